Context: an optimization exercise on an open-source flow, tuned for small area, a short achievable clock period and few clock cycles. The choices shown serve that exercise and are no tape-out recipe. In this exercise RTL edits were held to simulation tests only and were not proved equivalent to the original. Runs are listed by start time; runs that overlapped did not see each other's results, and the first one shown may already differ from the original design. Some runs may be left out. An edit can pass the tests and still lose a function that they never use. Power is estimated from default activity; no workload was simulated.

## flow/design.v

```verilog
`default_nettype none
package imem_loader_pkg;
  localparam logic [15:0] HALT_INSTR = 16'hF000;
  typedef enum logic [2:0] {
    IDLE = 3'd0,
    HI   = 3'd1,
    LO   = 3'd2,
    WR   = 3'd3,
    CHK  = 3'd4,
    DONE = 3'd5
  } state_t;
endpackage
`default_nettype wire
`default_nettype none
module imem_ram #(
  parameter int DEPTH = 256,
  parameter int AW    = 8
) (
  input  logic          clk,
  input  logic          i_we,
  input  logic [AW-1:0] i_waddr,
  input  logic [15:0]   i_wdata,
  input  logic [AW-1:0] i_raddr,
  output logic [15:0]   o_rdata
);
  logic [15:0] r_mem [DEPTH];
  always_ff @(posedge clk) begin
    if (i_we) begin
      r_mem[i_waddr] <= i_wdata;
    end
  end
  assign o_rdata = r_mem[i_raddr];
endmodule
`default_nettype wire
`default_nettype none
module imem_loader #(
  parameter int DEPTH = 256,
  parameter int AW    = 8
) (
  input  logic          clk,
  input  logic          reset,
  input  logic          load_start,
  input  logic [AW-1:0] load_len,
  input  logic [7:0]    in_data,
  input  logic          in_valid,
  output logic          in_ready,
  input  logic [AW-1:0] pc,
  output logic [15:0]   ir,
  output logic          cpu_hold,
  output logic          done,
  output logic [AW-1:0] wr_addr,
  output logic          err
);
  imem_loader_pkg::state_t r_state;
  logic [AW-1:0] r_wr_addr;
  logic [AW-1:0] r_len;
  logic [7:0]    r_hi;
  logic [7:0]    r_lo;
  logic          r_in_ready;
  logic          r_cpu_hold;
  logic          r_done;
  logic [7:0]    r_sum;
  logic          r_err;
  logic          w_accept;
  logic          w_we;
  logic [AW-1:0] w_addr_inc;
  logic [15:0]   w_rdata;
  assign w_accept   = in_valid & r_in_ready;
  assign w_we       = (r_state == imem_loader_pkg::WR);
  assign w_addr_inc = r_wr_addr + 1'b1;
  always_ff @(posedge clk or posedge reset) begin
    if (reset) begin
      r_state    <= imem_loader_pkg::IDLE;
      r_wr_addr  <= '0;
      r_len      <= '0;
      r_hi       <= '0;
      r_lo       <= '0;
      r_in_ready <= 1'b0;
      r_cpu_hold <= 1'b0;
      r_done     <= 1'b0;
      r_sum      <= '0;
      r_err      <= 1'b0;
    end else begin
      r_done <= 1'b0;
      case (r_state)
        imem_loader_pkg::IDLE: begin
          if (load_start) begin
            r_cpu_hold <= 1'b1;
            r_wr_addr  <= '0;
            r_sum      <= '0;
            r_err      <= 1'b0;
            if (load_len != '0) begin
              r_len      <= load_len;
              r_state    <= imem_loader_pkg::HI;
              r_in_ready <= 1'b1;
            end else begin
              r_state    <= imem_loader_pkg::CHK;
              r_in_ready <= 1'b1;
            end
          end
        end
        imem_loader_pkg::HI: begin
          if (w_accept) begin
            r_hi    <= in_data;
            r_sum   <= r_sum + in_data;
            r_state <= imem_loader_pkg::LO;
          end
        end
        imem_loader_pkg::LO: begin
          if (w_accept) begin
            r_lo       <= in_data;
            r_sum      <= r_sum + in_data;
            r_state    <= imem_loader_pkg::WR;
            r_in_ready <= 1'b0;
          end
        end
        imem_loader_pkg::WR: begin
          r_wr_addr <= w_addr_inc;
          if (w_addr_inc == r_len) begin
            r_state    <= imem_loader_pkg::CHK;
            r_in_ready <= 1'b1;
          end else begin
            r_state    <= imem_loader_pkg::HI;
            r_in_ready <= 1'b1;
          end
        end
        imem_loader_pkg::CHK: begin
          if (w_accept) begin
            r_err      <= ((r_sum + in_data) != 8'd0);
            r_state    <= imem_loader_pkg::DONE;
            r_in_ready <= 1'b0;
            r_done     <= 1'b1;
          end
        end
        imem_loader_pkg::DONE: begin
          r_state    <= imem_loader_pkg::IDLE;
          r_cpu_hold <= 1'b0;
        end
        default: begin
          r_state    <= imem_loader_pkg::IDLE;
          r_in_ready <= 1'b0;
          r_cpu_hold <= 1'b0;
        end
      endcase
    end
  end
  imem_ram #(
    .DEPTH (DEPTH),
    .AW    (AW)
  ) u_ram (
    .clk     (clk),
    .i_we    (w_we),
    .i_waddr (r_wr_addr),
    .i_wdata ({r_hi, r_lo}),
    .i_raddr (pc),
    .o_rdata (w_rdata)
  );
  assign ir       = (r_state == imem_loader_pkg::IDLE) ? w_rdata : imem_loader_pkg::HALT_INSTR;
  assign in_ready = r_in_ready;
  assign cpu_hold = r_cpu_hold;
  assign done     = r_done;
  assign wr_addr  = r_wr_addr;
  assign err      = r_err;
endmodule
`default_nettype wire
```

## flow/constraint.sdc

```tcl
create_clock -name core_clock -period 10.0 [get_ports {clk}]
set_input_delay 2.0000 -clock core_clock [delete_from_list [all_inputs] [get_ports {clk}]]
set_output_delay 2.0000 -clock core_clock [all_outputs]
set_load 0.01 [all_outputs]
```

## flow/config.mk

```make
export PLATFORM = sky130hd
export DESIGN_NAME = imem_loader
export DESIGN_NICKNAME = imem_loader
export VERILOG_FILES = /design/flow/design.v
export SDC_FILE = /design/flow/constraint.sdc
export NUM_CORES = 4
export LEC_CHECK = 0
export CAP_MARGIN = 20
export CORE_MARGIN = 2
export CORE_UTILIZATION = 40
export SLEW_MARGIN = 20
export SYNTH_MEMORY_MAX_BITS = 8192
```

## flow/run.sh

```bash
#!/bin/bash
# synth_recipe.tcl (not shown) runs the flow's synth.tcl, then flattens the netlist and writes it again
# the make line also repeats each setting of config.mk as NAME=value (left out here)
make -C /OpenROAD-flow-scripts/flow DESIGN_CONFIG=/design/flow/config.mk WORK_HOME=/design/flow/orfs CLKGATE_MAP_FILE= SYNTH_SCRIPT=/design/flow/synth_recipe.tcl finish
```

==> run_results.csv, run 1 <==
group,metric,value,unit
timing,relSlewSlack,18.5,%
worst_setup_path,crit_type,"primary input to output port",
global_routing,grt_pass1_vias,78300,
routing,met1_length,171000,um
synthesis,synth.top_cells.by_area,"edfxtp_1, mux4_2, mux2i_1",
timing,finalHoldViolations,0,
pwr,p_clk_share,35.8,%
pwr,p_seq_share,53.6,%
place,place_hpwl,265000,um
synthesis,synthArstFlopShare,1.13,%
timing,max_clock_freq,113,MHz
routing,via_count,78100,
final_layout,final_util,45.6,%
global_routing,grt_first_pass_wirelength,607000,um
routing,drtIter0Drc,10000,
synthesis,yosysUniqueCellTypes,65,
timing,tns,0,ns
timing,rsz0062_at_grt,"no",
worst_hold_path,hold_path_class,"flop to flop",
synthesis,yosysTopAreaCellShare,77.5,%
routing,wl_per_cell,32.7,um
routing,viasPerCell,5.91,
synthesis,synth_seq_cells,4143,
clock_tree,cts_max_level,5,
global_routing,grt_start_max_net_pins,184,
place,post_dp_cell_area,167000,um^2
synthesis,yosysMostFrequentCell,"edfxtp_1",
worst_setup_path,end_kind,"output port",
routing,route.detailed.drc,0,
pwr,comb_power_share,10.7,%
clock_tree,cts_buffers,412,
synthesis,synth_edf_count,4096,
place,place_inst,12400,
timing,fin_crit,8.86,ns
clock_tree,cts_max_path_buffers,4,
global_routing,antenna_found_initial,24,
pwr,leakagePower,56.3,nW
floorplan,rows,231,
clock_tree,post_cts_buffers,0,
final_layout,layout-drive-gt1-share,25.1,%
timing,setup_violations,0,
place,place_congestion,0.847,
pwr,p_sw_share,25.9,%
synthesis,synth_area_leader_cell,"edfxtp_1",
clock_tree,clock_tree.root_cell,"clkbuf_16",
final_layout,nFillCells,32500,
routing,met3_length,34500,um
floorplan,die-area,402000,um^2
worst_setup_path,cp-start-kind,"primary input",
routing,wl,432000,um
final_layout,final_cells,13200,
routing,detail-route-antenna-nets,0,
timing,period_share,88.6,%
floorplan,ios,56,
synthesis,synth-seq-area-share,78.2,%
floorplan,core,395000,um^2
pwr,power.internal,31.2,mW
clock_tree,clkSlewWorstSetupHoldPaths,0.06,ns
floorplan,start_util,40.2,%
pwr,p_sw,10.9,mW
clock_tree,tritoncts,"done",
pwr,vdd_drop_max,0.280,mV
place,dpl_worst_slack,0.481,ns
worst_setup_path,cp_max_fo,17,
routing,dr.max_layer_used,"met5",
final_layout,area_delta_synth_final,13.7,%
timing,final_max_slew_viol_count,0,
pwr,powerDensity,233,nW/um^2
timing,fin_skew,0.0545,ns
clock_tree,clkLatencyLatePin,0.96,ns
clock_tree,hold_buffers,0,
job,cap_viol_max_count,0,
global_routing,grt_overflow_total,0,
clock_tree,cts_resized,0,
routing,dr_wl_met2,211000,um
synthesis,ys.flop_type,"edfxtp_1",
synthesis,syn_area,159000,um^2
timing,worst_slew_pin_slew,1.22,ns
worst_setup_path,crit_arrival,6.86,ns
floorplan,die_y,634,um
global_routing,grt_use_total,21.2,%
floorplan,die_width,634,um
timing,fin_ws,1.14,ns
worst_setup_path,required,8.00,ns
synthesis,yosysWarnings,2,
outcome,outcome,"complete, no violations",
synthesis,postSynthAreaPerCell,22.2,um^2
final_layout,nets,7658,
synthesis,syn_inst,7143,
synthesis,synthTopCellsByCount,"edfxtp_1, mux4_2, nor2_1",
final_layout,postLayoutCellArea,180000,um^2
routing,drt-pass1-iter-count,5,
clock_tree,clock_sinks,4143,
synthesis,synth_nets,7183,
place,io_buffers,55,
-- final timing paths --
kind	slack [ns]	cells past startpoint	endpoint	start
max in group asynchronous	7.90	2	r_hi[0]$_DFFE_PP0P_	reset
hold reg to reg	0.52	1	r_sum[6]$_DFFE_PP0P_	r_sum[6]$_DFFE_PP0P_
hold / removal	0.52	1	r_sum[6]$_DFFE_PP0P_	r_sum[6]$_DFFE_PP0P_
setup reg to reg	5.69	7	u_ram.r_mem[123][5]$_DFFE_PP_	r_state[0]$_DFFE_PP0P_
setup / recovery	1.14	11	ir[6]	pc[5]
min in group asynchronous	1.50	2	r_sum[5]$_DFFE_PP0P_	reset
-- stage by stage --
step	hold slack (ns)	power, mW
after global routing	0.547	43.2
after global placement	0.498	27.1
final	0.522	42.1
after detailed placement	0.504	27.4
after CTS	0.522	42.3
after floorplan	0.477	25.2
-- power groups by stage --
stage	Sequential (mW)	Combinational [mW]	Clock, mW
after floorplan	24.0	1.18	0
after detailed placement	22.9	4.49	0
after global placement	22.9	4.27	0
final	22.6	4.48	15.1
after CTS	22.6	4.49	15.3
after global routing	22.6	4.72	15.9
-- final cells by class --
cell class              count  area [um^2]  area share, %
flip-flops and latches   4143       124000           68.9
clock buffers             502        10800           5.99
clock inverters           250         2230           1.23
well taps                5242         6560           3.64
inverters                   8         31.3         0.0173
repair buffers            485         4140           2.29
multi-input cells        2568        32400           18.0
diodes                      9         22.5         0.0125
-- worst max-delay path, cell delays in order --
cell and delay, ns:
clkdlybuf4s50_1 1.03, and3b_1 0.47, buf_4 0.25, nand2_1 0.29, o22ai_1 0.14, a2111oi_0 0.55, clkbuf_1 0.22, nand4_1 0.46
o22ai_1 0.67, buf_4 0.22, clkdlybuf4s50_1 0.53
-- flip-flops by register name, indices dropped and copies added, names as in the netlist --
register and count:
r_wr_addr 8, r_done 1, r_sum 8, r_hi 8, r_err 1, u_ram.r_mem 4096
r_state 3, r_len 8, r_cpu_hold 1, r_in_ready 1, r_lo 8
-- metal layers --
layer | up-vias | GRT usage [%]
li1 | 31400 | -
met4 | 12 | 7.13
met2 | 3580 | 34.8
met3 | 666 | 3.44
met5 | - | 0
met1 | 42400 | 29.0
-- logic make-up (layout without fill, tap and decap cells) --
| kind of cell | count (synthesis) | count (layout) | share of synthesized area (%) |
|---|---|---|---|
| xor gates and xnor gates | 19 | 19 | 0.105 |
| buffers and inverters | 432 | 1245 | 1.54 |
| and+or+nand+nor | 625 | 625 | 1.77 |
| muxes | 1214 | 1214 | 15.1 |
| adders and majority gates | 12 | 12 | 0.0993 |
| DFF | 4143 | 4143 | 78.2 |
| other | 0 | 9 | 0 |
| AOI/OAI and AO/OA | 698 | 698 | 3.15 |
-- cell usage in the layout (no fill, tap or decap), types with 102 or more instances in the layout --
cell type	Yosys	final
buf_4	63	403
a22oi_1	223	223
clkinv_1	0	102
clkbuf_16	0	419
mux2i_1	256	256
nor2_1	294	262
edfxtp_1	4096	4096
nand2_1	136	136
o22ai_1	167	167
mux4_2	889	889
Testbench counts, summed over its fixed seeds: cycles 19,662.
==> inputs of run 2 (changes only) <==
--- a/flow/design.v
+++ b/flow/design.v
@@ -6,5 +6,4 @@
     HI   = 3'd1,
     LO   = 3'd2,
-    WR   = 3'd3,
     CHK  = 3'd4,
     DONE = 3'd5
@@ -17,18 +16,30 @@
   parameter int AW    = 8
 ) (
-  input  logic          clk,
-  input  logic          i_we,
-  input  logic [AW-1:0] i_waddr,
-  input  logic [15:0]   i_wdata,
-  input  logic [AW-1:0] i_raddr,
-  output logic [15:0]   o_rdata
+  input  logic                 clk,
+  input  logic [DEPTH/2-1:0]   i_ins,     
+  input  logic [15:0]          i_wdata,
+  input  logic [AW-1:0]        i_raddr,
+  output logic [15:0]          o_rdata,
+  output logic                 o_ph
 );
-  logic [15:0] r_mem [DEPTH];
+  localparam int NP = DEPTH / 2;
+  logic                 r_ph;
+  logic [NP*16-1:0]     r_p0;
+  logic [NP*16-1:0]     r_p1;
   always_ff @(posedge clk) begin
-    if (i_we) begin
-      r_mem[i_waddr] <= i_wdata;
+    r_ph <= ~r_ph;
+  end
+  for (genvar j = 0; j < NP; j++) begin : g_pair
+    always_ff @(posedge clk) begin
+      r_p0[j*16 +: 16] <= i_ins[j] ? i_wdata : r_p1[j*16 +: 16];
+      r_p1[j*16 +: 16] <= r_p0[j*16 +: 16];
     end
   end
-  assign o_rdata = r_mem[i_raddr];
+  logic [15:0] w_d0;
+  logic [15:0] w_d1;
+  assign w_d0    = r_p0[i_raddr[AW-1:1]*16 +: 16];
+  assign w_d1    = r_p1[i_raddr[AW-1:1]*16 +: 16];
+  assign o_rdata = (i_raddr[0] ^ r_ph) ? w_d1 : w_d0;
+  assign o_ph = r_ph;
 endmodule
 `default_nettype wire
@@ -56,5 +67,4 @@
   logic [AW-1:0] r_len;
   logic [7:0]    r_hi;
-  logic [7:0]    r_lo;
   logic          r_in_ready;
   logic          r_cpu_hold;
@@ -62,10 +72,18 @@
   logic [7:0]    r_sum;
   logic          r_err;
+  logic          r_pend;
+  logic [15:0]   r_wreg;
+  logic [AW-2:0] r_wpair;
   logic          w_accept;
-  logic          w_we;
+  logic          w_lo;
+  logic          w_ph;
+  logic          w_direct;
   logic [AW-1:0] w_addr_inc;
   logic [15:0]   w_rdata;
+  logic [DEPTH/2-1:0] w_ins;
+  logic [15:0]   w_wdata;
   assign w_accept   = in_valid & r_in_ready;
-  assign w_we       = (r_state == imem_loader_pkg::WR);
+  assign w_lo       = w_accept & (r_state == imem_loader_pkg::LO);
+  assign w_direct   = r_wr_addr[0] ^ w_ph;
   assign w_addr_inc = r_wr_addr + 1'b1;
   always_ff @(posedge clk or posedge reset) begin
@@ -75,12 +93,13 @@
       r_len      <= '0;
       r_hi       <= '0;
-      r_lo       <= '0;
       r_in_ready <= 1'b0;
       r_cpu_hold <= 1'b0;
       r_done     <= 1'b0;
+      r_pend     <= 1'b0;
       r_sum      <= '0;
       r_err      <= 1'b0;
     end else begin
       r_done <= 1'b0;
+      r_pend <= w_lo & ~w_direct;
       case (r_state)
         imem_loader_pkg::IDLE: begin
@@ -88,14 +107,10 @@
             r_cpu_hold <= 1'b1;
             r_wr_addr  <= '0;
+            r_len      <= load_len;
+            r_in_ready <= 1'b1;
             r_sum      <= '0;
             r_err      <= 1'b0;
-            if (load_len != '0) begin
-              r_len      <= load_len;
-              r_state    <= imem_loader_pkg::HI;
-              r_in_ready <= 1'b1;
-            end else begin
-              r_state    <= imem_loader_pkg::CHK;
-              r_in_ready <= 1'b1;
-            end
+            if (load_len != '0) r_state <= imem_loader_pkg::HI;
+            else                r_state <= imem_loader_pkg::CHK;
           end
         end
@@ -109,18 +124,8 @@
         imem_loader_pkg::LO: begin
           if (w_accept) begin
-            r_lo       <= in_data;
-            r_sum      <= r_sum + in_data;
-            r_state    <= imem_loader_pkg::WR;
-            r_in_ready <= 1'b0;
-          end
-        end
-        imem_loader_pkg::WR: begin
-          r_wr_addr <= w_addr_inc;
-          if (w_addr_inc == r_len) begin
-            r_state    <= imem_loader_pkg::CHK;
-            r_in_ready <= 1'b1;
-          end else begin
-            r_state    <= imem_loader_pkg::HI;
-            r_in_ready <= 1'b1;
+            r_sum     <= r_sum + in_data;
+            r_wr_addr <= w_addr_inc;
+            if (w_addr_inc == r_len) r_state <= imem_loader_pkg::CHK;
+            else                     r_state <= imem_loader_pkg::HI;
           end
         end
@@ -145,4 +150,15 @@
     end
   end
+  always_ff @(posedge clk) begin
+    r_wreg  <= {r_hi, in_data};
+    r_wpair <= r_wr_addr[AW-1:1];
+  end
+  always_comb begin
+    for (int j = 0; j < DEPTH/2; j++) begin
+      w_ins[j] = (r_pend & (r_wpair == (AW-1)'(j))) |
+                 (w_lo & w_direct & (r_wr_addr[AW-1:1] == (AW-1)'(j)));
+    end
+  end
+  assign w_wdata = r_pend ? r_wreg : {r_hi, in_data};
   imem_ram #(
     .DEPTH (DEPTH),
@@ -150,11 +166,11 @@
   ) u_ram (
     .clk     (clk),
-    .i_we    (w_we),
-    .i_waddr (r_wr_addr),
-    .i_wdata ({r_hi, r_lo}),
+    .i_ins   (w_ins),
+    .i_wdata (w_wdata),
     .i_raddr (pc),
-    .o_rdata (w_rdata)
+    .o_rdata (w_rdata),
+    .o_ph    (w_ph)
   );
-  assign ir       = (r_state == imem_loader_pkg::IDLE) ? w_rdata : imem_loader_pkg::HALT_INSTR;
+  assign ir       = r_cpu_hold ? imem_loader_pkg::HALT_INSTR : w_rdata;
   assign in_ready = r_in_ready;
   assign cpu_hold = r_cpu_hold;
--- a/flow/config.mk
+++ b/flow/config.mk
@@ -9,4 +9,5 @@
 export CORE_MARGIN = 2
 export CORE_UTILIZATION = 40
+export SETUP_SLACK_MARGIN = 3
 export SLEW_MARGIN = 20
 export SYNTH_MEMORY_MAX_BITS = 8192
==> run_results.csv, run 2 <==
group,metric,value,unit
routing,detail-route-antenna-nets,0,
final_layout,layout-drive-gt1-share,14.5,%
global_routing,grt_use_met1,34.6,%
synthesis,synth_area_leader_cell,"dfxtp_1",
global_routing,antenna_found_initial,20,
routing,route.detailed.drc,0,
outcome,outcome,"complete, no violations",
routing,wl_per_cell,24.4,um
synthesis,yosysMostFrequentCell,"dfxtp_1",
routing,viasPerCell,5.60,
worst_setup_path,cp_max_fo,8,
worst_setup_path,required,8.00,ns
floorplan,rows,218,
worst_setup_path,critical-path-slowest-cell,"o211ai_1",
synthesis,synthArstFlopShare,0.962,%
final_layout,final_cells,19400,
timing,rsz0062_at_grt,"yes",
routing,drt-pass1-iter-count,6,
synthesis,yosysWarnings,2,
pwr,leakagePower,66.8,nW
worst_setup_path,cpPeakStageDelay,0.79,ns
worst_hold_path,hold_path_class,"flop to flop",
clock_tree,cts_max_level,5,
timing,worst_slew_pin_slew,1.19,ns
timing,finalHoldViolations,0,
global_routing,top_usage_layer,"met2",
place,place_congestion,0.895,
routing,wl,473000,um
global_routing,grt_util_met3,4.34,%
floorplan,core,352000,um^2
synthesis,synth-seq-area-share,59.2,%
clock_tree,clkSlewWorstSetupHoldPaths,0.06,ns
clock_tree,tritoncts,"done",
floorplan,start_util,40.1,%
final_layout,nets,14500,
worst_setup_path,end_kind,"output port",
worst_hold_path,whs_path_depth,0,
synthesis,synth_nets,14600,
pwr,total_power,37.3,mW
synthesis,synth.top_cells.by_area,"dfxtp_1, a21oi_1, mux4_2",
final_layout,multiInputGateArea,55500,um^2
final_layout,register_area,83500,um^2
clock_tree,hold_buffers,0,
global_routing,grt_use_total,25.5,%
synthesis,syn_inst,14600,
synthesis,ys.flop_type,"dfxtp_1",
timing,fin_skew,0.0558,ns
synthesis,synth_seq_cells,4160,
timing,relSlewSlack,20.8,%
pwr,vdd_drop_max,0.352,mV
worst_setup_path,cp-start-kind,"primary input",
synthesis,yosysUniqueCellTypes,68,
final_layout,final_util,47.7,%
floorplan,ios,56,
global_routing,grt_pass1_vias,102000,
floorplan,die_y,598,um
timing,max_clock_freq,130,MHz
synthesis,synth_edf_count,0,
global_routing,grt_start_max_net_pins,129,
final_layout,nFillCells,32300,
clock_tree,cts_buffers,407,
timing,fin_worst_hold_slack,0.313,ns
job,cap_viol_max_count,0,
timing,final_max_slew_viol_count,0,
place,io_buffers,55,
clock_tree,cts_max_path_buffers,4,
timing,period_share,76.7,%
floorplan,die_width,598,um
worst_setup_path,r2r_cells,8,
place,place_inst,18400,
place,place_hpwl,274000,um
global_routing,met2_usage,40.1,%
clock_tree,clock_sinks,4160,
worst_setup_path,crit_arrival,5.67,ns
synthesis,postSynthAreaPerCell,9.70,um^2
timing,setup_violations,0,
final_layout,area_delta_synth_final,19.0,%
synthesis,syn_area,141000,um^2
final_layout,postLayoutCellArea,168000,um^2
synthesis,yosysTopAreaCellShare,58.5,%
global_routing,grt_overflow_total,0,
place,post_dp_cell_area,148000,um^2
timing,fin_crit,7.67,ns
floorplan,die-area,357000,um^2
final_layout,layout_commonest_cell,"dfxtp_1",
synthesis,synthTopCellsByCount,"dfxtp_1, a21oi_1, nor2_1",
clock_tree,clock_tree.root_cell,"clkbuf_16",
routing,drtIter0Drc,11100,
final_layout,reg_top3,"u_ram.r_p0: 2048 flops, u_ram.r_p1: 2048 flops, r_wreg: 16 flops",
worst_setup_path,cp_cell_sequence,"buf_12 > xnor2_4 > buf_12 > buf_16 > buf_16 > mux2i_2 > a211oi_4 > a31oi_1 > o211ai_1 > nand4_1 > a21oi_2 > o311a_4 > buf_6",
global_routing,grt_first_pass_wirelength,687000,um
worst_setup_path,crit_type,"primary input to output port",
pwr,powerDensity,222,nW/um^2
routing,via_count,109000,
clock_tree,clkLatencyLatePin,0.98,ns
final_layout,final_cell_mix,"dfxtp_1, a21oi_1, nor2_1",
run 2: cell types whose count changed after synthesis, sizes merged, moves of 208 or more:
cell    change
a21oi    +2267
clkbuf    +734
edfxtp   -4096
nand3     +528
nand2    +1865
dfxtp    +4120
a22oi     -208
nor2     +1822
mux4      -512
run 2: final timing paths:
path	start	slack, ns	endpoint
min in group asynchronous	reset	1.44	r_len[6]$_DFFE_PP0P_
hold reg to reg	u_ram.r_p0[294]$_DFF_P_	0.31	u_ram.r_p1[294]$_DFF_P_
setup reg to reg	u_ram.r_ph$_DFF_P_	6.13	u_ram.r_p0[1507]$_DFF_P_
hold / removal	u_ram.r_p0[294]$_DFF_P_	0.31	u_ram.r_p1[294]$_DFF_P_
setup / recovery	pc[0]	2.33	ir[3]
max in group asynchronous	reset	8.16	r_hi[2]$_DFFE_PP0P_
run 2: per-stage QoR:
stage          TNS [ns]  setup slack, ns
4_1_cts               0             2.54
3_5_place_dp          0            0.395
3_3_place_gp     -0.214           -0.214
5_1_grt               0             2.56
2_1_floorplan         0             3.46
6_report              0             2.33
run 2: cells by family after synthesis:
group,after synthesis,share of synthesized area (%)
AND/OR/NAND/NOR,5147,15.0
flip-flops,4160,59.2
AO/OA/AOI/OAI,3148,12.5
buffers and inverters,1250,3.61
multiplexers,815,9.52
XOR/XNOR,22,0.142
adder cells (fa/ha/maj),9,0.0851
run 2: area by class of cell:
class	instances	area share (%)
Inverter	11	0.0440
Antenna cell	2	0.00298
Sequential cell	4160	49.7
Multi-Input combinational cell	9145	33.0
Timing Repair Buffer	736	5.48
Clock inverter	164	1.28
Clock buffer	583	7.02
Timing Repair inverter	1	0.00522
Tap cell	4620	3.44
run 2: power by group:
| part | leakage, nW | internal, mW | switching (mW) | total (mW) |
|---|---|---|---|---|
| clock network | 6.87 | 9.22 | 6.75 | 16.0 |
| registers | 36.0 | 16.9 | 0.228 | 17.2 |
| logic | 23.9 | 1.24 | 2.89 | 4.13 |
run 2: critical path, delay by kind of cell:
family / cells / cell delay [ns]
xor+xnor: 1 / 0.15
compound gates: 5 / 1.82
simple gates: 1 / 0.72
buf+inv: 5 / 0.79
mux: 1 / 0.16
run 2: repair_timing:
action                                  in CTS  in global routing
endpoints found under the setup margin      16                 16
pin swaps                                   78                 74
setup buffers                              110                 63
gates resized for setup                    408                 88
gates cloned                                59                 10
run 2: layer usage:
layer  up-vias  wire length, um  share of wire, %
met5         -               69             0.015
met4        10            21500               4.5
met3       852            38500               8.1
met2      4394           211000                44
met1     53200           203000                43
li1      50200                -                 -
Testbench counts for the RTL of run 2, summed over its fixed seeds: cycles 13,156.
==> inputs of run 3 (changes only) <==
--- a/flow/design.v
+++ b/flow/design.v
@@ -16,30 +16,72 @@
   parameter int AW    = 8
 ) (
-  input  logic                 clk,
-  input  logic [DEPTH/2-1:0]   i_ins,     
-  input  logic [15:0]          i_wdata,
-  input  logic [AW-1:0]        i_raddr,
-  output logic [15:0]          o_rdata,
-  output logic                 o_ph
+  input  logic          clk,
+  input  logic          reset,
+  input  logic          i_we,       
+  input  logic [AW-1:0] i_waddr,
+  input  logic [15:0]   i_wdata,
+  input  logic [AW-1:0] i_raddr,
+  output logic [15:0]   o_rdata,
+  output logic [3:0]    o_free
 );
-  localparam int NP = DEPTH / 2;
-  logic                 r_ph;
-  logic [NP*16-1:0]     r_p0;
-  logic [NP*16-1:0]     r_p1;
+  localparam int NR = DEPTH / 8;    
+  logic [2:0]            r_ph;
+  logic [7:0][NR*16-1:0] r_q;
+  logic [3:0]            r_ev;
+  logic [3:0][5:0]       r_ea;      
+  logic [3:0][15:0]      r_ed;
+  logic [3:0][2:0]       r_age;     
+  logic [3:0]            w_go;      
+  logic [NR-1:0]         w_ins;
   always_ff @(posedge clk) begin
-    r_ph <= ~r_ph;
-  end
-  for (genvar j = 0; j < NP; j++) begin : g_pair
+    r_ph <= r_ph + 3'd1;
+  end
+  for (genvar e = 0; e < 4; e++) begin : g_ent
+    logic w_take;
+    assign w_take  = i_we & (i_waddr[1:0] == 2'(e));
+    assign w_go[e] = r_ev[e] & (r_ea[e][2:0] == 3'(r_ph + 3'd1));
+    assign o_free[e] = (r_age[e] >= 3'd6);
     always_ff @(posedge clk) begin
-      r_p0[j*16 +: 16] <= i_ins[j] ? i_wdata : r_p1[j*16 +: 16];
-      r_p1[j*16 +: 16] <= r_p0[j*16 +: 16];
-    end
-  end
-  logic [15:0] w_d0;
-  logic [15:0] w_d1;
-  assign w_d0    = r_p0[i_raddr[AW-1:1]*16 +: 16];
-  assign w_d1    = r_p1[i_raddr[AW-1:1]*16 +: 16];
-  assign o_rdata = (i_raddr[0] ^ r_ph) ? w_d1 : w_d0;
-  assign o_ph = r_ph;
+      if (w_take) begin
+        r_ev[e]  <= 1'b1;
+        r_ea[e]  <= i_waddr[AW-1:2];
+        r_ed[e]  <= i_wdata;
+      end else if (w_go[e]) begin
+        r_ev[e]  <= 1'b0;
+      end
+    end
+    always_ff @(posedge clk or posedge reset) begin
+      if (reset)                 r_age[e] <= 3'd2;
+      else if (w_take)           r_age[e] <= 3'd0;
+      else if (r_age[e] != 3'd7) r_age[e] <= r_age[e] + 3'd1;
+    end
+  end
+  for (genvar j = 0; j < NR; j++) begin : g_ring
+    assign w_ins[j] = w_go[j % 4] & (r_ea[j % 4][5:3] == 3'(j / 4));
+    always_ff @(posedge clk) begin
+      r_q[0][j*16 +: 16] <= w_ins[j] ? r_ed[j % 4] : r_q[7][j*16 +: 16];
+      for (int q = 1; q < 8; q++) r_q[q][j*16 +: 16] <= r_q[q-1][j*16 +: 16];
+    end
+  end
+  logic [NR-1:0]   w_rsel;
+  logic [7:0]      w_psel;
+  logic [7:0][15:0] w_col;
+  logic [15:0]     w_ram;
+  logic            w_hit;
+  always_comb begin
+    for (int j = 0; j < NR; j++)
+      w_rsel[j] = ({i_raddr[AW-1:5], i_raddr[1:0]} == 5'(j));
+    for (int q = 0; q < 8; q++)
+      w_psel[q] = (i_raddr[4:2] == 3'(r_ph - 3'(q)));
+    w_ram = '0;
+    for (int q = 0; q < 8; q++) begin
+      w_col[q] = '0;
+      for (int j = 0; j < NR; j++)
+        w_col[q] = w_col[q] | ({16{w_rsel[j]}} & r_q[q][j*16 +: 16]);
+      w_ram = w_ram | ({16{w_psel[q]}} & w_col[q]);
+    end
+  end
+  assign w_hit   = r_ev[i_raddr[1:0]] & (r_ea[i_raddr[1:0]] == i_raddr[AW-1:2]);
+  assign o_rdata = w_hit ? r_ed[i_raddr[1:0]] : w_ram;
 endmodule
 `default_nettype wire
@@ -72,18 +114,11 @@
   logic [7:0]    r_sum;
   logic          r_err;
-  logic          r_pend;
-  logic [15:0]   r_wreg;
-  logic [AW-2:0] r_wpair;
   logic          w_accept;
   logic          w_lo;
-  logic          w_ph;
-  logic          w_direct;
   logic [AW-1:0] w_addr_inc;
   logic [15:0]   w_rdata;
-  logic [DEPTH/2-1:0] w_ins;
-  logic [15:0]   w_wdata;
+  logic [3:0]    w_free;
   assign w_accept   = in_valid & r_in_ready;
   assign w_lo       = w_accept & (r_state == imem_loader_pkg::LO);
-  assign w_direct   = r_wr_addr[0] ^ w_ph;
   assign w_addr_inc = r_wr_addr + 1'b1;
   always_ff @(posedge clk or posedge reset) begin
@@ -96,10 +131,8 @@
       r_cpu_hold <= 1'b0;
       r_done     <= 1'b0;
-      r_pend     <= 1'b0;
       r_sum      <= '0;
       r_err      <= 1'b0;
     end else begin
       r_done <= 1'b0;
-      r_pend <= w_lo & ~w_direct;
       case (r_state)
         imem_loader_pkg::IDLE: begin
@@ -119,5 +152,6 @@
             r_hi    <= in_data;
             r_sum   <= r_sum + in_data;
-            r_state <= imem_loader_pkg::LO;
+            r_state    <= imem_loader_pkg::LO;
+            r_in_ready <= w_free[r_wr_addr[1:0]];
           end
         end
@@ -126,6 +160,9 @@
             r_sum     <= r_sum + in_data;
             r_wr_addr <= w_addr_inc;
+            r_in_ready <= 1'b1;
             if (w_addr_inc == r_len) r_state <= imem_loader_pkg::CHK;
             else                     r_state <= imem_loader_pkg::HI;
+          end else begin
+            r_in_ready <= w_free[r_wr_addr[1:0]];
           end
         end
@@ -150,15 +187,4 @@
     end
   end
-  always_ff @(posedge clk) begin
-    r_wreg  <= {r_hi, in_data};
-    r_wpair <= r_wr_addr[AW-1:1];
-  end
-  always_comb begin
-    for (int j = 0; j < DEPTH/2; j++) begin
-      w_ins[j] = (r_pend & (r_wpair == (AW-1)'(j))) |
-                 (w_lo & w_direct & (r_wr_addr[AW-1:1] == (AW-1)'(j)));
-    end
-  end
-  assign w_wdata = r_pend ? r_wreg : {r_hi, in_data};
   imem_ram #(
     .DEPTH (DEPTH),
@@ -166,9 +192,11 @@
   ) u_ram (
     .clk     (clk),
-    .i_ins   (w_ins),
-    .i_wdata (w_wdata),
+    .reset   (reset),
+    .i_we    (w_lo),
+    .i_waddr (r_wr_addr),
+    .i_wdata ({r_hi, in_data}),
     .i_raddr (pc),
     .o_rdata (w_rdata),
-    .o_ph    (w_ph)
+    .o_free  (w_free)
   );
   assign ir       = r_cpu_hold ? imem_loader_pkg::HALT_INSTR : w_rdata;
--- a/flow/config.mk
+++ b/flow/config.mk
@@ -8,6 +8,6 @@
 export CAP_MARGIN = 20
 export CORE_MARGIN = 2
-export CORE_UTILIZATION = 40
-export SETUP_SLACK_MARGIN = 3
+export CORE_UTILIZATION = 55
+export SETUP_SLACK_MARGIN = 4
 export SLEW_MARGIN = 20
 export SYNTH_MEMORY_MAX_BITS = 8192
==> run_results.csv, run 3 <==
group,metric,value,unit
final_layout,final_cells,12700,
global_routing,grt_use_total,48.0,%
timing,worst_slew_pin_slew,1.37,ns
global_routing,grt_overflow_total,0,
clock_tree,cts_buffers,407,
worst_setup_path,r2r_cells,8,
final_layout,final_cell_mix,"dfxtp_1, a22oi_1, mux2_2",
clock_tree,clkSlewWorstSetupHoldPaths,0.06,ns
global_routing,grt_pass1_vias,84800,
timing,final_max_slew_viol_count,0,
synthesis,synth_nets,8994,
floorplan,die_width,471,um
routing,viasPerCell,7.10,
final_layout,area_delta_synth_final,22.0,%
synthesis,yosysUniqueCellTypes,90,
clock_tree,clkLatencyLatePin,1.00,ns
synthesis,synth_area_leader_cell,"dfxtp_1",
global_routing,grt_start_max_net_pins,71,
clock_tree,hold_buffers,0,
routing,detail-route-antenna-nets,0,
routing,drt-pass1-iter-count,9,
global_routing,antenna_found_initial,65,
floorplan,rows,171,
synthesis,syn_area,120000,um^2
routing,drtIter0Drc,16800,
pwr,powerDensity,234,nW/um^2
routing,via_count,90200,
synthesis,synth_seq_cells,4242,
clock_tree,tritoncts,"done",
worst_hold_path,hold_path_class,"flop to flop",
synthesis,synth-seq-area-share,71.7,%
clock_tree,clock_tree.root_cell,"clkbuf_16",
final_layout,postLayoutCellArea,146000,um^2
timing,max_clock_freq,136,MHz
timing,relSlewSlack,8.87,%
synthesis,postSynthAreaPerCell,13.4,um^2
worst_setup_path,cp_max_fo,19,
worst_setup_path,required,8.00,ns
timing,rsz0062_at_grt,"yes",
floorplan,start_util,55.3,%
worst_setup_path,crit_type,"primary input to output port",
routing,wl,562000,um
worst_setup_path,crit_arrival,5.33,ns
pwr,vdd_drop_max,0.209,mV
worst_setup_path,cp-start-kind,"primary input",
synthesis,yosysTopAreaCellShare,68.4,%
floorplan,ios,56,
routing,route.detailed.drc,0,
place,post_dp_cell_area,125000,um^2
final_layout,final_util,67.4,%
synthesis,synth_edf_count,88,
final_layout,layout-drive-gt1-share,23.0,%
worst_setup_path,end_kind,"output port",
final_layout,largest_reg_flops,4096,
synthesis,ys.flop_type,"dfxtp_1",
global_routing,grt_first_pass_wirelength,726000,um
synthesis,synthTopCellsByCount,"dfxtp_1, a22oi_1, mux2_2",
place,io_buffers,55,
routing,wl_per_cell,44.2,um
place,place_inst,11600,
outcome,outcome,"complete, no violations",
floorplan,die-area,222000,um^2
synthesis,synth.top_cells.by_area,"dfxtp_1, a22oi_1, mux2_2",
floorplan,core,217000,um^2
worst_hold_path,whs_path_depth,0,
place,dpl_worst_slack,1.33,ns
timing,period_share,73.3,%
timing,finalHoldViolations,0,
timing,tns,0,ns
pwr,leakagePower,57.7,nW
job,cap_viol_max_count,0,
place,place_hpwl,345000,um
timing,fin_crit,7.33,ns
timing,setup_violations,0,
final_layout,reg_top3,"u_ram.r_q: 4096 flops, u_ram.r_ed: 64 flops, u_ram.r_ea: 24 flops",
timing,fin_skew,0.0422,ns
place,place_congestion,1.01,
clock_tree,clock_sinks,4242,
synthesis,yosysWarnings,2,
clock_tree,cts_max_path_buffers,4,
timing,fin_ws,2.67,ns
synthesis,synthArstFlopShare,1.20,%
clock_tree,cts_max_level,5,
final_layout,top_register,"u_ram.r_q",
synthesis,yosysMostFrequentCell,"dfxtp_1",
final_layout,layout_commonest_cell,"dfxtp_1",
final_layout,nets,9550,
floorplan,die_y,471,um
synthesis,syn_inst,8942,
==> run 3: layer usage <==
metal | global-route usage, % | part of all wire, % | up-vias
li1 | - | - | 34500
met1 | 61.1 | 36 | 44500
met2 | 66.8 | 40 | 8697
met3 | 17.2 | 15 | 2489
met4 | 35.5 | 9.3 | 30
met5 | 0 | 0.033 | -
==> run 3: logic make-up after synthesis <==
family	count (synthesis)	share of synthesized area, %
adder cells (fa/ha/maj)	24	0.256
XOR/XNOR	54	0.400
AND/OR/NAND/NOR	1301	5.91
AO/OA/AOI/OAI	2152	13.7
flip-flops	4242	71.7
multiplexers	609	5.88
buffers and inverters	560	2.13
==> run 3: final cells by class <==
| type | instances | area [um^2] |
|---|---|---|
| Fill cell | 15600 | 70700 |
| Inverter | 19 | 71.3 |
| Clock inverter | 143 | 1830 |
| Timing Repair Buffer | 679 | 8510 |
| Antenna cell | 39 | 97.6 |
| Clock buffer | 583 | 11900 |
| Sequential cell | 4242 | 86100 |
| Tap cell | 2854 | 3570 |
| Multi-Input combinational cell | 4149 | 34300 |
==> run 3: report_power, final <==
group          leakage, nW  internal (mW)  switching [mW]
clock                 6.78           9.30            6.61
sequential            34.5           17.1           0.202
combinational         16.4          0.375           0.698
==> run 3: per-stage QoR <==
step	total power [mW]	hold slack [ns]
after floorplan	18.1	0.323
after global placement	18.5	0.326
after detailed placement	18.5	0.328
after CTS	34.1	0.307
after global routing	34.9	0.325
final	34.3	0.319
==> run 3: critical path, stage by stage <==
cell	delay (ns)
buf_16	0.14
or3_4	0.49
nor2_4	0.48
buf_4	0.25
buf_6	0.29
a22oi_1	0.26
nand4_1	0.16
o21ai_0	0.10
o2111a_1	0.22
o211ai_1	0.63
buf_2	0.26
==> run 3: path summary, 6_finish.rpt <==
| path | end | slack (ns) | startpoint |
|---|---|---|---|
| worst max-delay path | ir[13] | 2.67 | pc[5] |
| worst min-delay path | u_ram.r_q[2609]$_DFF_P_ | 0.32 | u_ram.r_q[2097]$_DFF_P_ |
| worst min register to register | u_ram.r_q[2609]$_DFF_P_ | 0.32 | u_ram.r_q[2097]$_DFF_P_ |
| max in group asynchronous | r_cpu_hold$_DFFE_PP0P_ | 7.78 | reset |
| worst max register to register | u_ram.r_q[151]$_DFF_P_ | 5.24 | u_ram.r_ph[0]$_DFF_P_ |
| min in group asynchronous | r_wr_addr[1]$_DFFE_PP0P_ | 1.60 | reset |
==> run 3: timing repair <==
action | 4_1_cts | 5_1_grt
setup endpoints to repair | 16 | 16
setup buffers | 215 | 98
gates cloned | 44 | 18
resized for setup | 475 | 214
pin swaps | 112 | 112
Testbench counts for the RTL of run 3, summed over its fixed seeds: cycles 13,203.
==> inputs of run 4 (changes only) <==
--- a/flow/design.v
+++ b/flow/design.v
@@ -127,5 +127,4 @@
       r_wr_addr  <= '0;
       r_len      <= '0;
-      r_hi       <= '0;
       r_in_ready <= 1'b0;
       r_cpu_hold <= 1'b0;
@@ -150,6 +149,5 @@
         imem_loader_pkg::HI: begin
           if (w_accept) begin
-            r_hi    <= in_data;
-            r_sum   <= r_sum + in_data;
+            r_sum      <= r_sum + in_data;
             r_state    <= imem_loader_pkg::LO;
             r_in_ready <= w_free[r_wr_addr[1:0]];
@@ -186,4 +184,7 @@
       endcase
     end
+  end
+  always_ff @(posedge clk) begin
+    if (w_accept && r_state == imem_loader_pkg::HI) r_hi <= in_data;
   end
   imem_ram #(
--- a/flow/config.mk
+++ b/flow/config.mk
@@ -9,4 +9,6 @@
 export CORE_MARGIN = 2
 export CORE_UTILIZATION = 55
+export CTS_CLUSTER_DIAMETER = 80
+export CTS_CLUSTER_SIZE = 22
 export SETUP_SLACK_MARGIN = 4
 export SLEW_MARGIN = 20
==> run_results.csv, run 4 <==
group,metric,value,unit
place,dpl_worst_slack,1.30,ns
synthesis,synthTopCellsByCount,"dfxtp_1, a22oi_1, mux2_2",
synthesis,yosysUniqueCellTypes,85,
timing,rsz0062_at_grt,"yes",
timing,worst_slew_pin_slew,1.26,ns
clock_tree,clock_tree.root_cell,"clkbuf_16",
timing,finalHoldViolations,0,
clock_tree,cts_max_level,4,
clock_tree,clkSlewWorstSetupHoldPaths,0.10,ns
worst_hold_path,whs_endpoint,"u_ram.r_q[1900]$_DFF_P_",
synthesis,postSynthAreaPerCell,13.5,um^2
synthesis,syn_inst,8876,
worst_setup_path,crit_arrival,5.10,ns
synthesis,synth_nets,8928,
synthesis,yosysWarnings,2,
final_layout,largest_reg_flops,4096,
place,place_hpwl,335000,um
timing,fin_ws,2.90,ns
worst_setup_path,reg2reg_to,"u_ram.r_q[83]$_DFF_P_",
final_layout,final_cell_mix,"dfxtp_1, a22oi_1, mux2_2",
floorplan,start_util,55.2,%
synthesis,synth-seq-area-share,71.8,%
routing,wl,550000,um
global_routing,grt_first_pass_wirelength,716000,um
place,io_buffers,55,
worst_setup_path,end_kind,"output port",
routing,wl_per_cell,45.2,um
floorplan,die_width,471,um
routing,detail-route-antenna-nets,0,
clock_tree,tritoncts,"done",
job,cap_viol_max_count,0,
synthesis,synth.top_cells.by_area,"dfxtp_1, a22oi_1, mux2_2",
final_layout,layout_commonest_cell,"dfxtp_1",
timing,setup_violations,0,
timing,period_share,71.0,%
routing,drtIter0Drc,16300,
outcome,outcome,"complete, no violations",
synthesis,yosysTopAreaCellShare,68.5,%
global_routing,grt_use_total,47.3,%
timing,fin_crit,7.10,ns
global_routing,antenna_found_initial,70,
timing,max_clock_freq,141,MHz
global_routing,grt_start_max_net_pins,64,
final_layout,reg_top3,"u_ram.r_q: 4096 flops, u_ram.r_ed: 64 flops, u_ram.r_ea: 24 flops",
clock_tree,cts_max_path_buffers,3,
routing,via_count,88300,
timing,relSlewSlack,16.0,%
final_layout,top_register,"u_ram.r_q",
worst_setup_path,r2r_cells,8,
place,place_congestion,1.05,
timing,final_max_slew_viol_count,0,
floorplan,core,217000,um^2
floorplan,die_y,471,um
synthesis,synth_edf_count,96,
worst_setup_path,reg2reg_slack,5.93,ns
synthesis,ys.flop_type,"dfxtp_1",
synthesis,yosysMostFrequentCell,"dfxtp_1",
timing,fin_skew,0.0565,ns
clock_tree,cts_buffers,212,
worst_hold_path,hold_path_class,"flop to flop",
pwr,powerDensity,201,nW/um^2
final_layout,layout-drive-gt1-share,19.5,%
final_layout,area_delta_synth_final,15.5,%
worst_setup_path,cp-start-kind,"primary input",
worst_setup_path,required,8.00,ns
timing,tns,0,ns
synthesis,synth_seq_cells,4242,
final_layout,nets,9283,
floorplan,ios,56,
worst_setup_path,r2r-start,"u_ram.r_ph[0]$_DFF_P_",
clock_tree,hold_buffers,0,
clock_tree,clkLatencyLatePin,0.93,ns
global_routing,grt_overflow_total,0,
routing,viasPerCell,7.25,
worst_setup_path,cp_max_fo,9,
worst_setup_path,crit_type,"primary input to output port",
synthesis,synth_area_leader_cell,"dfxtp_1",
synthesis,synthArstFlopShare,1.01,%
synthesis,syn_area,120000,um^2
worst_hold_path,hp-start,"u_ram.r_q[1388]$_DFF_P_",
global_routing,grt_pass1_vias,82300,
clock_tree,clock_sinks,4242,
pwr,vdd_drop_max,0.192,mV
pwr,leakagePower,53.2,nW
worst_hold_path,whs_path_depth,0,
floorplan,die-area,222000,um^2
routing,drt-pass1-iter-count,10,
routing,route.detailed.drc,0,
floorplan,rows,171,
run 4: changes by cell type in the layout (fill, tap and decap cells not counted), moves of 37 or more:
cell and delta:
a221oi_1 +126, a22o_1 +119, a22oi_1 -227, and3_1 -63
bufinv_16 -37, clkbuf_1 -52, clkbuf_16 -199, clkbuf_8 -88
clkinv_2 -67
run 4: cell families after synthesis:
group                      Yosys count  synth area share, %
buffers and inverters              555                 2.03
adders and majority gates           24                0.257
xor gates and xnor gates            53                0.394
muxes                              612                 5.90
DFF                               4242                 71.8
and+or+nand+nor                   1216                 5.47
AOI/OAI and AO/OA                 2174                 14.1
run 4: worst max-delay path: stages:
cell and delay [ns]:
buf_16 0.14, buf_12 0.16, nand2b_4 0.14, buf_4 0.14
nor2_4 0.05, buf_16 0.15, buf_16 0.16, a22oi_2 0.23
o211ai_1 0.31, or4_4 0.54, a2111oi_4 0.37, o211ai_1 0.23
a2bb2oi_4 0.24, buf_6 0.18
run 4: how the worst max path moves through the flow:
stage	startpoint	endpoint	slack, ns	cells past startpoint
after floorplan	pc[5]	ir[15]	3.71	10
after global placement	pc[1]	ir[13]	1.30	10
after detailed placement	pc[1]	ir[13]	1.30	10
after CTS	pc[1]	ir[15]	3.04	13
after global routing	pc[0]	ir[12]	2.94	14
final	pc[0]	ir[12]	2.90	14
run 4: metrics by stage:
step	area [um^2]	cells	total power, mW	hold WS (ns)	utilization [%]
after floorplan	120000	8876	18.0	0.323	-
after global placement	125000	11500	18.5	0.326	57.5
after detailed placement	125000	11500	18.5	0.328	57.5
after CTS	136000	12000	27.6	0.305	62.8
after global routing	138000	12100	28.3	0.322	63.7
final	138000	12200	27.8	0.314	63.8
run 4: layer usage:
layer | vias up | track usage [%] | share of wire, % | routed length (um)
li1 | 33800 | - | - | -
met1 | 43800 | 61.0 | 37 | 203000
met2 | 8507 | 64.7 | 40 | 220000
met3 | 2212 | 18.3 | 15 | 81300
met4 | 40 | 33.4 | 8.3 | 45900
met5 | - | 0 | 0.062 | 343
run 4: final cells by class:
type / count / area [um^2]
Sequential cell: 4242 / 86100
Fill cell: 16500 / 78600
Multi-Input combinational cell: 4087 / 33900
Timing Repair Buffer: 668 / 8750
Clock buffer: 240 / 5460
Tap cell: 2854 / 3570
Clock inverter: 19 / 328
Antenna cell: 53 / 133
Inverter: 20 / 82.6
run 4: power breakdown:
part	internal [mW]	total [mW]	switching [mW]
combinational	0.398	1.15	0.755
clock	3.95	9.37	5.43
sequential	17.1	17.3	0.171
total	21.4	27.8	6.35
run 4: timing repair:
| action | in CTS | in global routing |
|---|---|---|
| setup buffers | 218 | 91 |
| resized for setup | 523 | 175 |
| gates cloned | 45 | 17 |
| pin swaps | 118 | 102 |
| setup endpoints to repair | 16 | 16 |
Testbench counts for the RTL of run 4, summed over its fixed seeds: cycles 13,203.
==> inputs of run 5 (changes only) <==
--- a/flow/design.v
+++ b/flow/design.v
@@ -22,4 +22,5 @@
   input  logic [15:0]   i_wdata,
   input  logic [AW-1:0] i_raddr,
+  input  logic          i_hold,     
   output logic [15:0]   o_rdata,
   output logic [3:0]    o_free
@@ -64,9 +65,10 @@
     end
   end
-  logic [NR-1:0]   w_rsel;
-  logic [7:0]      w_psel;
-  logic [7:0][15:0] w_col;
-  logic [15:0]     w_ram;
-  logic            w_hit;
+  logic [NR-1:0] w_rsel;
+  logic [7:0]    w_psel;
+  logic [3:0]    w_esel;
+  logic [3:0]    w_ehit;
+  logic          w_hit;
+  logic [15:0]   w_bval;
   always_comb begin
     for (int j = 0; j < NR; j++)
@@ -74,14 +76,52 @@
     for (int q = 0; q < 8; q++)
       w_psel[q] = (i_raddr[4:2] == 3'(r_ph - 3'(q)));
-    w_ram = '0;
-    for (int q = 0; q < 8; q++) begin
-      w_col[q] = '0;
-      for (int j = 0; j < NR; j++)
-        w_col[q] = w_col[q] | ({16{w_rsel[j]}} & r_q[q][j*16 +: 16]);
-      w_ram = w_ram | ({16{w_psel[q]}} & w_col[q]);
-    end
-  end
-  assign w_hit   = r_ev[i_raddr[1:0]] & (r_ea[i_raddr[1:0]] == i_raddr[AW-1:2]);
-  assign o_rdata = w_hit ? r_ed[i_raddr[1:0]] : w_ram;
+    for (int e = 0; e < 4; e++) begin
+      w_esel[e] = (i_raddr[1:0] == 2'(e));
+      w_ehit[e] = w_esel[e] & r_ev[e] & (r_ea[e] == i_raddr[AW-1:2]);
+    end
+    w_hit  = |w_ehit;
+    w_bval = '0;
+    for (int e = 0; e < 4; e++) w_bval = w_bval | ({16{w_esel[e]}} & r_ed[e]);
+    w_bval = i_hold ? imem_loader_pkg::HALT_INSTR : w_bval;
+  end
+  for (genvar b = 0; b < 16; b++) begin : g_rbit
+    logic [31:0]     w_l2;      
+    logic [3:0]      w_l4;
+    for (genvar q = 0; q < 8; q++) begin : g_place
+      for (genvar m = 0; m < 4; m++) begin : g_l2
+        logic [7:0] w_d;
+        for (genvar k = 0; k < 8; k++) begin : g_k
+          assign w_d[k] = r_q[q][(8*m+k)*16 + b];
+        end
+        imem_ao8 u_l2 (.i_sel(w_rsel[8*m +: 8]), .i_d(w_d), .o_y(w_l2[4*q+m]));
+      end
+    end
+    for (genvar m = 0; m < 4; m++) begin : g_l4
+      imem_ao8 u_l4 (
+        .i_sel ({{4{w_psel[2*m+1]}}, {4{w_psel[2*m]}}}),
+        .i_d   (w_l2[8*m +: 8]),
+        .o_y   (w_l4[m]));
+    end
+    imem_rd_out u_out (.i_l4(w_l4), .i_s(w_hit | i_hold), .i_b(w_bval[b]), .o_y(o_rdata[b]));
+  end
+endmodule
+`default_nettype wire
+`default_nettype none
+module imem_ao8 (
+  input  logic [7:0] i_sel,
+  input  logic [7:0] i_d,
+  output logic       o_y
+);
+  assign o_y = |(i_sel & i_d);
+endmodule
+`default_nettype wire
+`default_nettype none
+module imem_rd_out (
+  input  logic [3:0] i_l4,
+  input  logic       i_s,
+  input  logic       i_b,
+  output logic       o_y
+);
+  assign o_y = i_s ? i_b : |i_l4;
 endmodule
 `default_nettype wire
@@ -198,8 +238,9 @@
     .i_wdata ({r_hi, in_data}),
     .i_raddr (pc),
+    .i_hold  (r_cpu_hold),
     .o_rdata (w_rdata),
     .o_free  (w_free)
   );
-  assign ir       = r_cpu_hold ? imem_loader_pkg::HALT_INSTR : w_rdata;
+  assign ir       = w_rdata;
   assign in_ready = r_in_ready;
   assign cpu_hold = r_cpu_hold;
--- a/flow/config.mk
+++ b/flow/config.mk
@@ -13,3 +13,5 @@
 export SETUP_SLACK_MARGIN = 4
 export SLEW_MARGIN = 20
+export SYNTH_HIERARCHICAL = 1
 export SYNTH_MEMORY_MAX_BITS = 8192
+export SYNTH_MINIMUM_KEEP_SIZE = 0
==> run_results.csv, run 5 <==
group,metric,value,unit
outcome,outcome,"complete, no violations",
timing,fin_crit,6.68,ns
pwr,comb_power_share,4.3,%
final_layout,layout-drive-gt1-share,20.0,%
timing,fin_ws,3.32,ns
timing,rsz0062_at_grt,"yes",
final_layout,final_cells,11800,
global_routing,grt_use_total,35.0,%
worst_setup_path,cp_common_cell,"buf_4",
pwr,vdd_drop_max,0.211,mV
worst_hold_path,hold_path_class,"flop to flop",
final_layout,largest_reg_flops,4096,
synthesis,synth_edf_count,96,
clock_tree,cts_buffers,211,
routing,drtIter0Drc,8998,
final_layout,area_delta_synth_final,16.2,%
worst_setup_path,cp_cell_sequence,"buf_16 > buf_4 > nand3_4 > buf_4 > nor2_4 > buf_4 > buf_6 > a22oi_1 > nand4_1 > a22oi_2 > nand4_1 > nor4_4 > o21ai_4 > buf_6",
worst_setup_path,cpPeakStageDelay,0.46,ns
floorplan,die-area,216000,um^2
global_routing,grt_first_pass_wirelength,538000,um
timing,worst_slew_pin_slew,1.24,ns
final_layout,layout_commonest_cell,"dfxtp_1",
timing,fin_skew,0.0308,ns
global_routing,grt_pass1_vias,74100,
routing,wl,397000,um
place,dpl_worst_slack,1.21,ns
clock_tree,hold_buffers,0,
global_routing,grt_start_max_net_pins,73,
worst_setup_path,crit_family,"simple AND/OR/NAND/NOR gates",
routing,viasPerCell,6.49,
floorplan,core,212000,um^2
pwr,p_clk_share,33.1,%
synthesis,yosysMostFrequentCell,"dfxtp_1",
synthesis,synthArstFlopShare,1.01,%
worst_setup_path,cp-start-kind,"primary input",
synthesis,synth.top_cells.by_area,"dfxtp_1, a22oi_1, mux2_2",
final_layout,reg_top3,"u_ram.r_q: 4096 flops, u_ram.r_ed: 64 flops, u_ram.r_ea: 24 flops",
floorplan,start_util,55.2,%
place,place_hpwl,235000,um
global_routing,grt_overflow_total,0,
synthesis,ys.flop_type,"dfxtp_1",
synthesis,syn_area,117000,um^2
worst_setup_path,required,8.00,ns
clock_tree,cts_max_path_buffers,3,
timing,max_clock_freq,150,MHz
synthesis,synth_area_leader_cell,"dfxtp_1",
floorplan,ios,56,
synthesis,yosysTopAreaCellShare,70.3,%
pwr,p_seq_share,62.6,%
clock_tree,clkSlewWorstSetupHoldPaths,0.09,ns
clock_tree,clock_tree.root_cell,"clkbuf_16",
clock_tree,clkLatencyLatePin,0.91,ns
floorplan,rows,169,
worst_setup_path,path_buf_inv,6,
final_layout,final_cell_mix,"dfxtp_1, a22oi_1, nand4_1",
timing,relSlewSlack,17.5,%
timing,final_max_slew_viol_count,0,
synthesis,yosysWarnings,8,
final_layout,nets,8941,
worst_setup_path,critical-path-slowest-cell,"nor4_4",
timing,setup_violations,0,
routing,detail-route-antenna-nets,0,
global_routing,antenna_found_initial,21,
place,place_inst,11200,
clock_tree,cts_max_level,4,
place,io_buffers,55,
routing,via_count,76400,
pwr,powerDensity,203,nW/um^2
routing,route.detailed.drc,0,
pwr,leakagePower,49.7,nW
job,cap_viol_max_count,0,
synthesis,synthTopCellsByCount,"dfxtp_1, a22oi_1, nand4_1",
worst_setup_path,crit_arrival,4.68,ns
pwr,power.internal,21.5,mW
floorplan,die_width,465,um
synthesis,postSynthAreaPerCell,14.2,um^2
clock_tree,tritoncts,"done",
timing,finalHoldViolations,0,
synthesis,synth_seq_cells,4242,
worst_setup_path,end_kind,"output port",
synthesis,yosysUniqueCellTypes,75,
synthesis,synth_nets,8264,
synthesis,synth-seq-area-share,73.7,%
timing,tns,0,ns
final_layout,postLayoutCellArea,136000,um^2
timing,period_share,66.8,%
worst_setup_path,crit_type,"primary input to output port",
routing,drt-pass1-iter-count,6,
timing,fin_worst_hold_slack,0.336,ns
place,post_dp_cell_area,123000,um^2
routing,wl_per_cell,33.7,um
pwr,p_sw_share,22.3,%
synthesis,syn_inst,8213,
worst_setup_path,cp_max_fo,19,
place,place_congestion,0.862,
floorplan,die_y,465,um
final_layout,top_register,"u_ram.r_q",
pwr,p_sw,6.15,mW
clock_tree,clock_sinks,4242,
==> run 5: cell families (layout without fill, tap and decap cells) <==
| kind of cell | Yosys count | count (layout) | synth area share [%] |
|---|---|---|---|
| buffers and inverters | 95 | 809 | 0.384 |
| AOI/OAI and AO/OA | 2388 | 2388 | 15.3 |
| adders and majority gates | 23 | 23 | 0.253 |
| muxes | 533 | 533 | 5.30 |
| DFF | 4242 | 4242 | 73.7 |
| xor gates and xnor gates | 65 | 65 | 0.563 |
| and+or+nand+nor | 867 | 884 | 4.51 |
| other | 0 | 12 | 0 |
==> run 5: timing repair <==
item	4_1_cts	5_1_grt
resized for setup	588	198
setup buffers	205	21
cloned	62	19
setup endpoints to repair	16	16
pin swaps	218	151
==> run 5: area by class of cell <==
class | count | area, um^2
flip-flops and latches | 4242 | 86100
inverters | 15 | 56.3
well taps | 2821 | 3530
repair buffers | 527 | 7100
multi-input cells | 3893 | 33200
clock inverters | 16 | 184
fillers | 15700 | 75900
clock buffers | 251 | 5530
diodes | 12 | 30.0
==> run 5: per-stage QoR <==
| stage | utilization (%) | total power, mW |
|---|---|---|
| floorplan | - | 18.1 |
| global placement | 58.0 | 18.6 |
| detailed placement | 58.0 | 18.6 |
| CTS | 63.4 | 27.6 |
| global route | 64.1 | 28.4 |
| finish | 64.1 | 27.6 |
==> run 5: per-module statistics from Yosys, one instance, submodules excluded, a selection <==
module | copies in the design | area [um^2] | cells
imem_ao8 | 576 | 36.3 | 5
imem_loader | 1 | 2270 | 227
imem_rd_out | 16 | 15.0 | 3
==> run 5: worst paths after layout <==
| path | from | end | slack, ns | cells after the start |
|---|---|---|---|---|
| worst max-delay path | pc[0] | ir[6] | 3.32 | 14 |
| worst min-delay path | u_ram.r_q[1574]$_DFF_P_ | u_ram.r_q[2086]$_DFF_P_ | 0.34 | 0 |
| worst max register to register | u_ram.r_ph[0]$_DFF_P_ | u_ram.r_q[110]$_DFF_P_ | 5.83 | 5 |
| worst min register to register | u_ram.r_q[1574]$_DFF_P_ | u_ram.r_q[2086]$_DFF_P_ | 0.34 | 0 |
| max in group asynchronous | reset | r_sum[1]$_DFFE_PP0P_ | 8.09 | 3 |
| min in group asynchronous | reset | u_ram.r_age[9]$_DFFE_PP0P_ | 1.49 | 2 |
==> run 5: layer usage <==
metal	routed length, um	track usage (%)
met1	164000	47.9
met2	174000	53.1
met3	34800	6.30
met4	24100	18.2
met5	61	0
==> run 5: power groups by stage <==
stage          Combinational [mW]  Clock (mW)  Sequential (mW)
2_1_floorplan               0.495           0             17.6
3_3_place_gp                0.915           0             17.7
3_5_place_dp                0.929           0             17.7
4_1_cts                      1.13        9.19             17.3
5_1_grt                      1.23        9.83             17.3
6_report                     1.18        9.14             17.3
Testbench counts for the RTL of run 5, summed over its fixed seeds: cycles 13,203.
==> inputs of run 6 (changes only) <==
--- a/flow/design.v
+++ b/flow/design.v
@@ -71,4 +71,6 @@
   logic          w_hit;
   logic [15:0]   w_bval;
+  logic          w_selr;    
+  logic [15:0]   w_selb;    
   always_comb begin
     for (int j = 0; j < NR; j++)
@@ -84,4 +86,6 @@
     for (int e = 0; e < 4; e++) w_bval = w_bval | ({16{w_esel[e]}} & r_ed[e]);
     w_bval = i_hold ? imem_loader_pkg::HALT_INSTR : w_bval;
+    w_selr = ~(w_hit | i_hold);
+    w_selb = {16{w_hit | i_hold}} & w_bval;
   end
   for (genvar b = 0; b < 16; b++) begin : g_rbit
@@ -103,5 +107,8 @@
         .o_y   (w_l4[m]));
     end
-    imem_rd_out u_out (.i_l4(w_l4), .i_s(w_hit | i_hold), .i_b(w_bval[b]), .o_y(o_rdata[b]));
+    logic [1:0] w_l5n;
+    imem_nor2   u_l5a (.i_a(w_l4[0]), .i_b(w_l4[1]), .o_y(w_l5n[0]));
+    imem_nor2   u_l5b (.i_a(w_l4[2]), .i_b(w_l4[3]), .o_y(w_l5n[1]));
+    imem_rd_out u_out (.i_l5n(w_l5n), .i_sn(w_selr), .i_sb(w_selb[b]), .o_y(o_rdata[b]));
   end
 endmodule
@@ -117,11 +124,20 @@
 `default_nettype wire
 `default_nettype none
+module imem_nor2 (
+  input  logic i_a,
+  input  logic i_b,
+  output logic o_y
+);
+  assign o_y = ~(i_a | i_b);
+endmodule
+`default_nettype wire
+`default_nettype none
 module imem_rd_out (
-  input  logic [3:0] i_l4,
-  input  logic       i_s,
-  input  logic       i_b,
+  input  logic [1:0] i_l5n,
+  input  logic       i_sn,
+  input  logic       i_sb,
   output logic       o_y
 );
-  assign o_y = i_s ? i_b : |i_l4;
+  assign o_y = (i_sn & ~(i_l5n[0] & i_l5n[1])) | i_sb;
 endmodule
 `default_nettype wire
==> run_results.csv, run 6 <==
group,metric,value,unit
global_routing,grt_first_pass_wirelength,567000,um
place,place_hpwl,221000,um
synthesis,syn_area,117000,um^2
floorplan,core,211000,um^2
global_routing,grt_overflow_total,0,
clock_tree,clkSlewWorstSetupHoldPaths,0.09,ns
final_layout,final_cells,11700,
pwr,power.internal,21.5,mW
worst_setup_path,crit_arrival,4.61,ns
worst_setup_path,reg2reg_to,"u_ram.r_q[254]$_DFF_P_",
worst_hold_path,hold_path_class,"flop to flop",
worst_setup_path,path_buf_inv,7,
clock_tree,clock_tree.root_cell,"clkbuf_16",
synthesis,yosysWarnings,8,
synthesis,yosysUniqueCellTypes,74,
routing,wl,415000,um
floorplan,rows,169,
synthesis,synth.top_cells.by_area,"dfxtp_1, a22oi_1, mux2_2",
floorplan,die_width,465,um
final_layout,final_util,64.1,%
timing,setup_violations,0,
clock_tree,tritoncts,"done",
synthesis,yosysTopAreaCellShare,70.4,%
worst_setup_path,crit_type,"primary input to output port",
synthesis,synthArstFlopShare,1.01,%
synthesis,synth_area_leader_cell,"dfxtp_1",
routing,detail-route-antenna-nets,0,
place,dpl_worst_slack,1.62,ns
clock_tree,clock_sinks,4242,
floorplan,die-area,216000,um^2
synthesis,syn_inst,8238,
worst_hold_path,whs_path_depth,0,
timing,final_max_slew_viol_count,0,
synthesis,synth_seq_cells,4242,
synthesis,synth_nets,8289,
pwr,p_clk_share,33.2,%
worst_setup_path,cp-start-kind,"primary input",
place,place_inst,11200,
floorplan,ios,56,
place,io_buffers,55,
final_layout,final_cell_mix,"dfxtp_1, a22oi_1, nand4_1",
pwr,p_seq_share,63.0,%
routing,wl_per_cell,35.4,um
routing,drtIter0Drc,10300,
pwr,powerDensity,203,nW/um^2
timing,relSlewSlack,18.9,%
synthesis,synth_edf_count,96,
global_routing,grt_start_max_net_pins,105,
worst_hold_path,hp-start,"u_ram.r_q[1095]$_DFF_P_",
worst_setup_path,cp_cell_sequence,"buf_16 > buf_16 > nand3b_1 > buf_6 > nor2_4 > buf_12 > buf_16 > buf_4 > a22oi_1 > nand4_1 > a22oi_1 > nand4_1 > nor2_2 > nand2_1 > a21o_4 > buf_2",
timing,worst_slew_pin_slew,1.21,ns
worst_hold_path,whs_endpoint,"u_ram.r_q[1607]$_DFF_P_",
final_layout,largest_reg_flops,4096,
timing,tns,0,ns
pwr,comb_power_share,3.8,%
worst_setup_path,critical-path-slowest-cell,"a21o_4",
timing,rsz0062_at_grt,"yes",
timing,fin_ws,3.39,ns
worst_setup_path,required,8.00,ns
final_layout,layout_commonest_cell,"dfxtp_1",
pwr,total_power,27.6,mW
worst_setup_path,r2r_cells,8,
outcome,outcome,"complete, no violations",
synthesis,synth-seq-area-share,73.8,%
timing,max_clock_freq,151,MHz
global_routing,grt_use_total,37.4,%
worst_setup_path,r2r-start,"u_ram.r_ph[0]$_DFF_P_",
pwr,leakagePower,49.7,nW
clock_tree,hold_buffers,0,
final_layout,nets,8908,
clock_tree,clkLatencyLatePin,0.91,ns
synthesis,ys.flop_type,"dfxtp_1",
synthesis,postSynthAreaPerCell,14.2,um^2
routing,drt-pass1-iter-count,6,
global_routing,antenna_found_initial,28,
worst_setup_path,cp_common_cell,"buf_16",
floorplan,start_util,55.2,%
final_layout,area_delta_synth_final,16.0,%
synthesis,synthTopCellsByCount,"dfxtp_1, a22oi_1, nand4_1",
timing,fin_skew,0.0384,ns
final_layout,top_register,"u_ram.r_q",
floorplan,die_y,465,um
clock_tree,cts_max_path_buffers,3,
routing,via_count,77300,
worst_setup_path,crit_family,"buffers and inverters",
pwr,p_sw,6.11,mW
clock_tree,cts_max_level,4,
global_routing,grt_pass1_vias,74800,
routing,route.detailed.drc,0,
clock_tree,cts_buffers,212,
final_layout,layout-drive-gt1-share,18.7,%
pwr,p_sw_share,22.2,%
worst_setup_path,reg2reg_slack,5.77,ns
job,cap_viol_max_count,0,
timing,finalHoldViolations,0,
timing,period_share,66.1,%
timing,fin_crit,6.61,ns
pwr,vdd_drop_max,0.220,mV
synthesis,yosysMostFrequentCell,"dfxtp_1",
worst_setup_path,end_kind,"output port",
final_layout,reg_top3,"u_ram.r_q: 4096 flops, u_ram.r_ed: 64 flops, u_ram.r_ea: 24 flops",
routing,viasPerCell,6.58,
place,place_congestion,0.835,
worst_setup_path,cpPeakStageDelay,0.26,ns
worst_setup_path,cp_max_fo,7,
==> run 6: cell count changes in the layout (fill, tap and decap cells not counted), moves of 16 or more <==
cell | before | now
buf_4 | 233 | 173
buf_6 | 65 | 39
xnor2_1 | 18 | 36
clkbuf_16 | 232 | 216
a22oi_2 | 374 | 334
a22oi_1 | 1931 | 1970
nor2_1 | 43 | 66
buf_16 | 57 | 99
==> run 6: layout make-up <==
type	count	area, um^2
multi-input combinational	3901	32600
antenna	13	32.5
clock buffer	252	5530
timing repair buffer	480	7380
fill	15800	76000
inverter	20	75.1
tap	2821	3530
clock inverter	18	186
sequential	4242	86100
==> run 6: through the flow <==
stage / cell area [um^2] / hold slack, ns
floorplan: 117000 / 0.331
global placement: 123000 / 0.332
detailed placement: 123000 / 0.336
CTS: 135000 / 0.331
global route: 135000 / 0.340
finish: 135000 / 0.332
==> run 6: modules after synthesis (local to each module, per instance), a selection <==
module,area (um^2),times used,cells inside
imem_loader,2270,1,227
imem_rd_out,11.3,16,2
imem_ao8,36.3,576,5
imem_nor2,3.75,32,1
==> run 6: worst max-delay path by stage <==
stage                     start     end  slack (ns)  cells after the start
after floorplan           pc[0]   ir[0]        3.01                     11
after global placement    pc[7]  ir[14]        1.64                     12
after detailed placement  pc[5]   ir[5]        1.62                     12
after CTS                 pc[6]   ir[0]        3.47                     15
after global routing      pc[0]  ir[12]        3.41                     16
final                     pc[0]   ir[3]        3.39                     16
==> run 6: logic make-up (layout without fill, tap and decap cells) <==
kind of cell,count (synthesis),after routing,synth area share (%)
flops,4242,4242,73.8
compound gates,2392,2392,15.3
simple gates,883,888,4.41
mux,533,533,5.33
buf+inv,100,770,0.389
xor+xnor,65,65,0.531
fa+ha+maj,23,23,0.253
other cells,0,13,0
==> run 6: metal layers <==
metal | routed length [um] | global-route usage [%] | part of all wire [%] | vias up
met4 | 24400 | 18.8 | 5.9 | 26
met5 | 172 | 0.379 | 0.041 | -
met3 | 44400 | 10.9 | 11 | 920
met2 | 177000 | 55.1 | 43 | 4112
met1 | 169000 | 50.2 | 41 | 39300
li1 | - | - | - | 33000
==> run 6: worst reg2reg max path: cells and delay by family (launching register included) <==
kind                     cells  cell delay [ns]
AND/OR/NAND/NOR              3             1.72
flip-flops                   1             0.64
buffers and inverters        2             0.63
adder cells (fa/ha/maj)      1             0.52
multiplexers                 1             0.44
XOR/XNOR                     1             0.16
==> run 6: power by group through the flow <==
| stage | registers, mW | clock network (mW) | logic, mW |
|---|---|---|---|
| floorplan | 17.7 | 0 | 0.487 |
| global placement | 17.7 | 0 | 0.817 |
| detailed placement | 17.8 | 0 | 0.835 |
| CTS | 17.4 | 9.18 | 1.01 |
| global route | 17.4 | 9.82 | 1.09 |
| finish | 17.4 | 9.15 | 1.05 |
==> run 6: timing repair <==
action / CTS / global route
pin swaps: 204 / 86
setup buffers: 179 / 10
endpoints found under the setup margin: 16 / 16
hold endpoints to repair: 0 / 0
cloned: 79 / 1
resized for setup: 641 / 72
Testbench counts for the RTL of run 6, summed over its fixed seeds: cycles 13,203.
==> inputs of run 7 (changes only) <==
--- a/flow/config.mk
+++ b/flow/config.mk
@@ -8,7 +8,8 @@
 export CAP_MARGIN = 20
 export CORE_MARGIN = 2
-export CORE_UTILIZATION = 55
+export CORE_UTILIZATION = 63
 export CTS_CLUSTER_DIAMETER = 80
 export CTS_CLUSTER_SIZE = 22
+export PLACE_DENSITY = 0.7
 export SETUP_SLACK_MARGIN = 4
 export SLEW_MARGIN = 20
==> run_results.csv, run 7 <==
group,metric,value,unit
synthesis,yosysMostFrequentCell,"dfxtp_1",
clock_tree,clock_tree.root_cell,"clkbuf_16",
synthesis,yosysTopAreaCellShare,70.4,%
synthesis,synth.top_cells.by_area,"dfxtp_1, a22oi_1, mux2_2",
floorplan,start_util,63.6,%
clock_tree,cts_max_path_buffers,3,
final_layout,largest_reg_flops,4096,
worst_setup_path,crit_start,"pc[6]",
synthesis,synth_seq_cells,4242,
clock_tree,hold_buffers,0,
synthesis,synth-seq-area-share,73.8,%
worst_setup_path,cp-start-kind,"primary input",
routing,wl_per_cell,35.1,um
place,io_buffers,55,
clock_tree,clkLatencyLatePin,0.89,ns
worst_hold_path,hp-start,"u_ram.r_q[3372]$_DFF_P_",
floorplan,die-area,189000,um^2
worst_setup_path,r2r_cells,7,
global_routing,antenna_found_initial,25,
final_layout,top_register,"u_ram.r_q",
clock_tree,cts_buffers,212,
synthesis,syn_area,117000,um^2
timing,fin_crit,6.56,ns
synthesis,synthTopCellsByCount,"dfxtp_1, a22oi_1, nand4_1",
final_layout,nets,8872,
clock_tree,tritoncts,"done",
outcome,outcome,"complete, no violations",
timing,finalHoldViolations,0,
final_layout,nFillCells,11900,
routing,drtIter0Drc,11100,
clock_tree,clock_sinks,4242,
timing,tns,0,ns
timing,final_max_slew_viol_count,0,
worst_setup_path,required,8.00,ns
synthesis,syn_inst,8238,
place,place_hpwl,210000,um
routing,wl,398000,um
worst_hold_path,hold_path_class,"flop to flop",
worst_setup_path,crit_arrival,4.56,ns
timing,worst_slew_pin_slew,1.26,ns
worst_hold_path,whs_path_depth,0,
floorplan,die_y,434,um
timing,fin_skew,0.0383,ns
floorplan,rows,157,
synthesis,synth_nets,8289,
timing,max_clock_freq,153,MHz
timing,fin_ws,3.45,ns
clock_tree,cts_max_level,4,
global_routing,grt_first_pass_wirelength,544000,um
global_routing,grt_overflow_total,0,
pwr,powerDensity,204,nW/um^2
floorplan,ios,56,
routing,route.detailed.drc,0,
routing,drt-pass1-iter-count,8,
pwr,leakagePower,49.5,nW
timing,rsz0062_at_grt,"yes",
timing,period_share,65.6,%
routing,viasPerCell,6.94,
worst_hold_path,whs_endpoint,"u_ram.r_q[3884]$_DFF_P_",
floorplan,die_width,434,um
worst_setup_path,end_kind,"output port",
routing,via_count,78800,
synthesis,postSynthAreaPerCell,14.2,um^2
final_layout,reg_top3,"u_ram.r_q: 4096 flops, u_ram.r_ed: 64 flops, u_ram.r_ea: 24 flops",
clock_tree,clkSlewWorstSetupHoldPaths,0.08,ns
worst_setup_path,crit_type,"primary input to output port",
pwr,vdd_drop_max,0.157,mV
synthesis,ys.flop_type,"dfxtp_1",
timing,setup_violations,0,
worst_setup_path,reg2reg_to,"u_ram.r_q[492]$_DFF_P_",
routing,detail-route-antenna-nets,0,
timing,relSlewSlack,15.9,%
synthesis,synthArstFlopShare,1.01,%
final_layout,final_cell_mix,"dfxtp_1, a22oi_1, nand4_1",
worst_setup_path,reg2reg_slack,5.90,ns
place,dpl_worst_slack,1.61,ns
job,cap_viol_max_count,0,
synthesis,yosysWarnings,8,
place,place_congestion,0.867,
final_layout,layout-drive-gt1-share,18.4,%
global_routing,grt_start_max_net_pins,89,
synthesis,synth_area_leader_cell,"dfxtp_1",
worst_setup_path,cp_max_fo,16,
synthesis,synth_edf_count,96,
final_layout,area_delta_synth_final,15.4,%
global_routing,grt_pass1_vias,75700,
final_layout,layout_commonest_cell,"dfxtp_1",
floorplan,core,184000,um^2
global_routing,grt_use_total,40.8,%
synthesis,yosysUniqueCellTypes,74,
worst_setup_path,r2r-start,"u_ram.r_ph[0]$_DFF_P_",
[run 7: cells by family after synthesis]
group                      count (synthesis)  share of synthesized area [%]
DFF                                     4242                           73.8
AOI/OAI and AO/OA                       2392                           15.3
and+or+nand+nor                          883                           4.41
muxes                                    533                           5.33
buffers and inverters                    100                          0.389
xor gates and xnor gates                  65                          0.531
adders and majority gates                 23                          0.253
[run 7: power by group]
group | leakage (nW) | total, mW | internal, mW | switching (mW)
clock | 2.81 | 9.15 | 3.96 | 5.20
sequential | 34.5 | 17.4 | 17.2 | 0.203
combinational | 12.2 | 1.02 | 0.361 | 0.656
[run 7: through the flow]
stage | std cells | hold slack, ns | utilization (%) | total power [mW] | area [um^2]
final | 11300 | 0.317 | 73.4 | 27.5 | 135000
after global routing | 11300 | 0.329 | 73.4 | 28.2 | 135000
after CTS | 11300 | 0.324 | 72.9 | 27.5 | 134000
after detailed placement | 10800 | 0.336 | 66.5 | 18.6 | 122000
after global placement | 10800 | 0.332 | 66.5 | 18.5 | 122000
after floorplan | 8238 | 0.331 | - | 18.2 | 117000
[run 7: per-module statistics from Yosys, one instance, submodules excluded, excerpt]
module,cell area (um^2),flip-flops and latches
imem_rd_out,11.3,0
imem_nor2,3.75,0
imem_loader,2270,39
imem_ao8,36.3,0
[run 7: what timing repair did]
item	4_1_cts	5_1_grt
setup endpoints to repair	16	16
gates cloned	85	6
pin swaps	229	131
setup buffers	147	11
gates resized for setup	625	119
[run 7: final cells by class]
| type | count | area [um^2] | area share, % |
|---|---|---|---|
| Antenna cell | 13 | 32.5 | 0.0241 |
| Clock buffer | 252 | 5590 | 4.15 |
| Clock inverter | 13 | 164 | 0.122 |
| Inverter | 20 | 75.1 | 0.0557 |
| Multi-Input combinational cell | 3903 | 32600 | 24.2 |
| Sequential cell | 4242 | 86100 | 63.9 |
| Tap cell | 2464 | 3080 | 2.29 |
| Timing Repair Buffer | 442 | 7070 | 5.25 |
[run 7: how the worst max path moves through the flow]
| stage | end | slack, ns | cells past startpoint |
|---|---|---|---|
| after global placement | ir[3] | 1.72 | 13 |
| after global routing | ir[4] | 3.44 | 16 |
| after floorplan | ir[0] | 3.01 | 11 |
| final | ir[0] | 3.45 | 15 |
| after detailed placement | ir[4] | 1.61 | 13 |
| after CTS | ir[1] | 3.56 | 17 |
[run 7: metal layers]
metal	wire, um	GRT usage [%]	up-vias
met5	140	0	-
met4	26400	23.4	15
met3	49500	12.2	1178
met2	168000	59.5	5148
met1	154000	54.4	39500
li1	-	-	32900
[run 7: worst max-delay path: stages]
cell	delay (ns)
buf_12	0.11
or2_4	0.21
buf_6	0.12
buf_12	0.10
nor2_4	0.06
buf_12	0.17
buf_16	0.18
a22oi_1	0.31
nand4_1	0.20
a22oi_2	0.29
nand4_1	0.13
nor2_1	0.15
nand2_2	0.12
a21o_1	0.23
buf_2	0.16
==> inputs of run 8 (changes only) <==
--- a/flow/config.mk
+++ b/flow/config.mk
@@ -8,8 +8,7 @@
 export CAP_MARGIN = 20
 export CORE_MARGIN = 2
-export CORE_UTILIZATION = 63
-export CTS_CLUSTER_DIAMETER = 80
-export CTS_CLUSTER_SIZE = 22
-export PLACE_DENSITY = 0.7
+export CORE_UTILIZATION = 55
+export CTS_CLUSTER_DIAMETER = 90
+export CTS_CLUSTER_SIZE = 28
 export SETUP_SLACK_MARGIN = 4
 export SLEW_MARGIN = 20
==> run_results.csv, run 8 <==
group,metric,value,unit
outcome,outcome,"complete, no violations",
clock_tree,hold_buffers,0,
worst_setup_path,crit_start,"pc[0]",
floorplan,die_y,465,um
global_routing,grt_overflow_total,0,
final_layout,largest_reg_flops,4096,
worst_setup_path,crit_type,"primary input to output port",
final_layout,layout-drive-gt1-share,18.0,%
timing,final_max_slew_viol_count,0,
routing,drt-pass1-iter-count,6,
timing,fin_skew,0.0437,ns
job,cap_viol_max_count,0,
routing,via_count,76400,
floorplan,die-area,216000,um^2
routing,route.detailed.drc,0,
synthesis,yosysTopAreaCellShare,70.4,%
worst_setup_path,crit_arrival,4.63,ns
global_routing,grt_first_pass_wirelength,550000,um
final_layout,area_delta_synth_final,14.8,%
pwr,powerDensity,200,nW/um^2
clock_tree,clock_tree.root_cell,"clkbuf_16",
clock_tree,clock_sinks,4242,
synthesis,yosysMostFrequentCell,"dfxtp_1",
synthesis,synth_edf_count,96,
routing,wl_per_cell,34.3,um
synthesis,synth_comb_area_leader,"compound AO/OA/AOI/OAI gates",
final_layout,final_util,63.4,%
synthesis,yosysUniqueCellTypes,74,
place,place_congestion,0.835,
synthesis,syn_area,117000,um^2
synthesis,synthMuxAreaShare,5.33,%
synthesis,synth-seq-area-share,73.8,%
floorplan,start_util,55.2,%
timing,finalHoldViolations,0,
timing,relSlewSlack,19.9,%
global_routing,grt_start_max_net_pins,89,
timing,tns,0,ns
final_layout,layout_commonest_cell,"dfxtp_1",
worst_setup_path,cp_cell_sequence,"buf_16 > buf_16 > or3_4 > buf_12 > nor2_4 > buf_12 > buf_16 > buf_6 > buf_12 > a22oi_2 > nand4_1 > a22oi_2 > nand4_1 > nor2_2 > nand2_1 > a21o_1 > buf_2",
worst_setup_path,end_kind,"output port",
worst_hold_path,hold_path_class,"flop to flop",
timing,fin_worst_hold_slack,0.326,ns
routing,drtIter0Drc,9928,
clock_tree,cts_max_level,4,
timing,max_clock_freq,151,MHz
timing,fin_crit,6.63,ns
timing,setup_violations,0,
synthesis,synth_seq_cells,4242,
worst_setup_path,path_buf_inv,8,
timing,rsz0062_at_grt,"yes",
routing,viasPerCell,6.53,
synthesis,synth_nets,8289,
worst_setup_path,required,8.00,ns
place,place_hpwl,221000,um
worst_setup_path,critical-path-slowest-cell,"or3_4",
worst_setup_path,crit_family,"buffers and inverters",
synthesis,synth.top_cells.by_area,"dfxtp_1, a22oi_1, mux2_2",
synthesis,yosys.area_share.simple,4.41,%
worst_setup_path,r2r-start,"u_ram.r_ph[0]$_DFF_P_",
floorplan,core,211000,um^2
floorplan,ios,56,
worst_setup_path,cp-start-kind,"primary input",
clock_tree,cts_max_path_buffers,3,
pwr,vdd_drop_max,0.225,mV
global_routing,antenna_found_initial,22,
clock_tree,tritoncts,"done",
synthesis,yosysWarnings,8,
worst_setup_path,cp_max_fo,6,
floorplan,die_width,465,um
clock_tree,clkLatencyLatePin,0.89,ns
synthesis,synthAdderAreaFrac,0.253,%
synthesis,synthArstFlopShare,1.01,%
global_routing,grt_pass1_vias,73800,
final_layout,final_cell_mix,"dfxtp_1, a22oi_1, nand4_1",
synthesis,postSynthAreaPerCell,14.2,um^2
final_layout,top_register,"u_ram.r_q",
final_layout,reg_top3,"u_ram.r_q: 4096 flops, u_ram.r_ed: 64 flops, u_ram.r_ea: 24 flops",
clock_tree,clkSlewWorstSetupHoldPaths,0.10,ns
synthesis,synth_area_leader_cell,"dfxtp_1",
synthesis,synthTopCellsByCount,"dfxtp_1, a22oi_1, nand4_1",
routing,detail-route-antenna-nets,0,
worst_setup_path,cpPeakStageDelay,0.42,ns
clock_tree,cts_buffers,171,
pwr,leakagePower,49.1,nW
final_layout,final_cells,11700,
worst_hold_path,hp-start,"u_ram.r_q[467]$_DFF_P_",
routing,wl,401000,um
timing,worst_slew_pin_slew,1.19,ns
place,io_buffers,55,
timing,period_share,66.3,%
global_routing,grt_use_total,36.0,%
synthesis,synth_compound_area_share,15.3,%
floorplan,rows,169,
place,place_inst,11200,
final_layout,nets,8860,
synthesis,synth_xor_area_share,0.531,%
final_layout,nFillCells,16000,
synthesis,syn_inst,8238,
synthesis,ys.flop_type,"dfxtp_1",
-- run 8: final timing paths --
kind,end,slack (ns),cells past startpoint
max,ir[7],3.37,17
min in group asynchronous,u_ram.r_age[11]$_DFFE_PP0P_,1.47,2
min reg2reg,u_ram.r_q[979]$_DFF_P_,0.33,0
min,u_ram.r_q[979]$_DFF_P_,0.33,0
max in group asynchronous,r_sum[5]$_DFFE_PP0P_,8.10,3
max reg2reg,u_ram.r_q[190]$_DFF_P_,5.74,8
-- run 8: what timing repair did --
action | in CTS | in global routing
resized for setup | 570 | 97
endpoints found under the setup margin | 16 | 16
setup buffers | 193 | 4
pin swaps | 163 | 119
cloned | 62 | 3
-- run 8: cell families (layout without fill, tap and decap cells) --
| kind of cell | count (synthesis) | in the layout |
|---|---|---|
| AO/OA/AOI/OAI | 2392 | 2392 |
| XOR/XNOR | 65 | 65 |
| multiplexers | 533 | 533 |
| other | 0 | 28 |
| flip-flops | 4242 | 4242 |
| AND/OR/NAND/NOR | 883 | 888 |
| buffers and inverters | 100 | 718 |
| adder cells (fa/ha/maj) | 23 | 23 |
-- run 8: final cells by class --
cell class | count | area, um^2 | share of cell area [%]
clock buffer | 212 | 4620 | 3.45
antenna | 28 | 70.1 | 0.0523
clock inverter | 13 | 148 | 0.110
inverter | 20 | 75.1 | 0.0560
timing repair buffer | 473 | 7020 | 5.23
tap | 2821 | 3530 | 2.63
sequential | 4242 | 86100 | 64.2
multi-input combinational | 3901 | 32500 | 24.2
-- run 8: per-stage QoR --
step	area (um^2)	setup slack (ns)	total power, mW
3_5_place_dp	123000	1.62	18.6
5_1_grt	134000	3.36	27.5
2_1_floorplan	117000	3.01	18.2
6_report	134000	3.37	26.8
3_3_place_gp	123000	1.64	18.6
4_1_cts	133000	3.43	26.8
-- run 8: metal layers --
layer  vias up  GRT usage, %  share of wire (%)
li1      32900             -                  -
met1     38800          49.1                 42
met2      3922          53.5                 43
met3       778          9.39                9.9
met4        12          17.3                5.0
met5         -             0              0.019
-- run 8: per-module statistics from Yosys (local to each module, per instance), excerpt --
module,flops+latches,times used
imem_rd_out,0,16
imem_loader,39,1
imem_nor2,0,32
imem_ao8,0,576
-- run 8: report_power, final --
| group | internal (mW) | switching (mW) | leakage, nW |
|---|---|---|---|
| registers | 17.2 | 0.197 | 34.5 |
| clock network | 3.31 | 5.07 | 2.33 |
| logic | 0.362 | 0.660 | 12.3 |
| total | 20.9 | 5.92 | 49.1 |
==> inputs of run 9 (changes only) <==
--- a/flow/config.mk
+++ b/flow/config.mk
@@ -8,7 +8,8 @@
 export CAP_MARGIN = 20
 export CORE_MARGIN = 2
-export CORE_UTILIZATION = 55
-export CTS_CLUSTER_DIAMETER = 90
-export CTS_CLUSTER_SIZE = 28
+export CORE_UTILIZATION = 63
+export CTS_CLUSTER_DIAMETER = 85
+export CTS_CLUSTER_SIZE = 25
+export PLACE_DENSITY = 0.7
 export SETUP_SLACK_MARGIN = 4
 export SLEW_MARGIN = 20
==> run_results.csv, run 9 <==
group,metric,value,unit
outcome,outcome,"complete, no violations",
final_layout,top_register,"u_ram.r_q",
timing,tns,0,ns
floorplan,die_y,434,um
synthesis,yosysMostFrequentCell,"dfxtp_1",
job,cap_viol_max_count,0,
place,place_hpwl,210000,um
place,dpl_worst_slack,1.61,ns
routing,wl,395000,um
global_routing,grt_pass1_vias,75000,
synthesis,synth_edf_count,96,
timing,fin_ws,3.49,ns
worst_setup_path,cp_max_fo,72,
synthesis,yosysWarnings,8,
timing,final_max_slew_viol_count,0,
routing,detail-route-antenna-nets,0,
timing,period_share,65.1,%
timing,relSlewSlack,24.1,%
final_layout,nets,8819,
clock_tree,clock_tree.root_cell,"clkbuf_16",
clock_tree,clkLatencyLatePin,0.88,ns
routing,drtIter0Drc,11400,
timing,fin_skew,0.0282,ns
worst_setup_path,reg2reg_slack,5.86,ns
timing,fin_crit,6.51,ns
synthesis,syn_area,117000,um^2
final_layout,layout_commonest_cell,"dfxtp_1",
floorplan,rows,157,
worst_setup_path,crit_arrival,4.51,ns
synthesis,synth-seq-area-share,73.8,%
routing,route.detailed.drc,0,
final_layout,largest_reg_flops,4096,
routing,viasPerCell,6.92,
synthesis,synth.top_cells.by_area,"dfxtp_1, a22oi_1, mux2_2",
global_routing,grt_overflow_total,0,
worst_hold_path,hold_path_class,"flop to flop",
clock_tree,tritoncts,"done",
final_layout,nFillCells,12000,
worst_setup_path,cp-start-kind,"primary input",
timing,rsz0062_at_grt,"yes",
floorplan,die_width,434,um
clock_tree,clkSlewWorstSetupHoldPaths,0.10,ns
clock_tree,cts_max_path_buffers,3,
worst_setup_path,crit_type,"primary input to output port",
timing,finalHoldViolations,0,
synthesis,yosysUniqueCellTypes,74,
pwr,vdd_drop_max,0.199,mV
synthesis,syn_inst,8238,
final_layout,layout-drive-gt1-share,17.7,%
synthesis,ys.flop_type,"dfxtp_1",
timing,setup_violations,0,
global_routing,grt_start_max_net_pins,89,
synthesis,synth_area_leader_cell,"dfxtp_1",
clock_tree,clock_sinks,4242,
floorplan,core,184000,um^2
routing,via_count,78100,
routing,wl_per_cell,35.0,um
synthesis,synth_nets,8289,
global_routing,grt_first_pass_wirelength,542000,um
worst_setup_path,end_kind,"output port",
global_routing,antenna_found_initial,20,
floorplan,start_util,63.6,%
clock_tree,cts_buffers,188,
floorplan,die-area,189000,um^2
final_layout,reg_top3,"u_ram.r_q: 4096 flops, u_ram.r_ed: 64 flops, u_ram.r_ea: 24 flops",
final_layout,area_delta_synth_final,14.5,%
floorplan,ios,56,
synthesis,postSynthAreaPerCell,14.2,um^2
clock_tree,cts_max_level,4,
synthesis,synth_seq_cells,4242,
routing,drt-pass1-iter-count,7,
worst_setup_path,required,8.00,ns
synthesis,yosysTopAreaCellShare,70.4,%
place,io_buffers,55,
global_routing,grt_use_total,40.7,%
synthesis,synthTopCellsByCount,"dfxtp_1, a22oi_1, nand4_1",
place,place_congestion,0.867,
final_layout,final_cell_mix,"dfxtp_1, a22oi_1, nand4_1",
synthesis,synthArstFlopShare,1.01,%
timing,worst_slew_pin_slew,1.13,ns
pwr,leakagePower,49.0,nW
timing,max_clock_freq,154,MHz
pwr,powerDensity,203,nW/um^2
## run 9: cell counts after synthesis
No cell type changed its count.
## run 9: per-stage QoR
stage | utilization, % | power [mW] | cell area, um^2 | std cells | hold slack, ns
floorplan | - | 18.2 | 117000 | 8238 | 0.331
detailed placement | 66.5 | 18.6 | 122000 | 10800 | 0.336
finish | 72.7 | 27.1 | 134000 | 11300 | 0.334
global placement | 66.5 | 18.5 | 122000 | 10800 | 0.332
global route | 72.7 | 27.7 | 134000 | 11300 | 0.340
CTS | 72.5 | 27.0 | 133000 | 11300 | 0.327
## run 9: cell families (layout without fill, tap and decap cells)
| group | after synthesis | after routing | synth area share (%) |
|---|---|---|---|
| muxes | 533 | 533 | 5.33 |
| xor gates and xnor gates | 65 | 65 | 0.531 |
| DFF | 4242 | 4242 | 73.8 |
| adders and majority gates | 23 | 23 | 0.253 |
| AOI/OAI and AO/OA | 2392 | 2392 | 15.3 |
| other | 0 | 8 | 0 |
| buffers and inverters | 100 | 674 | 0.389 |
| and+or+nand+nor | 883 | 890 | 4.41 |
## run 9: what timing repair did
| item | CTS | global route |
|---|---|---|
| gates cloned | 77 | 6 |
| setup buffers | 132 | 5 |
| gates resized for setup | 649 | 46 |
| hold buffers | 0 | 0 |
| endpoints found under the setup margin | 16 | 16 |
| pin swaps | 194 | 64 |
## run 9: worst max-delay path, cell delays in order
cell      delay [ns]
buf_16          0.12
buf_12          0.13
nand3b_1        0.11
buf_6           0.17
nor2_4          0.09
buf_12          0.19
a22oi_1         0.39
nand4_1         0.17
a22oi_2         0.26
nand4_1         0.13
nor2_1          0.11
nand2_1         0.08
a21o_1          0.22
buf_2           0.15
## run 9: routing by layer
layer  vias to the layer above  global-route usage [%]  wire length (um)
li1                      32800                       -                 -
met1                     39400                    54.5            155000
met2                      4860                    59.7            168000
met3                      1068                    11.8             47200
met4                        12                    22.0             24600
met5                         -                       0                85
## run 9: worst paths after layout
check / endpoint / start / cells past startpoint
max: ir[10] / pc[0] / 14
min: u_ram.r_q[2006]$_DFF_P_ / u_ram.r_q[1494]$_DFF_P_ / 0
max reg2reg: u_ram.r_q[179]$_DFF_P_ / u_ram.r_ph[0]$_DFF_P_ / 8
min reg2reg: u_ram.r_q[2006]$_DFF_P_ / u_ram.r_q[1494]$_DFF_P_ / 0
max in group asynchronous: r_wr_addr[2]$_DFFE_PP0P_ / reset / 3
min in group asynchronous: u_ram.r_age[6]$_DFFE_PP0P_ / reset / 2
## run 9: power breakdown
group	switching, mW	internal (mW)	total [mW]
clock	5.09	3.59	8.68
combinational	0.654	0.355	1.01
sequential	0.202	17.2	17.4
total	5.94	21.1	27.1
## run 9: modules after synthesis, one instance, submodules excluded, excerpt
module | copies in the design | area (um^2)
imem_ao8 | 576 | 36.3
imem_rd_out | 16 | 11.3
imem_loader | 1 | 2270
imem_nor2 | 32 | 3.75
## run 9: layout make-up
| class | count | area, um^2 | share of cell area [%] |
|---|---|---|---|
| diodes | 8 | 20.0 | 0.0150 |
| clock inverters | 9 | 100 | 0.0749 |
| well taps | 2464 | 3080 | 2.31 |
| clock buffers | 232 | 5070 | 3.80 |
| repair buffers | 413 | 6630 | 4.96 |
| inverters | 20 | 75.1 | 0.0562 |
| flip-flops and latches | 4242 | 86100 | 64.4 |
| multi-input cells | 3903 | 32500 | 24.3 |
==> inputs of run 10 (changes only) <==
--- a/flow/design.v
+++ b/flow/design.v
@@ -59,7 +59,14 @@
   end
   for (genvar j = 0; j < NR; j++) begin : g_ring
+    logic [15:0] w_in0;      
+    logic        w_keep;
     assign w_ins[j] = w_go[j % 4] & (r_ea[j % 4][5:3] == 3'(j / 4));
+    assign w_keep   = ~w_ins[j];
+    for (genvar b = 0; b < 16; b++) begin : g_in
+      imem_ao22 u_in (.i_a1(w_ins[j]), .i_a2(r_ed[j % 4][b]), .i_b1(w_keep), .i_b2(r_q[7][j*16 + b]),
+                      .o_y(w_in0[b]));
+    end
     always_ff @(posedge clk) begin
-      r_q[0][j*16 +: 16] <= w_ins[j] ? r_ed[j % 4] : r_q[7][j*16 +: 16];
+      r_q[0][j*16 +: 16] <= w_in0;
       for (int q = 1; q < 8; q++) r_q[q][j*16 +: 16] <= r_q[q-1][j*16 +: 16];
     end
@@ -121,4 +128,12 @@
 );
   assign o_y = |(i_sel & i_d);
+endmodule
+`default_nettype wire
+`default_nettype none
+module imem_ao22 (
+  input  logic i_a1, i_a2, i_b1, i_b2,
+  output logic o_y
+);
+  assign o_y = (i_a1 & i_a2) | (i_b1 & i_b2);
 endmodule
 `default_nettype wire
==> run_results.csv, run 10 <==
group,metric,value,unit
synthesis,ys.flop_type,"dfxtp_1",
timing,fin_ws,3.30,ns
clock_tree,cts_buffers,188,
synthesis,synth_seq_cells,4242,
synthesis,syn_area,116000,um^2
timing,fin_worst_hold_slack,0.334,ns
worst_setup_path,crit_family,"buffers and inverters",
routing,wl,414000,um
synthesis,yosysUniqueCellTypes,70,
clock_tree,clock_sinks,4242,
final_layout,nets,8923,
final_layout,layout-drive-gt1-share,13.5,%
synthesis,yosysMostFrequentCell,"dfxtp_1",
floorplan,rows,157,
place,place_congestion,0.927,
place,place_hpwl,234000,um
timing,tns,0,ns
routing,route.detailed.drc,0,
worst_setup_path,path_buf_inv,7,
floorplan,ios,56,
synthesis,yosysWarnings,8,
floorplan,core,183000,um^2
worst_setup_path,crit_arrival,4.70,ns
outcome,outcome,"complete, no violations",
pwr,powerDensity,203,nW/um^2
final_layout,top_register,"u_ram.r_q",
global_routing,grt_first_pass_wirelength,566000,um
worst_hold_path,hold_path_class,"flop to flop",
clock_tree,cts_max_level,4,
clock_tree,clkLatencyLatePin,0.91,ns
timing,worst_slew_pin_slew,1.33,ns
synthesis,synth_area_leader_cell,"dfxtp_1",
routing,via_count,82600,
synthesis,synth-seq-area-share,74.5,%
synthesis,synth.top_cells.by_area,"dfxtp_1, a22oi_1, a22o_1",
worst_setup_path,end_kind,"output port",
synthesis,synth_edf_count,96,
pwr,vdd_drop_max,0.171,mV
worst_setup_path,cp_max_fo,18,
timing,finalHoldViolations,0,
floorplan,die_y,432,um
timing,fin_crit,6.70,ns
final_layout,largest_reg_flops,4096,
global_routing,grt_overflow_total,0,
worst_setup_path,cpPeakStageDelay,0.34,ns
final_layout,reg_top3,"u_ram.r_q: 4096 flops, u_ram.r_ed: 64 flops, u_ram.r_ea: 24 flops",
global_routing,antenna_found_initial,37,
global_routing,grt_pass1_vias,78500,
place,io_buffers,55,
floorplan,start_util,63.3,%
job,cap_viol_max_count,0,
place,post_dp_cell_area,121000,um^2
synthesis,synthTopCellsByCount,"dfxtp_1, a22oi_1, nand4_1",
worst_setup_path,critical-path-slowest-cell,"a22oi_2",
clock_tree,cts_max_path_buffers,3,
timing,relSlewSlack,10.7,%
routing,drtIter0Drc,13000,
timing,rsz0062_at_grt,"yes",
synthesis,synth_nets,8283,
final_layout,postLayoutCellArea,133000,um^2
final_layout,final_cell_mix,"dfxtp_1, a22oi_1, nand4_1",
final_layout,area_delta_synth_final,15.1,%
synthesis,synthArstFlopShare,1.01,%
timing,period_share,67.0,%
timing,setup_violations,0,
synthesis,yosysTopAreaCellShare,71.0,%
worst_setup_path,cp-start-kind,"primary input",
global_routing,grt_start_max_net_pins,129,
timing,final_max_slew_viol_count,0,
clock_tree,hold_buffers,0,
clock_tree,clock_tree.root_cell,"clkbuf_16",
synthesis,syn_inst,8232,
worst_setup_path,cp_cell_sequence,"buf_12 > nand3b_1 > buf_6 > buf_8 > nor2_4 > buf_4 > buf_12 > buf_4 > a22oi_1 > nand4_1 > a22oi_2 > nand4_1 > nor2_1 > nand2_2 > a21o_4 > buf_6",
global_routing,grt_use_total,42.8,%
worst_setup_path,required,8.00,ns
routing,viasPerCell,7.27,
synthesis,postSynthAreaPerCell,14.0,um^2
final_layout,layout_commonest_cell,"dfxtp_1",
floorplan,die-area,187000,um^2
timing,max_clock_freq,149,MHz
clock_tree,tritoncts,"done",
place,dpl_worst_slack,1.69,ns
timing,fin_skew,0.0355,ns
routing,detail-route-antenna-nets,0,
routing,wl_per_cell,36.4,um
pwr,leakagePower,48.1,nW
pwr,total_power,27.0,mW
clock_tree,clkSlewWorstSetupHoldPaths,0.09,ns
floorplan,die_width,432,um
routing,drt-pass1-iter-count,11,
worst_setup_path,crit_type,"primary input to output port",
run 10: layout make-up:
type	count	area, um^2
Timing Repair Buffer	479	6840
Tap cell	2385	2980
Clock buffer	230	5070
Fill cell	12000	49600
Clock inverter	10	96.3
Multi-Input combinational cell	3928	31700
Sequential cell	4242	86100
Inverter	33	124
Antenna cell	60	150
run 10: cells by family (layout without fill, tap and decap cells):
family	count (synthesis)	after routing	synth area share (%)
AO/OA/AOI/OAI	2903	2903	19.4
XOR/XNOR	65	65	0.569
adder cells (fa/ha/maj)	23	23	0.255
buffers and inverters	70	752	0.307
flip-flops	4242	4242	74.5
multiplexers	21	21	0.366
other	0	60	0
AND/OR/NAND/NOR	908	916	4.66
run 10: what timing repair did:
item                                    CTS  global route
pin swaps                               250           104
setup buffers                           183            15
resized for setup                       621            98
cloned                                   57             5
endpoints found under the setup margin   16            16
run 10: power by group:
group	total, mW	switching [mW]	internal [mW]
Sequential	17.3	0.167	17.1
Clock	8.69	5.10	3.59
Combinational	1.00	0.638	0.367
Total	27.0	5.90	21.1
run 10: path summary, 6_finish.rpt:
kind | from | end | slack (ns) | cells after the start
setup / recovery | pc[7] | ir[3] | 3.30 | 16
hold / removal | u_ram.r_q[1485]$_DFF_P_ | u_ram.r_q[1997]$_DFF_P_ | 0.33 | 0
setup reg to reg | u_ram.r_ph[0]$_DFF_P_ | u_ram.r_q[272]$_DFF_P_ | 5.68 | 8
hold reg to reg | u_ram.r_q[1485]$_DFF_P_ | u_ram.r_q[1997]$_DFF_P_ | 0.33 | 0
max in group asynchronous | reset | r_wr_addr[4]$_DFFE_PP0P_ | 8.16 | 3
min in group asynchronous | reset | u_ram.r_age[5]$_DFFE_PP0P_ | 1.45 | 2
run 10: per-layer routing:
layer  track usage [%]  vias up  wire (um)
li1                  -    33600          -
met1              55.2    41100     154000
met2              60.2     6331     172000
met3              15.8     1577      57800
met4              28.3       10      30200
met5             0.104        -        225
run 10: Yosys stat by module, one instance, submodules excluded, excerpt:
module | flops+latches | times used
imem_nor2 | 0 | 32
imem_loader | 39 | 1
imem_ao8 | 0 | 576
imem_ao22 | 0 | 512
imem_rd_out | 0 | 16
run 10: through the flow:
step | cells | utilization (%)
floorplan | 8232 | -
global placement | 10800 | 66.4
detailed placement | 10800 | 66.4
CTS | 11300 | 72.4
global route | 11300 | 72.8
finish | 11400 | 72.8
Testbench counts for the RTL of run 10, summed over its fixed seeds: cycles 13,203.

[separate check: timing with driven ports]
Ports are ideal in the flow. The routed layouts listed here were re-timed in OpenROAD.
Step 1: set_driving_cell puts a clkbuf_16 on clk and a buf_2 on each other input, an assumption about the parent block.
Step 2 moves the port delays by t, midway between the first and last clock arrival at a register: inputs arrive t later, outputs are due t later. That takes back most of the time a late clock gives input paths.
a / b / c = ideal ports / drivers / drivers and shift; a / b = the first two.
run | t, ns | setup slack, ns | latest minus earliest clock arrival (ns) | worst register clock-pin slew, ns | worst data-port slew with drivers (ns)
run 1 | 1.050 | 1.142 / 1.000 / 1.000 | 0.085 / 0.085 | 0.07 / 0.07 | 0.22
run 2 | 1.061 | 2.330 / 2.045 / 2.045 | 0.067 / 0.066 | 0.07 / 0.07 | 0.41
run 3 | 1.075 | 2.669 / 2.406 / 2.406 | 0.048 / 0.047 | 0.07 / 0.07 | 0.35
run 4 | 1.016 | 2.898 / 2.631 / 2.631 | 0.058 / 0.058 | 0.10 / 0.10 | 0.39
run 5 | 0.994 | 3.320 / 3.043 / 3.043 | 0.039 / 0.039 | 0.10 / 0.10 | 0.32
run 6 | 0.990 | 3.395 / 3.302 / 3.302 | 0.042 / 0.042 | 0.09 / 0.09 | 0.14
run 7 | 0.974 | 3.445 / 3.186 / 3.186 | 0.057 / 0.058 | 0.10 / 0.10 | 0.30
run 8 | 0.957 | 3.368 / 3.263 / 3.263 | 0.057 / 0.056 | 0.11 / 0.11 | 0.13
run 9 | 0.972 | 3.489 / 3.260 / 3.260 | 0.034 / 0.034 | 0.10 / 0.10 | 0.27
run 10 | 0.988 | 3.302 / 3.125 / 3.125 | 0.044 / 0.045 | 0.10 / 0.10 | 0.32
After both steps setup and hold are still met in every run listed. For run 2, which loses most, drivers alone change the setup slack by -0.285 ns; drivers and shift together by -0.285 ns.
